What follows belongs to an exercise in optimizing a design on an open flow for small area, a short achievable clock period and few clock cycles; a production flow would make more cautious choices.
The RTL was checked by simulation tests, not by an equivalence proof against the original design.
The runs stand in the order in which they began. Some may have run side by side, so a run need not build on the results above it, and the first need not be the original design.
The series may have gaps, and a smaller design here may also do less where the tests do not look.

File: design/flow/run.sh
#!/bin/bash
# synth_recipe.tcl (not shown) runs the flow's synth.tcl, then flattens the netlist and writes it again
# the make line also repeats each setting of config.mk as NAME=value (left out here)
make -C /OpenROAD-flow-scripts/flow DESIGN_CONFIG=/design/flow/config.mk WORK_HOME=/design/flow/orfs CLKGATE_MAP_FILE= SYNTH_SCRIPT=/design/flow/synth_recipe.tcl finish
File: design/flow/config.mk
export PLATFORM = sky130hd
export DESIGN_NAME = polygon_rect_clipper
export DESIGN_NICKNAME = polygon_rect_clipper
export VERILOG_FILES = /design/flow/design.v
export SDC_FILE = /design/flow/constraint.sdc
export NUM_CORES = 4
export LEC_CHECK = 0
export CAP_MARGIN = 20
export CORE_MARGIN = 2
export CORE_UTILIZATION = 40
export SLEW_MARGIN = 20
File: design/flow/constraint.sdc
create_clock -name core_clock -period 13.0 [get_ports {clk}]
set_input_delay 2.6000 -clock core_clock [delete_from_list [all_inputs] [get_ports {clk}]]
set_output_delay 2.6000 -clock core_clock [all_outputs]
set_load 0.01 [all_outputs]
File: design/flow/design.v
`default_nettype none
package pcl_pkg;
  localparam int MAX_VERTS = 32;
  localparam int COORD_W   = 24;
  localparam logic [1:0] SIDE_LEFT   = 2'd0;
  localparam logic [1:0] SIDE_RIGHT  = 2'd1;
  localparam logic [1:0] SIDE_BOTTOM = 2'd2;
  localparam logic [1:0] SIDE_TOP    = 2'd3;
  localparam logic [1:0] CFG_LEFT   = 2'd0;
  localparam logic [1:0] CFG_BOTTOM = 2'd1;
  localparam logic [1:0] CFG_RIGHT  = 2'd2;
  localparam logic [1:0] CFG_TOP    = 2'd3;
  localparam logic signed [COORD_W-1:0] RST_LEFT   = 24'sd25600;
  localparam logic signed [COORD_W-1:0] RST_BOTTOM = 24'sd25600;
  localparam logic signed [COORD_W-1:0] RST_RIGHT  = 24'sd102400;
  localparam logic signed [COORD_W-1:0] RST_TOP    = 24'sd102400;
  localparam int DIV_K = 4;
  localparam int DIV_S = 24 / DIV_K;
endpackage
`default_nettype wire
`default_nettype none
module pcl_div #(
  parameter int PW = 8
) (
  input  wire logic          clk,
  input  wire logic          rst,
  input  wire logic          kill,       
  input  wire logic          kill_sel,
  input  wire logic          in_v,
  input  wire logic [23:0]   in_a,
  input  wire logic [23:0]   in_b,
  input  wire logic [23:0]   in_d,
  input  wire logic [PW-1:0] in_pl,
  output logic               out_v,
  output logic [23:0]        out_q,
  output logic [PW-1:0]      out_pl
);
  localparam int K = pcl_pkg::DIV_K;
  localparam int S = pcl_pkg::DIV_S;
  logic          m1_v;
  logic [35:0]   m1_pl_lo, m1_pl_hi;
  logic [23:0]   m1_d;
  logic [PW-1:0] m1_pl;
  logic          m2_v;
  logic [47:0]   m2_n;
  logic [23:0]   m2_d;
  logic [PW-1:0] m2_pl;
  logic          dv_v  [0:S-1];
  logic [23:0]   dv_r  [0:S-1];
  logic [23:0]   dv_nq [0:S-1];
  logic [23:0]   dv_d  [0:S-1];
  logic [PW-1:0] dv_pl [0:S-1];
  function automatic logic [47:0] div_steps(input logic [23:0] r, input logic [23:0] nq,
                                            input logic [23:0] d);
    logic [23:0] rr, qq;
    logic [24:0] t, s;
    rr = r;
    qq = nq;
    for (int k = 0; k < K; k++) begin
      t = {rr, qq[23]};
      s = t - {1'b0, d};
      if (!s[24]) begin
        rr = s[23:0];
        qq = {qq[22:0], 1'b1};
      end else begin
        rr = t[23:0];
        qq = {qq[22:0], 1'b0};
      end
    end
    div_steps = {rr, qq};
  endfunction
  always_ff @(posedge clk) begin
    m1_pl_lo <= in_a * in_b[11:0];
    m1_pl_hi <= in_a * in_b[23:12];
    m1_d     <= in_d;
    m1_pl    <= in_pl;
    m2_n     <= {12'd0, m1_pl_lo} + {m1_pl_hi, 12'd0};
    m2_d     <= m1_d;
    m2_pl    <= m1_pl;
    {dv_r[0], dv_nq[0]} <= div_steps(m2_n[47:24], m2_n[23:0], m2_d);
    dv_d[0]  <= m2_d;
    dv_pl[0] <= m2_pl;
    for (int j = 1; j < S; j++) begin
      {dv_r[j], dv_nq[j]} <= div_steps(dv_r[j-1], dv_nq[j-1], dv_d[j-1]);
      dv_d[j]  <= dv_d[j-1];
      dv_pl[j] <= dv_pl[j-1];
    end
  end
  always_ff @(posedge clk) begin
    if (rst) begin
      m1_v <= 1'b0;
      m2_v <= 1'b0;
      for (int j = 0; j < S; j++) dv_v[j] <= 1'b0;
    end else begin
      m1_v <= in_v;
      m2_v <= m1_v && !(kill && m1_pl[0] == kill_sel);
      dv_v[0] <= m2_v && !(kill && m2_pl[0] == kill_sel);
      for (int j = 1; j < S; j++)
        dv_v[j] <= dv_v[j-1] && !(kill && dv_pl[j-1][0] == kill_sel);
    end
  end
  assign out_v  = dv_v[S-1] && !(kill && dv_pl[S-1][0] == kill_sel);
  assign out_q  = dv_nq[S-1];
  assign out_pl = dv_pl[S-1];
endmodule
`default_nettype wire
`default_nettype none
module polygon_rect_clipper (
  input  wire logic        clk,
  input  wire logic        rst,
  input  wire logic        cfg_we,
  input  wire logic [1:0]  cfg_index,
  input  wire logic [23:0] cfg_data,
  input  wire logic        in_valid,
  output logic             in_ready,
  input  wire logic signed [23:0] vertex_x,
  input  wire logic signed [23:0] vertex_y,
  input  wire logic        final_vertex,
  output logic             out_valid,
  input  wire logic        out_ready,
  output logic signed [23:0] out_x,
  output logic signed [23:0] out_y,
  output logic             out_last,
  output logic             out_empty,
  output logic             out_overflow
);
  logic signed [23:0] win_l, win_b, win_r, win_t;
  always_ff @(posedge clk) begin
    if (rst) begin
      win_l <= pcl_pkg::RST_LEFT;
      win_b <= pcl_pkg::RST_BOTTOM;
      win_r <= pcl_pkg::RST_RIGHT;
      win_t <= pcl_pkg::RST_TOP;
    end else if (cfg_we) begin
      case (cfg_index)
        pcl_pkg::CFG_LEFT:   win_l <= cfg_data;
        pcl_pkg::CFG_BOTTOM: win_b <= cfg_data;
        pcl_pkg::CFG_RIGHT:  win_r <= cfg_data;
        default:             win_t <= cfg_data;
      endcase
    end
  end
  function automatic logic [23:0] edge_of(input logic [1:0] s,
                                          input logic [23:0] l, input logic [23:0] r,
                                          input logic [23:0] b, input logic [23:0] t);
    case (s)
      2'd0:    edge_of = l;
      2'd1:    edge_of = r;
      2'd2:    edge_of = b;
      default: edge_of = t;
    endcase
  endfunction
  localparam logic [2:0] ST_LOAD  = 3'd0;   
  localparam logic [2:0] ST_CLOSE = 3'd1;   
  localparam logic [2:0] ST_START = 3'd2;   
  localparam logic [2:0] ST_READ  = 3'd3;   
  logic [2:0]  st;
  logic [1:0]  side;
  logic        redo;          
  logic        abort_r;       
  logic [4:0]  rptr;
  logic [5:0]  rleft;
  logic        first_rd;
  logic        iv, iv_load;   
  logic [4:0]  caddr_r;
  logic [6:0]  cnt;           
  logic [5:0]  sig_val;
  logic        sig_found;
  logic [5:0]  p1cnt;         
  logic        ovf;
  logic        in_ready_r;
  logic [47:0] in_reg;
  logic        in_v, in_keep, in_first, in_fin;
  logic [47:0] prev, first;
  logic        pin;
  logic [4:0]  first_addr;
  logic [4:0]  a_start, a_sig, a_s0, b_start, b_sig, b_s0;
  logic [5:0]  a_n, b_n;
  logic [5:0]  a_wc, b_wc, a_prelo, b_prelo;
  logic        a_predone, b_predone;
  logic [4:0]  o_ptr, o_start, o_end;
  logic [5:0]  o_left;
  logic        o_emp, o_ovf;
  logic [47:0] mA0 [0:15];
  logic [47:0] mA1 [0:15];
  logic [47:0] mB0 [0:15];
  logic [47:0] mB1 [0:15];
  logic [4:0]  raddrA, raddrB;
  logic [47:0] rdA, rB, rdB;
  logic src_a, dst_b;
  assign src_a = side[0];
  assign dst_b = side[0];
  assign raddrA = rptr;
  assign raddrB = (o_left != '0) ? o_ptr : rptr;
  assign rB     = raddrB[0] ? mB1[raddrB[4:1]] : mB0[raddrB[4:1]];
  always_ff @(posedge clk) begin
    rdA <= raddrA[0] ? mA1[raddrA[4:1]] : mA0[raddrA[4:1]];
    rdB <= rB;
  end
  function automatic logic avail(input logic [4:0] ad, input logic [5:0] wc,
                                 input logic [5:0] prelo, input logic predone);
    if ({1'b0, ad} >= prelo) avail = predone;
    else avail = {1'b0, ad} < wc;
  endfunction
  logic availA_r, availB_r, availB_o;
  assign availA_r = avail(rptr, a_wc, a_prelo, a_predone);
  assign availB_r = avail(rptr, b_wc, b_prelo, b_predone);
  assign availB_o = avail(o_ptr, b_wc, b_prelo, b_predone);
  logic [4:0] l_start, l_sig, l_s0, l_end;
  logic [5:0] l_n;
  assign l_start = src_a ? a_start : b_start;
  assign l_sig   = src_a ? a_sig   : b_sig;
  assign l_s0    = src_a ? a_s0    : b_s0;
  assign l_n     = src_a ? a_n     : b_n;
  assign l_end   = l_start + l_n[4:0];
  function automatic logic [4:0] nxt(input logic [4:0] ad, input logic [4:0] st_,
                                     input logic [4:0] en_);
    nxt = (ad + 5'd1 == en_) ? st_ : ad + 5'd1;
  endfunction
  logic        op_v, op_load, op_close;
  logic [47:0] c;
  logic [4:0]  c_addr;
  logic        cin;
  always_comb begin
    op_v = 1'b0;
    op_load = 1'b0;
    op_close = 1'b0;
    c = src_a ? rdA : rdB;
    c_addr = caddr_r;
    case (st)
      ST_LOAD: begin
        op_v = in_v && in_keep;
        op_load = in_first;
        c = in_reg;
      end
      ST_CLOSE: begin
        op_v = 1'b1;
        op_close = 1'b1;
        c = first;
        c_addr = first_addr;
      end
      ST_READ: begin
        if (!abort_r) begin
          if (iv) begin
            op_v = 1'b1;
            op_load = iv_load;
          end else if (rleft == '0) begin
            op_v = 1'b1;
            op_close = 1'b1;
            c = first;
            c_addr = first_addr;
          end
        end
      end
      default: ;
    endcase
  end
  logic signed [23:0] cx, cy, px, py, ev;
  assign cx = c[47:24];
  assign cy = c[23:0];
  assign px = prev[47:24];
  assign py = prev[23:0];
  assign ev = edge_of(side, win_l, win_r, win_b, win_t);
  always_comb begin
    case (side)
      2'd0:    cin = cx >= win_l;
      2'd1:    cin = cx <= win_r;
      2'd2:    cin = cy >= win_b;
      default: cin = cy <= win_t;
    endcase
  end
  logic signed [23:0] pa, pb, ca, cb;
  logic signed [24:0] dA, dB, dD;
  logic [23:0] mA, mB, mD;
  logic        sgn;
  assign pa = side[1] ? py : px;
  assign pb = side[1] ? px : py;
  assign ca = side[1] ? cy : cx;
  assign cb = side[1] ? cx : cy;
  assign dA = $signed({ev[23], ev}) - $signed({pa[23], pa});
  assign dB = $signed({cb[23], cb}) - $signed({pb[23], pb});
  assign dD = $signed({ca[23], ca}) - $signed({pa[23], pa});
  assign mA = dA[24] ? 24'(-dA) : dA[23:0];
  assign mB = dB[24] ? 24'(-dB) : dB[23:0];
  assign mD = dD[24] ? 24'(-dD) : dD[23:0];
  assign sgn = dA[24] ^ dB[24] ^ dD[24];
  logic       hasX, hasC, pair;
  logic [1:0] g;
  logic [6:0] cnt_g;
  logic       ovf_fast, issue;
  logic [4:0] wa;
  logic       en0, en1, pre;
  assign pair  = op_v && !op_load;
  assign hasX  = pin ^ cin;
  assign hasC  = cin;
  assign g     = {1'b0, hasX} + {1'b0, hasC};
  assign cnt_g = cnt + {5'd0, g};
  assign ovf_fast = pair && (st == ST_READ) && !redo && (cnt_g > 7'd32);
  assign issue = pair && !ovf_fast && (g != 2'd0);
  assign pre   = (st == ST_CLOSE);
  always_comb begin
    if (pre) begin
      wa  = 5'(6'd32 - {4'd0, g});
      en0 = 1'b1;
      en1 = 1'b1;
    end else begin
      wa  = cnt[4:0];
      en0 = cnt < 7'd32;
      en1 = cnt < 7'd31;
    end
  end
  localparam int PW = 48 + 1 + 24 + 1 + 1 + 1 + 5 + 1 + 1 + 2 + 1;
  logic [PW-1:0] pl_in, pl_out;
  logic          x_v;
  logic [23:0]   x_q;
  logic          kill;
  assign pl_in = {c, sgn, pb, pre, en1, en0, wa, hasC, hasX, side, dst_b};
  assign kill  = abort_r;
  pcl_div #(.PW(PW)) u_div (
    .clk(clk), .rst(rst), .kill(kill), .kill_sel(dst_b),
    .in_v(issue), .in_a(mA), .in_b(mB), .in_d(mD), .in_pl(pl_in),
    .out_v(x_v), .out_q(x_q), .out_pl(pl_out));
  logic [47:0] w_c;
  logic        w_sgn, w_pre, w_en1, w_en0, w_hasC, w_hasX, w_dst;
  logic [23:0] w_base, w_res, w_e;
  logic [4:0]  w_wa, w_wa1;
  logic [1:0]  w_side;
  logic [47:0] w_x, w_e0, w_e1;
  logic        w_two;
  logic        w0_we, w1_we;        
  logic [3:0]  w0_row, w1_row;
  logic [47:0] w0_d, w1_d;
  logic [1:0]  w_nstream;
  assign {w_c, w_sgn, w_base, w_pre, w_en1, w_en0, w_wa, w_hasC, w_hasX, w_side, w_dst} = pl_out;
  assign w_e   = edge_of(w_side, win_l, win_r, win_b, win_t);
  assign w_res = w_base + (w_sgn ? 24'(-x_q) : x_q);
  assign w_x   = w_side[1] ? {w_res, w_e} : {w_e, w_res};
  assign w_e0  = w_hasX ? w_x : w_c;
  assign w_e1  = w_c;
  assign w_two = w_hasX && w_hasC;
  assign w_wa1 = w_wa + 5'd1;
  always_comb begin
    w0_we = 1'b0;
    w1_we = 1'b0;
    w0_row = w_wa[4:1];
    w1_row = w_wa[4:1];
    w0_d = w_e0;
    w1_d = w_e0;
    if (x_v) begin
      if (!w_wa[0]) begin
        w0_we = w_en0;
        w0_row = w_wa[4:1];
        w0_d = w_e0;
        w1_we = w_two && w_en1;
        w1_row = w_wa1[4:1];
        w1_d = w_e1;
      end else begin
        w1_we = w_en0;
        w1_row = w_wa[4:1];
        w1_d = w_e0;
        w0_we = w_two && w_en1;
        w0_row = w_wa1[4:1];
        w0_d = w_e1;
      end
    end
    w_nstream = w_pre ? 2'd0 : ({1'b0, w_en0} + {1'b0, w_two && w_en1});
  end
  always_ff @(posedge clk) begin
    if (w0_we && !w_dst) mA0[w0_row] <= w0_d;
    if (w1_we && !w_dst) mA1[w1_row] <= w1_d;
    if (w0_we &&  w_dst) mB0[w0_row] <= w0_d;
    if (w1_we &&  w_dst) mB1[w1_row] <= w1_d;
  end
  logic [6:0] t_tot;       
  logic [5:0] sig_now;     
  logic [5:0] n_out;
  logic       sig_hit;
  assign t_tot   = cnt_g;
  assign sig_hit = pair && (c_addr == l_sig) && !sig_found;
  assign sig_now = sig_hit ? cnt[5:0] : sig_val;
  assign n_out   = (t_tot > 7'd32) ? 6'd32 : t_tot[5:0];
  logic pass_done;      
  assign pass_done = (st == ST_READ) && op_close && !ovf_fast;
  logic [6:0] p1_tot;
  assign p1_tot = cnt + {5'd0, g};
  logic [4:0] l_prevsig;
  assign l_prevsig = (l_sig == l_start) ? l_end - 5'd1 : l_sig - 5'd1;
  always_ff @(posedge clk) begin
    if (rst) begin
      st         <= ST_LOAD;
      side       <= 2'd0;
      redo       <= 1'b0;
      abort_r    <= 1'b0;
      rleft      <= '0;
      first_rd   <= 1'b0;
      iv         <= 1'b0;
      cnt        <= '0;
      sig_found  <= 1'b0;
      p1cnt      <= '0;
      ovf        <= 1'b0;
      in_ready_r <= 1'b1;
      in_v       <= 1'b0;
      a_wc       <= '0;
      b_wc       <= '0;
      a_prelo    <= 6'd32;
      b_prelo    <= 6'd32;
      a_predone  <= 1'b0;
      b_predone  <= 1'b0;
      a_n        <= '0;
      b_n        <= '0;
      o_left     <= '0;
      o_emp      <= 1'b0;
      out_valid  <= 1'b0;
    end else begin
      abort_r <= ovf_fast;
      iv      <= 1'b0;
      if (x_v && !w_dst) begin
        a_wc <= a_wc + {4'd0, w_nstream};
        if (w_pre) a_predone <= 1'b1;
      end
      if (x_v && w_dst) begin
        b_wc <= b_wc + {4'd0, w_nstream};
        if (w_pre) b_predone <= 1'b1;
      end
      if (op_v) begin
        prev <= c;
        pin  <= cin;
        if (op_load) begin
          first      <= c;
          first_addr <= c_addr;
        end
      end
      if (pair && !ovf_fast) begin
        cnt <= cnt_g;
        if (sig_hit) begin
          sig_val   <= cnt[5:0];
          sig_found <= 1'b1;
        end
      end
      in_v <= 1'b0;
      if (in_valid && in_ready_r) begin
        in_reg   <= {vertex_x, vertex_y};
        in_v     <= 1'b1;
        in_keep  <= p1cnt < 6'd32;
        in_first <= p1cnt == 6'd0;
        in_fin   <= final_vertex;
        if (p1cnt < 6'd32) p1cnt <= p1cnt + 6'd1;
        else ovf <= 1'b1;
        if (final_vertex) in_ready_r <= 1'b0;
      end
      case (st)
        ST_LOAD: begin
          if (in_v && in_fin) st <= ST_CLOSE;
        end
        ST_CLOSE: begin
          a_start <= 5'(6'd32 - {4'd0, g});
          a_sig   <= 5'(6'd32 - {4'd0, g});
          a_n     <= (p1_tot > 7'd32) ? 6'd32 : p1_tot[5:0];
          a_s0    <= (cnt != '0) ? 5'd0 : 5'(6'd32 - {4'd0, g});
          if (g != 2'd0) a_prelo <= 6'd32 - {4'd0, g};
          side    <= 2'd1;
          st      <= ST_START;
        end
        ST_START: begin
          if (!(side == 2'd1 && o_left != '0)) begin
            rptr      <= l_s0;
            rleft     <= l_n;
            first_rd  <= 1'b1;
            cnt       <= '0;
            sig_found <= 1'b0;
            redo      <= 1'b0;
            if (dst_b) begin
              b_wc <= '0; b_prelo <= 6'd32; b_predone <= 1'b0;
            end else begin
              a_wc <= '0; a_prelo <= 6'd32; a_predone <= 1'b0;
            end
            if (l_n == '0) begin
              if (dst_b) b_n <= '0; else a_n <= '0;
              if (side == 2'd3) begin
                o_emp      <= 1'b1;
                o_ovf      <= ovf;
                st         <= ST_LOAD;
                side       <= 2'd0;
                cnt        <= '0;
                p1cnt      <= '0;
                ovf        <= 1'b0;
                in_ready_r <= 1'b1;
                a_wc <= '0; a_prelo <= 6'd32; a_predone <= 1'b0;
              end else begin
                side <= side + 2'd1;
              end
            end else begin
              st <= ST_READ;
            end
          end
        end
        ST_READ: begin
          if (abort_r) begin
            rptr      <= l_prevsig;
            rleft     <= l_n;
            first_rd  <= 1'b1;
            cnt       <= '0;
            sig_found <= 1'b0;
            redo      <= 1'b1;
            if (dst_b) b_wc <= '0; else a_wc <= '0;
          end else if (pass_done) begin
            if (dst_b) begin
              b_start <= 5'd0;
              b_s0    <= 5'd0;
              b_n     <= n_out;
              b_sig   <= (redo || sig_now >= {1'b0, t_tot[5:0]}) ? 5'd0 : sig_now[4:0];
            end else begin
              a_start <= 5'd0;
              a_s0    <= 5'd0;
              a_n     <= n_out;
              a_sig   <= (redo || sig_now >= {1'b0, t_tot[5:0]}) ? 5'd0 : sig_now[4:0];
            end
            if (side == 2'd3) begin
              o_ovf   <= ovf;
              o_start <= 5'd0;
              o_end   <= n_out[4:0];
              if (n_out == '0) o_emp <= 1'b1;
              else begin
                o_left <= n_out;
                o_ptr  <= (redo || sig_now >= {1'b0, t_tot[5:0]}) ? 5'd0 : sig_now[4:0];
              end
              st         <= ST_LOAD;
              side       <= 2'd0;
              cnt        <= '0;
              p1cnt      <= '0;
              ovf        <= 1'b0;
              in_ready_r <= 1'b1;
              a_wc <= '0; a_prelo <= 6'd32; a_predone <= 1'b0;
            end else begin
              side <= side + 2'd1;
              st   <= ST_START;
            end
          end else if (rleft != '0 && (src_a ? availA_r : availB_r)) begin
            rptr     <= nxt(rptr, l_start, l_end);
            rleft    <= rleft - 6'd1;
            iv       <= 1'b1;
            iv_load  <= first_rd;
            caddr_r  <= rptr;
            first_rd <= 1'b0;
          end
        end
        default: st <= ST_LOAD;
      endcase
      if (o_emp && (!out_valid || out_ready)) begin
        out_x        <= '0;
        out_y        <= '0;
        out_last     <= 1'b1;
        out_empty    <= 1'b1;
        out_overflow <= o_ovf;
        out_valid    <= 1'b1;
        o_emp        <= 1'b0;
      end else if (o_left != '0 && availB_o && (!out_valid || out_ready)) begin
        out_x        <= rB[47:24];
        out_y        <= rB[23:0];
        out_last     <= o_left == 6'd1;
        out_empty    <= 1'b0;
        out_overflow <= o_ovf;
        out_valid    <= 1'b1;
        o_ptr        <= nxt(o_ptr, o_start, o_end);
        o_left       <= o_left - 6'd1;
      end else if (out_ready) begin
        out_valid <= 1'b0;
      end
    end
  end
  assign in_ready = in_ready_r;
endmodule
`default_nettype wire
==> impl_metrics.env, run 1 <==
export IMPL_drv_cap=0
export IMPL_status="no timing/DRC/antenna violations"
export IMPL_tritoncts="done"
export IMPL_final_common_cell="edfxtp_1"
export IMPL_cts_max_level=5
export IMPL_relSlewSlack_pct=15.1
export IMPL_yosysWarnings=7
export IMPL_drtPass1Iterations=7
export IMPL_layout_common_cells="edfxtp_1, nand2_1, dfxtp_1"
export IMPL_synth_seq_cells=4826
export IMPL_antenna_found_initial=99
export IMPL_synth_flop_cell="edfxtp_1"
export IMPL_reg2reg_from="u_div.dv_d[0][18]"
export IMPL_fin_crit_sh_pct=94.5
export IMPL_die_h_um=759
export IMPL_use_met1_pct=35.3
export IMPL_setup_viol=0
export IMPL_cts_buffer_depth=4
export IMPL_ioPinCount=133
export IMPL_drc=0
export IMPL_core_area_mm2=0.569
export IMPL_cts_hold_buf=0
export IMPL_rows=277
export IMPL_slew_viol_final=0
export IMPL_dp_hpwl_um=483000
export IMPL_grt_use_met3_pct=5.06
export IMPL_rsz0062_at_grt="false"
export IMPL_critPathMaxStageDelay_ns=0.63
export IMPL_critPathMaxFanout=25
export IMPL_grt_pass1_wl_um=1030000
export IMPL_nets=20800
export IMPL_drive_gt1_share_pct=12.1
export IMPL_design_area_mm2=0.258
export IMPL_routed_via_density=5.68
export IMPL_met2_usage_pct=35.5
export IMPL_endpoint_kind="register"
export IMPL_slowest_stage="or4b_2"
export IMPL_worst_path_buf_inv=8
export IMPL_wl_per_cell_um=26.3
export IMPL_synth_top_area_share_pct=43.7
export IMPL_grt_use_total_pct=24.0
export IMPL_crit_family="compound AO/OA/AOI/OAI gates"
export IMPL_r2r_end="u_div.dv_r[1][13]"
export IMPL_syn_cell_area_mm2=0.228
export IMPL_die_x_um=759
export IMPL_clock_latency_ns=1.14
export IMPL_hold_viol_final=0
export IMPL_hp_class="register to register"
export IMPL_grt_pass1_vias=146000
export IMPL_synth_seq_area_share_pct=56.9
export IMPL_hold_start="u_div.dv_pl[4][73]"
export IMPL_dieArea_mm2=0.577
export IMPL_setup_worst_path_class="register to register"
export IMPL_cts_buffers=482
export IMPL_yosysUniqueCellTypes=96
export IMPL_clkSinkCount=4826
export IMPL_worstMarginPinSlew_ns=1.26
export IMPL_fmax_mhz=81.4
export IMPL_cp_arrival_ns=13.23
export IMPL_top_usage_layer="met2"
export IMPL_placed_area_mm2=0.242
export IMPL_ff2ff_setup_slack_ns=0.72
export IMPL_grt_start_max_net_pins=172
export IMPL_yosysTopAreaCell="edfxtp_1"
export IMPL_synth_async_sr_flop_share_pct=0
export IMPL_initial_core_util_pct=40.1
export IMPL_ant_nets=0
export IMPL_numPortBuffers=132
export IMPL_drtIter0Drc=17800
export IMPL_min_path_cells=0
export IMPL_reg2reg_depth=53
export IMPL_avgSynthCellArea_um2=12.1
export IMPL_syn_to_final_growth_pct=13.2
export IMPL_syn_num_nets=20400
export IMPL_worst_setup_path_start_kind="register"
export IMPL_gr_total_overflow=0
export IMPL_clk_pin_slew_ns=0.06
export IMPL_synth_cells=18900
export IMPL_crit_required_ns=13.95
export IMPL_wirelength_um=716000
export IMPL_fin_skew_ns=0.139
export IMPL_ys_top_cells_by_area="edfxtp_1, dfxtp_1, ha_1"
export IMPL_vias=155000
export IMPL_clockRootBuffer="clkbuf_16"
export IMPL_hold_end="u_div.dv_pl[5][73]"
export IMPL_layout_min_cycle_time_ns=12.28
export IMPL_place_gp_congestion=0.946
export IMPL_synth_edf_count=3320
## through the flow
| stage | setup TNS, ns | cells | util [%] | worst slack [ns] | hold WS, ns |
|---|---|---|---|---|---|
| global placement | 0 | 26300 | 42.5 | 0.0650 | 0.310 |
| detailed placement | -0.00923 | 26300 | 42.5 | -0.00923 | 0.312 |
| floorplan | 0 | 18900 | - | 0.255 | 0.310 |
| global route | 0 | 27200 | 45.4 | 0.00284 | 0.280 |
| finish | 0 | 27200 | 45.4 | 0.717 | 0.266 |
| CTS | 0 | 27200 | 45.3 | 0.0356 | 0.258 |
## worst register-to-register path: cells and delay by family, from the launching register on
kind | cells | cell delay [ns]
buffers and inverters | 8 | 1.45
flip-flops | 1 | 0.56
AO/OA/AOI/OAI | 27 | 5.51
AND/OR/NAND/NOR | 11 | 2.55
multiplexers | 1 | 0.34
XOR/XNOR | 2 | 0.39
adder cells (fa/ha/maj) | 4 | 1.43
## worst max path at each step
stage | startpoint | to | slack (ns) | cells past startpoint
6_report | u_div.dv_d[0][18] | u_div.dv_r[1][13] | 0.72 | 53
5_1_grt | u_div.dv_d[3][0] | u_div.dv_r[4][22] | 0.003 | 57
4_1_cts | u_div.dv_d[4][4] | u_div.dv_nq[5][0] | 0.04 | 51
3_5_place_dp | u_div.dv_d[2][0] | u_div.dv_r[3][19] | -0.009 | 54
3_3_place_gp | u_div.dv_d[2][0] | u_div.dv_r[3][12] | 0.06 | 55
2_1_floorplan | u_div.dv_d[3][1] | u_div.dv_r[4][12] | 0.25 | 59
## layer usage
layer / vias up / part of all wire (%)
met5: - / 0.014
met1: 77700 / 44
li1: 69300 / -
met3: 966 / 10
met2: 6739 / 43
met4: 18 / 3.3
## cells in the mapped netlist (143+ instances only)
| cell type | number |
|---|---|
| edfxtp_1 | 3320 |
| nand2_1 | 2876 |
| dfxtp_1 | 1506 |
| inv_1 | 1100 |
| ha_1 | 996 |
| nor2_1 | 965 |
| a21oi_1 | 800 |
| clkbuf_1 | 724 |
| o21ai_0 | 592 |
| nand3_1 | 566 |
| mux4_2 | 480 |
| xnor2_1 | 479 |
| fa_1 | 472 |
| a21o_1 | 333 |
| xor2_1 | 306 |
| a311oi_1 | 299 |
| and3_1 | 258 |
| nand2b_1 | 195 |
| mux2_2 | 191 |
| mux2i_1 | 184 |
| a31oi_1 | 164 |
| nor2b_1 | 160 |
| nor3_1 | 159 |
| and2_1 | 143 |
## cell type report
| cell class | count | area, µm² |
|---|---|---|
| multi-input combinational | 12100 | 92700 |
| clock buffer | 655 | 13600 |
| antenna | 39 | 97.6 |
| sequential | 4826 | 130000 |
| clock inverter | 254 | 2530 |
| timing repair buffer | 716 | 6000 |
| inverter | 1110 | 4170 |
| tap | 7533 | 9430 |
| fill | 50900 | 310000 |
## repair_timing
item                       in CTS  in global routing
pin swaps                       0                 14
resized for setup               3                 99
setup buffers                   0                 12
gates cloned                    0                  3
setup endpoints to repair      26                143
## kinds of logic after synthesis
logic type | Yosys count | synth area share (%)
xor gates and xnor gates | 788 | 3.03
and+or+nand+nor | 5641 | 10.9
DFF | 4826 | 56.9
muxes | 860 | 6.51
adders and majority gates | 1468 | 9.60
buffers and inverters | 1948 | 3.23
AOI/OAI and AO/OA | 3338 | 9.79
Testbench counts, summed over its fixed seeds: cycles 57,023.
Power of run 1 is left out: the tool's default activity adds up to more than one toggle a clock period on the data nets, which glitch-free logic cannot reach.
==> run 2, diff against run 1 <==
==> design/flow/design.v (replaced) <==
`default_nettype none
package pcl_pkg;
  localparam int MAX_VERTS = 32;
  localparam int COORD_W   = 24;
  localparam logic [1:0] SIDE_LEFT   = 2'd0;
  localparam logic [1:0] SIDE_RIGHT  = 2'd1;
  localparam logic [1:0] SIDE_BOTTOM = 2'd2;
  localparam logic [1:0] SIDE_TOP    = 2'd3;
  localparam logic [1:0] CFG_LEFT   = 2'd0;
  localparam logic [1:0] CFG_BOTTOM = 2'd1;
  localparam logic [1:0] CFG_RIGHT  = 2'd2;
  localparam logic [1:0] CFG_TOP    = 2'd3;
  localparam logic signed [COORD_W-1:0] RST_LEFT   = 24'sd25600;
  localparam logic signed [COORD_W-1:0] RST_BOTTOM = 24'sd25600;
  localparam logic signed [COORD_W-1:0] RST_RIGHT  = 24'sd102400;
  localparam logic signed [COORD_W-1:0] RST_TOP    = 24'sd102400;
  localparam int DIV_K0 = 1;
  localparam int DIV_K  = 2;
  localparam int DIV_S  = 5;
endpackage
`default_nettype wire
`default_nettype none
module pcl_ks #(
  parameter int W = 24
) (
  input  wire logic [W-1:0] a,
  input  wire logic [W-1:0] b,
  input  wire logic         ci,
  output logic [W-1:0]      s,
  output logic              co
);
  localparam int L = $clog2(W);
  logic [W-1:0] g [0:L];
  logic [W-1:0] p [0:L];
  logic [W:0]   c;
  assign g[0] = a & b;
  assign p[0] = a ^ b;
  genvar l, i;
  generate
    for (l = 0; l < L; l++) begin : lv
      for (i = 0; i < W; i++) begin : bt
        if (i >= (1 << l)) begin : cmb
          assign g[l+1][i] = g[l][i] | (p[l][i] & g[l][i-(1<<l)]);
          assign p[l+1][i] = p[l][i] & p[l][i-(1<<l)];
        end else begin : pas
          assign g[l+1][i] = g[l][i];
          assign p[l+1][i] = p[l][i];
        end
      end
    end
  endgenerate
  assign c[0] = ci;
  assign c[W:1] = g[L] | (p[L] & {W{ci}});
  assign s  = p[0] ^ c[W-1:0];
  assign co = c[W];
endmodule
module pcl_mul (
  input  wire logic [23:0] a,
  input  wire logic [23:0] b,
  output logic [47:0]      s,
  output logic [47:0]      c
);
  logic [47:0] r0 [0:23];
  logic [47:0] r1 [0:15];
  logic [47:0] r2 [0:10];
  logic [47:0] r3 [0:7];
  logic [47:0] r4 [0:5];
  logic [47:0] r5 [0:3];
  logic [47:0] r6 [0:2];
  function automatic logic [47:0] fs(input logic [47:0] x, input logic [47:0] y,
                                     input logic [47:0] z);
    fs = x ^ y ^ z;
  endfunction
  function automatic logic [47:0] fc(input logic [47:0] x, input logic [47:0] y,
                                     input logic [47:0] z);
    fc = {((x & y) | (x & z) | (y & z)), 1'b0} ;
  endfunction
  always_comb begin
    for (int j = 0; j < 24; j++) r0[j] = b[j] ? ({24'd0, a} << j) : 48'd0;
    for (int k = 0; k < 8; k++) begin
      r1[2*k]   = fs(r0[3*k], r0[3*k+1], r0[3*k+2]);
      r1[2*k+1] = fc(r0[3*k], r0[3*k+1], r0[3*k+2]);
    end
    for (int k = 0; k < 5; k++) begin
      r2[2*k]   = fs(r1[3*k], r1[3*k+1], r1[3*k+2]);
      r2[2*k+1] = fc(r1[3*k], r1[3*k+1], r1[3*k+2]);
    end
    r2[10] = r1[15];
    for (int k = 0; k < 3; k++) begin
      r3[2*k]   = fs(r2[3*k], r2[3*k+1], r2[3*k+2]);
      r3[2*k+1] = fc(r2[3*k], r2[3*k+1], r2[3*k+2]);
    end
    r3[6] = r2[9];
    r3[7] = r2[10];
    for (int k = 0; k < 2; k++) begin
      r4[2*k]   = fs(r3[3*k], r3[3*k+1], r3[3*k+2]);
      r4[2*k+1] = fc(r3[3*k], r3[3*k+1], r3[3*k+2]);
    end
    r4[4] = r3[6];
    r4[5] = r3[7];
    for (int k = 0; k < 2; k++) begin
      r5[2*k]   = fs(r4[3*k], r4[3*k+1], r4[3*k+2]);
      r5[2*k+1] = fc(r4[3*k], r4[3*k+1], r4[3*k+2]);
    end
    r6[0] = fs(r5[0], r5[1], r5[2]);
    r6[1] = fc(r5[0], r5[1], r5[2]);
    r6[2] = r5[3];
    s = fs(r6[0], r6[1], r6[2]);
    c = fc(r6[0], r6[1], r6[2]);
  end
endmodule
module pcl_dstep (
  input  wire logic [23:0] r,
  input  wire logic [23:0] nq,
  input  wire logic [23:0] d,
  input  wire logic [25:0] d3,      
  output logic [23:0]      ro,
  output logic [23:0]      nqo
);
  logic [25:0] t, s1, s2, s3;
  logic        c1, c2, c3;
  assign t = {r, nq[23:22]};
  pcl_ks #(.W(26)) u_s1 (.a(t), .b(~{2'b00, d}),       .ci(1'b1), .s(s1), .co(c1));
  pcl_ks #(.W(26)) u_s2 (.a(t), .b(~{1'b0, d, 1'b0}),  .ci(1'b1), .s(s2), .co(c2));
  pcl_ks #(.W(26)) u_s3 (.a(t), .b(~d3),               .ci(1'b1), .s(s3), .co(c3));
  always_comb begin
    if (c3)      ro = s3[23:0];
    else if (c2) ro = s2[23:0];
    else if (c1) ro = s1[23:0];
    else         ro = t[23:0];
  end
  assign nqo = {nq[21:0], c3 | (c2 & ~c3) , c3 | (c1 & ~c2)};
endmodule
module pcl_div #(
  parameter int PW = 8
) (
  input  wire logic          clk,
  input  wire logic          rst,
  input  wire logic          kill,       
  input  wire logic          kill_sel,
  input  wire logic          in_v,
  input  wire logic [23:0]   in_a,
  input  wire logic [23:0]   in_b,
  input  wire logic [23:0]   in_d,
  input  wire logic [PW-1:0] in_pl,
  output logic               out_v,
  output logic [23:0]        out_q,
  output logic [PW-1:0]      out_pl
);
  localparam int K0 = pcl_pkg::DIV_K0;
  localparam int K  = pcl_pkg::DIV_K;
  localparam int S  = pcl_pkg::DIV_S;
  localparam int KL = 12 - K0 - K * S;
  logic          i_v;
  logic [23:0]   i_a, i_b, i_d;
  logic [PW-1:0] i_pl;
  always_ff @(posedge clk) begin
    i_a  <= in_a;
    i_b  <= in_b;
    i_d  <= in_d;
    i_pl <= in_pl;
  end
  logic          m1_v;
  logic [47:0]   m1_s, m1_c;
  logic [23:0]   m1_d;
  logic [25:0]   m1_d3;
  logic [25:0]   d3w;
  logic          d3co;
  logic [PW-1:0] m1_pl;
  logic [47:0]   ms, mc, n;
  pcl_mul u_mul (.a(i_a), .b(i_b), .s(ms), .c(mc));
  pcl_ks #(.W(26)) u_d3 (.a({2'b00, i_d}), .b({1'b0, i_d, 1'b0}), .ci(1'b0), .s(d3w), .co(d3co));
  always_ff @(posedge clk) begin
    m1_s  <= ms;
    m1_c  <= mc;
    m1_d  <= i_d;
    m1_d3 <= d3w;
    m1_pl <= i_pl;
  end
  logic          dv_v  [0:S];
  logic [23:0]   dv_r  [0:S];
  logic [23:0]   dv_nq [0:S];
  logic [23:0]   dv_d  [0:S];
  logic [25:0]   dv_d3 [0:S];
  logic [PW-1:0] dv_pl [0:S];
  logic          unused_co;
  logic [23:0]   r0 [0:K0];
  logic [23:0]   q0 [0:K0];
  pcl_ks #(.W(48)) u_add (.a(m1_s), .b(m1_c), .ci(1'b0), .s(n), .co(unused_co));
  assign r0[0] = n[47:24];
  assign q0[0] = n[23:0];
  genvar j, k;
  generate
    for (k = 0; k < K0; k++) begin : s0
      pcl_dstep u_step (.r(r0[k]), .nq(q0[k]), .d(m1_d), .d3(m1_d3), .ro(r0[k+1]), .nqo(q0[k+1]));
    end
  endgenerate
  always_ff @(posedge clk) begin
    dv_r[0]  <= r0[K0];
    dv_nq[0] <= q0[K0];
    dv_d[0]  <= m1_d;
    dv_d3[0] <= m1_d3;
    dv_pl[0] <= m1_pl;
  end
  generate
    for (j = 0; j < S; j++) begin : st
      logic [23:0] sr [0:K];
      logic [23:0] sq [0:K];
      assign sr[0] = dv_r[j];
      assign sq[0] = dv_nq[j];
      for (k = 0; k < K; k++) begin : sp
        pcl_dstep u_step (.r(sr[k]), .nq(sq[k]), .d(dv_d[j]), .d3(dv_d3[j]), .ro(sr[k+1]), .nqo(sq[k+1]));
      end
      always_ff @(posedge clk) begin
        dv_r[j+1]  <= sr[K];
        dv_nq[j+1] <= sq[K];
        dv_d[j+1]  <= dv_d[j];
        dv_d3[j+1] <= dv_d3[j];
        dv_pl[j+1] <= dv_pl[j];
      end
      always_ff @(posedge clk) begin
        if (rst) dv_v[j+1] <= 1'b0;
        else     dv_v[j+1] <= dv_v[j] && !(kill && dv_pl[j][0] == kill_sel);
      end
    end
  endgenerate
  logic [23:0] lr [0:KL];
  logic [23:0] lq [0:KL];
  assign lr[0] = dv_r[S];
  assign lq[0] = dv_nq[S];
  generate
    for (k = 0; k < KL; k++) begin : sl
      pcl_dstep u_step (.r(lr[k]), .nq(lq[k]), .d(dv_d[S]), .d3(dv_d3[S]), .ro(lr[k+1]), .nqo(lq[k+1]));
    end
  endgenerate
  always_ff @(posedge clk) begin
    if (rst) begin
      i_v     <= 1'b0;
      m1_v    <= 1'b0;
      dv_v[0] <= 1'b0;
    end else begin
      i_v     <= in_v;
      m1_v    <= i_v && !(kill && i_pl[0] == kill_sel);
      dv_v[0] <= m1_v && !(kill && m1_pl[0] == kill_sel);
    end
  end
  assign out_v  = dv_v[S] && !(kill && dv_pl[S][0] == kill_sel);
  assign out_q  = lq[KL];
  assign out_pl = dv_pl[S];
endmodule
`default_nettype wire
`default_nettype none
module polygon_rect_clipper (
  input  wire logic        clk,
  input  wire logic        rst,
  input  wire logic        cfg_we,
  input  wire logic [1:0]  cfg_index,
  input  wire logic [23:0] cfg_data,
  input  wire logic        in_valid,
  output logic             in_ready,
  input  wire logic signed [23:0] vertex_x,
  input  wire logic signed [23:0] vertex_y,
  input  wire logic        final_vertex,
  output logic             out_valid,
  input  wire logic        out_ready,
  output logic signed [23:0] out_x,
  output logic signed [23:0] out_y,
  output logic             out_last,
  output logic             out_empty,
  output logic             out_overflow
);
  logic signed [23:0] win_l, win_b, win_r, win_t;
  always_ff @(posedge clk) begin
    if (rst) begin
      win_l <= pcl_pkg::RST_LEFT;
      win_b <= pcl_pkg::RST_BOTTOM;
      win_r <= pcl_pkg::RST_RIGHT;
      win_t <= pcl_pkg::RST_TOP;
    end else if (cfg_we) begin
      case (cfg_index)
        pcl_pkg::CFG_LEFT:   win_l <= cfg_data;
        pcl_pkg::CFG_BOTTOM: win_b <= cfg_data;
        pcl_pkg::CFG_RIGHT:  win_r <= cfg_data;
        default:             win_t <= cfg_data;
      endcase
    end
  end
  function automatic logic [23:0] edge_of(input logic [1:0] s,
                                          input logic [23:0] l, input logic [23:0] r,
                                          input logic [23:0] b, input logic [23:0] t);
    case (s)
      2'd0:    edge_of = l;
      2'd1:    edge_of = r;
      2'd2:    edge_of = b;
      default: edge_of = t;
    endcase
  endfunction
  localparam logic [1:0] ST_LOAD  = 2'd0;   
  localparam logic [1:0] ST_START = 2'd1;   
  localparam logic [1:0] ST_READ  = 2'd2;   
  localparam logic [1:0] ST_HAND  = 2'd3;   
  localparam logic [1:0] K_PAIR  = 2'd0;
  localparam logic [1:0] K_LOAD  = 2'd1;
  localparam logic [1:0] K_CLOSE = 2'd2;
  localparam logic [3:0] LAT = 4'(pcl_pkg::DIV_S + 3);
  logic [1:0]  st;
  logic [1:0]  side;
  logic [23:0] ev;            
  logic        wr;            
  logic        ppar;          
  logic [3:1]  skip;          
  logic [3:1]  ai;            
  logic        redo;          
  logic        abort_r;       
  logic [4:0]  rptr;
  logic [5:0]  rleft;
  logic        first_rd;
  logic        iv;            
  logic [1:0]  iv_kind;
  logic [4:0]  caddr_r;       
  logic [47:0] rd;            
  logic [6:0]  cnt;           
  logic [5:0]  sig_val;
  logic        sig_found;
  logic [5:0]  p1cnt;         
  logic        ovf;
  logic        in_ready_r;
  logic        fin_pend;      
  logic [4:0]  wbase;         
  logic [47:0] prev, first;
  logic        pin;
  logic [4:0]  first_addr;
  logic [1:0][4:0] dstart, dsig, ds0, base;
  logic [1:0][5:0] dn, wc;
  logic [1:0][1:0] pren;      
  logic [1:0]      predone;
  logic [1:0][2:0] wtag;      
  logic [47:0] nf;
  logic [4:0]  nf_addr;
  logic        nf_v;
  logic        o_phys;
  logic [4:0]  o_ptr, o_start, o_end, o_sig;
  logic [5:0]  o_left;
  logic [3:0]  o_wait;        
  logic        o_str;         
  logic [5:0]  o_wc;
  logic [2:0]  o_tag;
  logic        o_emp, o_ovf;
  logic        out_busy;
  assign out_busy = (o_left != '0) || o_emp;
  logic [47:0] m00 [0:15];
  logic [47:0] m01 [0:15];
  logic [47:0] m10 [0:15];
  logic [47:0] m11 [0:15];
  logic [4:0]  raddr0, raddr1;
  logic [47:0] r0, r1;
  logic src;
  assign src = !wr;
  logic [4:0] l_start, l_sig, l_s0, l_end;
  logic [5:0] l_n;
  assign l_start = dstart[src];
  assign l_sig   = dsig[src];
  assign l_s0    = ds0[src];
  assign l_n     = dn[src];
  assign l_end   = l_start + l_n[4:0];
  function automatic logic [4:0] nxt(input logic [4:0] ad, input logic [4:0] st_,
                                     input logic [4:0] en_);
    nxt = (ad + 5'd1 == en_) ? st_ : ad + 5'd1;
  endfunction
  function automatic logic [2:0] next_side(input logic [1:0] s, input logic [3:1] sk);
    next_side = 3'd4;
    if (s < 2'd3 && !sk[3]) next_side = 3'd3;
    if (s < 2'd2 && !sk[2]) next_side = 3'd2;
    if (s < 2'd1 && !sk[1]) next_side = 3'd1;
  endfunction
  function automatic logic avail(input logic [4:0] ad, input logic [4:0] bs,
                                 input logic [5:0] w, input logic [1:0] pn,
                                 input logic pd);
    logic [4:0] off;
    off = ad - bs;
    if (pn != 2'd0 && {1'b0, off} >= 6'd32 - {4'd0, pn}) avail = pd;
    else avail = {1'b0, off} < w;
  endfunction
  logic avail_r, avail_s;
  assign avail_r = avail(rptr, base[src], wc[src], pren[src], predone[src]);
  assign avail_s = avail(l_s0, base[src], wc[src], pren[src], predone[src]);
  logic        op_v, op_load, op_close;
  logic [47:0] c;
  logic        cin;
  assign c        = rd;
  assign op_v     = iv && !(st == ST_READ && abort_r);
  assign op_load  = iv_kind == K_LOAD;
  assign op_close = iv_kind == K_CLOSE;
  logic [23:0] pa, pb, ca, cb;
  assign pa = prev[47:24];
  assign pb = prev[23:0];
  assign ca = c[47:24];
  assign cb = c[23:0];
  localparam logic [23:0] SB = 24'h800000;
  logic [23:0] sAf, sAr, sBf, sBr, sDf, sDr, sCm;
  logic        geA, geB, geD, gAr, gBr, gDr, geC, eqC;
  logic [23:0] mA, mB, mD;
  logic        sgn;
  pcl_ks #(.W(24)) u_af (.a(ev ^ SB), .b(~(pa ^ SB)), .ci(1'b1), .s(sAf), .co(geA));
  pcl_ks #(.W(24)) u_ar (.a(pa ^ SB), .b(~(ev ^ SB)), .ci(1'b1), .s(sAr), .co(gAr));
  pcl_ks #(.W(24)) u_bf (.a(cb ^ SB), .b(~(pb ^ SB)), .ci(1'b1), .s(sBf), .co(geB));
  pcl_ks #(.W(24)) u_br (.a(pb ^ SB), .b(~(cb ^ SB)), .ci(1'b1), .s(sBr), .co(gBr));
  pcl_ks #(.W(24)) u_df (.a(ca ^ SB), .b(~(pa ^ SB)), .ci(1'b1), .s(sDf), .co(geD));
  pcl_ks #(.W(24)) u_dr (.a(pa ^ SB), .b(~(ca ^ SB)), .ci(1'b1), .s(sDr), .co(gDr));
  pcl_ks #(.W(24)) u_cm (.a(ca ^ SB), .b(~(ev ^ SB)), .ci(1'b1), .s(sCm), .co(geC));
  assign eqC = (ca == ev);
  assign cin = side[0] ? (!geC || eqC) : geC;
  assign mA  = geA ? sAf : sAr;
  assign mB  = geB ? sBf : sBr;
  assign mD  = geD ? sDf : sDr;
  assign sgn = !geA ^ !geB ^ !geD;
  logic [23:0] sR, sBo, sT;
  logic        inR, inB, inT;
  pcl_ks #(.W(24)) u_ir (.a(win_r ^ SB), .b(~(c[47:24] ^ SB)), .ci(1'b1), .s(sR), .co(inR));
  pcl_ks #(.W(24)) u_ib (.a(c[23:0] ^ SB), .b(~(win_b ^ SB)), .ci(1'b1), .s(sBo), .co(inB));
  pcl_ks #(.W(24)) u_it (.a(win_t ^ SB), .b(~(c[23:0] ^ SB)), .ci(1'b1), .s(sT), .co(inT));
  logic       hasX, hasC, pair;
  logic [1:0] g;
  logic [6:0] cnt_g;
  logic       ovf_fast, issue;
  logic [4:0] wa;
  logic       en0, en1, pre;
  assign pair  = op_v && !op_load;
  assign hasX  = pin ^ cin;
  assign hasC  = cin;
  assign g     = {1'b0, hasX} + {1'b0, hasC};
  assign cnt_g = cnt + {5'd0, g};
  assign ovf_fast = pair && (st == ST_READ) && !redo &&
                    ((cnt == 7'd31 && hasX && hasC) || (cnt == 7'd32 && (hasX || hasC)));
  assign issue = pair && !ovf_fast && (g != 2'd0);
  assign pre   = (st == ST_LOAD) && op_close;   
  always_comb begin
    if (pre) begin
      wa  = 5'(6'd32 - {4'd0, g});
      en0 = 1'b1;
      en1 = 1'b1;
    end else begin
      wa  = wbase + cnt[4:0];
      en0 = cnt < 7'd32;
      en1 = cnt < 7'd31;
    end
  end
  logic [2:0] nsx;
  logic       swp;
  assign nsx = next_side(side, skip);
  assign swp = (st != ST_LOAD) && (side[1] ^ (nsx != 3'd4 && nsx[1]));
  localparam int PW = 48 + 1 + 24 + 1 + 1 + 1 + 5 + 1 + 1 + 1 + 1 + 2 + 1;
  logic [PW-1:0] pl_in, pl_out;
  logic          x_v;
  logic [23:0]   x_q;
  assign pl_in = {c, sgn, pb, pre, en1, en0, wa, hasC, hasX, swp, ppar, side, wr};
  pcl_div #(.PW(PW)) u_div (
    .clk(clk), .rst(rst), .kill(abort_r), .kill_sel(wr),
    .in_v(issue), .in_a(mA), .in_b(mB), .in_d(mD), .in_pl(pl_in),
    .out_v(x_v), .out_q(x_q), .out_pl(pl_out));
  logic [47:0] w_c;
  logic        w_sgn, w_pre, w_en1, w_en0, w_hasC, w_hasX, w_swp, w_ppar, w_dst, w_co;
  logic [23:0] w_base, w_res, w_e;
  logic [4:0]  w_wa, w_wa1;
  logic [1:0]  w_side;
  logic [47:0] w_x, w_e0, w_e1;
  logic        w_two;
  logic        w0_we, w1_we;        
  logic [3:0]  w0_row, w1_row;
  logic [47:0] w0_d, w1_d;
  logic [1:0]  w_nstream;
  assign {w_c, w_sgn, w_base, w_pre, w_en1, w_en0, w_wa, w_hasC, w_hasX, w_swp, w_ppar,
          w_side, w_dst} = pl_out;
  assign w_e = edge_of(w_side, win_l, win_r, win_b, win_t);
  pcl_ks #(.W(24)) u_res (.a(w_base), .b(x_q ^ {24{w_sgn}}), .ci(w_sgn), .s(w_res), .co(w_co));
  assign w_x   = {w_e, w_res};
  assign w_e0  = w_swp ? (w_hasX ? {w_x[23:0], w_x[47:24]} : {w_c[23:0], w_c[47:24]})
                       : (w_hasX ? w_x : w_c);
  assign w_e1  = w_swp ? {w_c[23:0], w_c[47:24]} : w_c;
  assign w_two = w_hasX && w_hasC;
  assign w_wa1 = w_wa + 5'd1;
  always_comb begin
    w0_we = 1'b0;
    w1_we = 1'b0;
    w0_row = w_wa[4:1];
    w1_row = w_wa[4:1];
    w0_d = w_e0;
    w1_d = w_e0;
    if (x_v) begin
      if (!w_wa[0]) begin
        w0_we = w_en0;
        w0_row = w_wa[4:1];
        w0_d = w_e0;
        w1_we = w_two && w_en1;
        w1_row = w_wa1[4:1];
        w1_d = w_e1;
      end else begin
        w1_we = w_en0;
        w1_row = w_wa[4:1];
        w1_d = w_e0;
        w0_we = w_two && w_en1;
        w0_row = w_wa1[4:1];
        w0_d = w_e1;
      end
    end
    w_nstream = w_pre ? 2'd0 : ({1'b0, w_en0} + {1'b0, w_two && w_en1});
  end
  always_ff @(posedge clk) begin
    if (w0_we && !w_dst) m00[w0_row] <= w0_d;
    if (w1_we && !w_dst) m01[w1_row] <= w1_d;
    if (w0_we &&  w_dst) m10[w0_row] <= w0_d;
    if (w1_we &&  w_dst) m11[w1_row] <= w1_d;
  end
  logic [1:0][1:0] winc;
  always_comb begin
    for (int i = 0; i < 2; i++)
      winc[i] = (x_v && w_dst == i[0] && {w_ppar, w_side} == wtag[i]) ? w_nstream : 2'd0;
  end
  logic [2:0] wtag_src;
  assign wtag_src = wtag[src];
  logic o_avail;
  assign o_avail = o_str ? ({1'b0, 5'(o_ptr - o_start)} < o_wc) : (o_wait == '0);
  logic        byp0, byp1, byp, byp_ok;
  logic [47:0] byp_d;
  logic [4:0]  byp_off;
  assign byp_off = rptr - base[src];
  assign byp_ok  = pren[src] == 2'd0 || {1'b0, byp_off} < 6'd32 - {4'd0, pren[src]} || w_pre;
  assign byp0  = w0_we && (w_dst == src) && ({w0_row, 1'b0} == rptr) && byp_ok;
  assign byp1  = w1_we && (w_dst == src) && ({w1_row, 1'b1} == rptr) && byp_ok;
  assign byp   = (st == ST_READ) && (byp0 || byp1);
  assign byp_d = byp0 ? w0_d : w1_d;
  logic [6:0] t_tot;       
  logic [5:0] sig_now;     
  logic [5:0] n_out;
  logic [4:0] sig_fin;
  logic       sig_hit;
  assign t_tot   = cnt_g;
  assign sig_hit = pair && (caddr_r == l_sig) && !sig_found;
  assign sig_now = sig_hit ? cnt[5:0] : sig_val;
  assign n_out   = (t_tot > 7'd32) ? 6'd32 : t_tot[5:0];
  assign sig_fin = (redo || sig_now >= {1'b0, t_tot[5:0]}) ? 5'd0 : sig_now[4:0];
  logic pass_done;      
  assign pass_done = (st == ST_READ) && op_v && op_close && !ovf_fast;
  logic [4:0] o_limit, o_rel_ptr, o_rel_sig;
  logic [6:0] w_room;
  assign o_rel_ptr = o_ptr - o_start;
  assign o_rel_sig = o_sig - o_start;
  assign o_limit   = (o_sig != o_start && o_rel_ptr >= o_rel_sig) ? o_start : o_ptr;
  assign w_room    = (o_left == '0 || wr != o_phys) ? 7'd64 : {2'd0, 5'(o_limit - wbase)};
  logic [6:0] w_room_st;
  assign w_room_st = (o_left == '0 || wr != o_phys) ? 7'd64 : {2'd0, 5'(o_limit - o_end)};
  logic [4:0] l_prevsig;
  assign l_prevsig = (l_sig == l_start) ? l_end - 5'd1 : l_sig - 5'd1;
  logic [47:0] close_c;
  logic [4:0]  close_a;
  assign close_c = (iv && op_load) ? rd : first;
  assign close_a = (iv && op_load) ? caddr_r : first_addr;
  logic close_sched;
  assign close_sched = (st == ST_READ) && iv && !op_close && rleft == '0 && !abort_r;
  logic       pf_go, close_cyc;
  logic [4:0] pf_addr, a2;
  assign close_cyc = iv && iv_kind == K_CLOSE;
  assign pf_addr   = (side == 2'd0) ? 5'd0 : wbase;
  assign pf_go     = !nf_v && (st == ST_LOAD || st == ST_READ) && !close_cyc && !abort_r &&
                     wc[wr] != '0 && !(wr == o_phys && o_left != '0);
  assign a2 = (side == 2'd0) ? 5'd1 : wbase + 5'd1;
  always_comb begin
    raddr0 = (st == ST_START) ? l_s0 : rptr;
    raddr1 = (st == ST_START) ? l_s0 : rptr;
    if (wr == 1'b0) raddr0 = pf_go ? pf_addr : a2;
    else            raddr1 = pf_go ? pf_addr : a2;
    if (o_left != '0 && o_phys == 1'b0) raddr0 = o_ptr;
    if (o_left != '0 && o_phys == 1'b1) raddr1 = o_ptr;
  end
  assign r0 = raddr0[0] ? m01[raddr0[4:1]] : m00[raddr0[4:1]];
  assign r1 = raddr1[0] ? m11[raddr1[4:1]] : m10[raddr1[4:1]];
  logic [47:0] r_src, r_dst, r_out;
  assign r_src = src ? r1 : r0;
  assign r_dst = wr ? r1 : r0;
  assign r_out = o_phys ? r1 : r0;
  logic [2:0]  nsn;
  logic [1:0]  nside;
  logic [23:0] ev_n, sNf;
  logic        geN, eqN, nf_in;
  logic [3:1]  sk_new;
  assign sk_new = {ai[3], ai[2], ai[1] && ai[2] && ai[3]};
  assign nsn    = next_side(side, (st == ST_LOAD) ? sk_new : skip);
  assign nside  = nsn[1:0];
  assign ev_n   = edge_of(nside, win_l, win_r, win_b, win_t);
  pcl_ks #(.W(24)) u_nf (.a(nf[47:24] ^ SB), .b(~(ev_n ^ SB)), .ci(1'b1), .s(sNf), .co(geN));
  assign eqN    = (nf[47:24] == ev_n);
  assign nf_in  = nside[0] ? (!geN || eqN) : geN;
  always_ff @(posedge clk) begin
    if (close_cyc) begin
      rd      <= r_dst;
      caddr_r <= a2;
    end else if (st == ST_LOAD) begin
      rd      <= fin_pend ? close_c : {vertex_x, vertex_y};
      caddr_r <= close_a;
    end else begin
      rd      <= close_sched ? close_c : (byp ? byp_d : r_src);
      caddr_r <= close_sched ? close_a : ((st == ST_START) ? l_s0 : rptr);
    end
  end
  logic       p1_close, trans, go, avail2, last;
  logic [5:0] n_nx;
  logic [4:0] a3, wbase_nx;
  logic [1:0] side_nx;
  assign p1_close = (st == ST_LOAD) && op_v && op_close;
  assign trans    = p1_close || pass_done;
  assign last     = nsn == 3'd4;
  assign n_nx     = (side == 2'd0) ? ((t_tot > 7'd32) ? 6'd32 : t_tot[5:0]) : n_out;
  assign avail2   = wc[wr] >= 6'd2;
  assign go       = trans && !last && nf_v && avail2 && !(wr == o_phys && o_left != '0);
  assign a3       = (side == 2'd0) ? ((cnt == 7'd2) ? 5'(6'd32 - {4'd0, g}) : 5'd2) : wbase + 5'd2;
  assign wbase_nx = (o_left != '0 && wr == o_phys) ? o_end : 5'd0;
  logic start_ok;
  assign start_ok = !(src == o_phys && o_left != '0);
  always_comb begin
    side_nx = side;
    if (trans && !last) side_nx = nside;
    if (trans && last && !out_busy) side_nx = 2'd0;
    if (st == ST_HAND && !out_busy) side_nx = 2'd0;
  end
  always_ff @(posedge clk) begin
    ev <= edge_of(side_nx, win_l, win_r, win_b, win_t);
  end
  logic [4:0] fin_start, fin_sig, fin_s0;
  logic [5:0] fin_n;
  always_comb begin
    if (st == ST_LOAD) begin
      fin_start = 5'(6'd32 - {4'd0, g});
      fin_sig   = 5'(6'd32 - {4'd0, g});
      fin_n     = (t_tot > 7'd32) ? 6'd32 : t_tot[5:0];
      fin_s0    = (cnt != '0) ? 5'd0 : 5'(6'd32 - {4'd0, g});
    end else begin
      fin_start = wbase;
      fin_sig   = wbase + sig_fin;
      fin_n     = n_out;
      fin_s0    = wbase;
    end
  end
  always_ff @(posedge clk) begin
    if (rst) begin
      st         <= ST_LOAD;
      side       <= 2'd0;
      wr         <= 1'b0;
      ppar       <= 1'b0;
      skip       <= '0;
      ai         <= '1;
      nf_v       <= 1'b0;
      redo       <= 1'b0;
      abort_r    <= 1'b0;
      rleft      <= '0;
      first_rd   <= 1'b0;
      iv         <= 1'b0;
      cnt        <= '0;
      sig_found  <= 1'b0;
      p1cnt      <= '0;
      ovf        <= 1'b0;
      in_ready_r <= 1'b1;
      fin_pend   <= 1'b0;
      wbase      <= 5'd0;
      wc         <= '0;
      base       <= '0;
      pren       <= '0;
      predone    <= '0;
      wtag       <= '0;
      dn         <= '0;
      o_phys     <= 1'b1;
      o_left     <= '0;
      o_wait     <= '0;
      o_str      <= 1'b0;
      o_wc       <= '0;
      o_tag      <= '0;
      o_emp      <= 1'b0;
      out_valid  <= 1'b0;
    end else begin
      abort_r  <= ovf_fast;
      iv       <= 1'b0;
      fin_pend <= 1'b0;
      side     <= side_nx;
      if (o_wait != '0) o_wait <= o_wait - 4'd1;
      if (pf_go) begin
        nf      <= r_dst;
        nf_addr <= pf_addr;
        nf_v    <= 1'b1;
      end
      if (trans || abort_r) nf_v <= 1'b0;
      for (int i = 0; i < 2; i++) begin
        wc[i] <= wc[i] + {4'd0, winc[i]};
        if (x_v && w_dst == i[0] && {w_ppar, w_side} == wtag[i] && w_pre) predone[i] <= 1'b1;
      end
      if (x_v && w_dst == o_phys && {w_ppar, w_side} == o_tag)
        o_wc <= o_wc + {4'd0, w_nstream};
      if (op_v) begin
        prev <= c;
        pin  <= cin;
        if (op_load) begin
          first      <= c;
          first_addr <= caddr_r;
        end
      end
      if (close_cyc && nf_v) begin
        prev       <= nf;
        first      <= nf;
        first_addr <= nf_addr;
        pin        <= nf_in;
      end
      if (pair && !ovf_fast) begin
        cnt <= cnt_g;
        if (sig_hit) begin
          sig_val   <= cnt[5:0];
          sig_found <= 1'b1;
        end
      end
      if (trans) begin
        dstart[wr] <= fin_start;
        dsig[wr]   <= fin_sig;
        dn[wr]     <= fin_n;
        ds0[wr]    <= fin_s0;
        if (st == ST_LOAD) pren[wr] <= g;
      end
      case (st)
        ST_LOAD: begin
          if (in_valid && in_ready_r) begin
            iv       <= p1cnt < 6'd32;
            iv_kind  <= (p1cnt == 6'd0) ? K_LOAD : K_PAIR;
            fin_pend <= final_vertex;
            if (p1cnt < 6'd32) p1cnt <= p1cnt + 6'd1;
            else ovf <= 1'b1;
            if (final_vertex) in_ready_r <= 1'b0;
          end
          if (fin_pend) begin
            iv      <= 1'b1;
            iv_kind <= K_CLOSE;
          end
          if (op_v && !op_close) ai <= ai & {inT, inB, inR};
          if (p1_close) begin
            skip <= sk_new;
            st   <= last ? ST_HAND : ST_START;
            wr   <= !wr;
          end
        end
        ST_START: begin
          if (start_ok) begin
            first_rd  <= 1'b1;
            rptr      <= l_s0;
            rleft     <= l_n;
            cnt       <= '0;
            sig_found <= 1'b0;
            redo      <= 1'b0;
            wc[wr]      <= '0;
            pren[wr]    <= '0;
            predone[wr] <= 1'b0;
            wtag[wr]    <= {ppar, side};
            base[wr]    <= wbase_nx;
            wbase       <= wbase_nx;
            if (l_n == '0) begin
              st <= ST_HAND;
            end else begin
              st <= ST_READ;
              if (avail_s && (l_n != 6'd1 || w_room_st >= 7'd6)) begin
                rptr     <= nxt(l_s0, l_start, l_end);
                rleft    <= l_n - 6'd1;
                iv       <= 1'b1;
                iv_kind  <= K_LOAD;
                first_rd <= 1'b0;
              end
            end
          end
        end
        ST_READ: begin
          if (abort_r) begin
            rptr      <= l_prevsig;
            rleft     <= l_n;
            first_rd  <= 1'b1;
            cnt       <= '0;
            sig_found <= 1'b0;
            redo      <= 1'b1;
            wc[wr]    <= '0;
          end
          if (pass_done) begin
            st <= last ? ST_HAND : ST_START;
            wr <= !wr;
          end
          if (close_sched) begin
            iv      <= 1'b1;
            iv_kind <= K_CLOSE;
          end
          if (!abort_r && rleft != '0 && (avail_r || byp) &&
              cnt + ((rleft == 6'd1) ? 7'd6 : 7'd4) <= w_room) begin
            rptr     <= nxt(rptr, l_start, l_end);
            rleft    <= rleft - 6'd1;
            iv       <= 1'b1;
            iv_kind  <= first_rd ? K_LOAD : K_PAIR;
            first_rd <= 1'b0;
          end
        end
        default: begin
          if (!out_busy) begin
            o_phys  <= src;
            o_ovf   <= ovf;
            o_start <= l_start;
            o_end   <= l_end;
            o_sig   <= l_sig;
            o_ptr   <= l_sig;
            o_left  <= l_n;
            o_wait  <= LAT;
            o_str   <= wtag_src[1:0] != 2'd0;
            o_tag   <= wtag[src];
            o_wc    <= wc[src] + {4'd0, winc[src]};
            if (l_n == '0) o_emp <= 1'b1;
            st          <= ST_LOAD;
            cnt         <= '0;
            p1cnt       <= '0;
            ovf         <= 1'b0;
            ai          <= '1;
            in_ready_r  <= 1'b1;
            ppar        <= !ppar;
            wc[wr]      <= '0;
            base[wr]    <= 5'd0;
            pren[wr]    <= '0;
            predone[wr] <= 1'b0;
            wtag[wr]    <= {!ppar, 2'd0};
            wbase       <= 5'd0;
          end
        end
      endcase
      if (go) begin
        st        <= ST_READ;
        cnt       <= '0;
        sig_found <= 1'b0;
        redo      <= 1'b0;
        first_rd  <= 1'b0;
        wc[!wr]      <= '0;
        pren[!wr]    <= '0;
        predone[!wr] <= 1'b0;
        wtag[!wr]    <= {ppar, nside};
        base[!wr]    <= (o_left != '0 && !wr == o_phys) ? o_end : 5'd0;
        wbase        <= (o_left != '0 && !wr == o_phys) ? o_end : 5'd0;
        iv      <= 1'b1;
        iv_kind <= K_PAIR;
        rptr    <= a3;
        rleft   <= n_nx - 6'd2;
      end
      if (trans && last && !out_busy) begin
        o_phys      <= wr;
        o_ovf       <= ovf;
        o_start     <= fin_start;
        o_end       <= fin_start + fin_n[4:0];
        o_sig       <= fin_sig;
        o_ptr       <= fin_sig;
        o_left      <= fin_n;
        o_wait      <= LAT;
        o_str       <= st != ST_LOAD;
        o_tag       <= wtag[wr];
        o_wc        <= wc[wr] + {4'd0, winc[wr]};
        if (fin_n == '0) o_emp <= 1'b1;
        st          <= ST_LOAD;
        cnt         <= '0;
        p1cnt       <= '0;
        ovf         <= 1'b0;
        ai          <= '1;
        in_ready_r  <= 1'b1;
        ppar        <= !ppar;
        wc[!wr]      <= '0;
        base[!wr]    <= 5'd0;
        pren[!wr]    <= '0;
        predone[!wr] <= 1'b0;
        wtag[!wr]    <= {!ppar, 2'd0};
        wbase        <= 5'd0;
      end
      if (o_emp && (!out_valid || out_ready)) begin
        out_x        <= '0;
        out_y        <= '0;
        out_last     <= 1'b1;
        out_empty    <= 1'b1;
        out_overflow <= o_ovf;
        out_valid    <= 1'b1;
        o_emp        <= 1'b0;
      end else if (o_left != '0 && o_avail && (!out_valid || out_ready)) begin
        out_x        <= r_out[47:24];
        out_y        <= r_out[23:0];
        out_last     <= o_left == 6'd1;
        out_empty    <= 1'b0;
        out_overflow <= o_ovf;
        out_valid    <= 1'b1;
        o_ptr        <= nxt(o_ptr, o_start, o_end);
        o_left       <= o_left - 6'd1;
      end else if (out_ready) begin
        out_valid <= 1'b0;
      end
    end
  end
  assign in_ready = in_ready_r;
endmodule
`default_nettype wire
==> design/flow/flow/run.sh (new file) <==
#!/bin/bash
set -euo pipefail
sed -e 's/SETUP_SLACK_MARGIN=[0-9.]*/SETUP_SLACK_MARGIN=7/' standard.sh > standard_m7.sh
bash standard_m7.sh > standard.log 2>&1
==> design/flow/standard.sh (new file) <==
#!/bin/bash
# synth_recipe.tcl (not shown) runs the flow's synth.tcl, then flattens the netlist and writes it again
# the make line also repeats each setting of config.mk as NAME=value (left out here)
make -C /OpenROAD-flow-scripts/flow DESIGN_CONFIG=/design/flow/config.mk WORK_HOME=/design/flow/orfs CLKGATE_MAP_FILE= SYNTH_SCRIPT=/design/flow/synth_recipe.tcl "${@:-finish}"
--- a/design/flow/config.mk
+++ b/design/flow/config.mk
@@ -9,3 +9,4 @@
 export CORE_MARGIN = 2
 export CORE_UTILIZATION = 40
+export SETUP_SLACK_MARGIN = 5
 export SLEW_MARGIN = 20
removed: design/flow/run.sh
==> impl_metrics.env, run 2 <==
export IMPL_status="finished with violations"
export IMPL_checkFailReasons="capacitance limit, slew limit"
export IMPL_fin_skew_ns=0.101
export IMPL_drtPass1Iterations=9
export IMPL_drv_cap=1
export IMPL_slew_viol_final=5
export IMPL_synthTopCellsByCount="edfxtp_1, dfxtp_1, nand2_1, ha_1, a21oi_1"
export IMPL_synth_async_sr_flop_share_pct=0
export IMPL_fmax_mhz=154
export IMPL_layout_min_cycle_time_ns=6.51
export IMPL_ys_top_cells_by_area="edfxtp_1, dfxtp_1, ha_1"
export IMPL_tritoncts="done"
export IMPL_yosysTopAreaCell="edfxtp_1"
export IMPL_rsz0062_at_grt="true"
export IMPL_crit_top_cell="buf_6"
export IMPL_hold_viol_final=0
export IMPL_cts_buffer_depth=4
export IMPL_rows=292
export IMPL_critPathMaxStageDelay_ns=0.39
export IMPL_ioPinCount=133
export IMPL_syn_to_final_growth_pct=19.0
export IMPL_relSlewSlack_pct=-36.3
export IMPL_final_common_cell="edfxtp_1"
export IMPL_endpoint_kind="register"
export IMPL_clk_pin_slew_ns=0.06
export IMPL_cts_buffers=551
export IMPL_worstMarginPinSlew_ns=1.99
export IMPL_crit_required_ns=13.94
export IMPL_cp_arrival_ns=7.46
export IMPL_grt_use_met3_pct=7.58
export IMPL_synth_edf_count=3342
export IMPL_setup_worst_path_class="register to register"
export IMPL_worst_setup_path_start_kind="register"
export IMPL_yosysMostFrequentCell="edfxtp_1"
export IMPL_place_gp_congestion=0.956
export IMPL_use_met1_pct=37.1
export IMPL_top_usage_layer="met2"
export IMPL_drtIter0Drc=23800
export IMPL_dp_hpwl_um=654000
export IMPL_synth_flop_cell="edfxtp_1"
export IMPL_numPortBuffers=132
export IMPL_setup_viol=0
export IMPL_core_area_mm2=0.632
export IMPL_nets=23900
export IMPL_grt_start_max_net_pins=135
export IMPL_syn_cell_area_mm2=0.254
export IMPL_routed_via_density=6.02
export IMPL_crit_family="compound AO/OA/AOI/OAI gates"
export IMPL_die_x_um=801
export IMPL_grt_use_total_pct=29.1
export IMPL_vias=186000
export IMPL_cts_hold_buf=0
export IMPL_grt_pass1_wl_um=1340000
export IMPL_avgSynthCellArea_um2=12.2
export IMPL_grt_pass1_vias=176000
export IMPL_clockRootBuffer="clkbuf_16"
export IMPL_cts_max_level=6
export IMPL_synth_cells=20800
export IMPL_gr_total_overflow=0
export IMPL_layout_common_cells="edfxtp_1, dfxtp_1, nand2_1"
export IMPL_syn_num_nets=22900
export IMPL_ant_nets=0
export IMPL_met2_usage_pct=44.8
export IMPL_fin_crit_sh_pct=50.1
export IMPL_antenna_found_initial=107
export IMPL_wirelength_um=982000
export IMPL_synth_seq_cells=5132
export IMPL_wl_per_cell_um=31.9
export IMPL_fillers=55600
export IMPL_die_h_um=801
export IMPL_initial_core_util_pct=40.1
export IMPL_clock_latency_ns=1.14
export IMPL_synth_seq_area_share_pct=53.6
export IMPL_slowest_stage="a211o_1"
export IMPL_yosysWarnings=60
export IMPL_hp_class="register to register"
export IMPL_clkSinkCount=5132
export IMPL_yosysUniqueCellTypes=109
export IMPL_tns_ns=0
export IMPL_drive_gt1_share_pct=19.0
export IMPL_worst_path_buf_inv=9
export IMPL_drc=0
export IMPL_critPathMaxFanout=10
export IMPL_dieArea_mm2=0.641
export IMPL_synth_top_area_share_pct=39.5
-- run 2: changes by cell type after synthesis, moves of 125 or more --
cell / previous run / this run
a21oi_1: 800 / 1293
a311oi_1: 299 / 20
and2_1: 143 / 534
buf_2: 16 / 176
clkbuf_1: 724 / 592
dfxtp_1: 1506 / 1790
ha_1: 996 / 1463
inv_1: 1100 / 1258
mux2i_1: 184 / 576
nand2_1: 2876 / 1710
nor2_1: 965 / 1090
o21ai_0: 592 / 725
-- run 2: logic make-up (layout without fill, tap and decap cells) --
logic type / count (synthesis) / after routing / share of synthesized area [%]
buffers and inverters: 2180 / 3612 / 3.42
xor gates and xnor gates: 895 / 895 / 3.09
muxes: 1321 / 1326 / 8.15
AOI/OAI and AO/OA: 4326 / 4343 / 11.2
other: 0 / 121 / 0
and+or+nand+nor: 5008 / 5018 / 9.27
adders and majority gates: 1976 / 1976 / 11.3
DFF: 5132 / 5132 / 53.6
-- run 2: stage by stage --
| step | hold slack (ns) | setup WS [ns] | cell area [µm²] | instances | utilization [%] |
|---|---|---|---|---|---|
| finish | 0.283 | 6.49 | 302000 | 30800 | 47.8 |
| global route | 0.295 | 6.23 | 302000 | 30700 | 47.8 |
| CTS | 0.293 | 6.47 | 297000 | 30500 | 46.9 |
| detailed placement | 0.312 | 4.80 | 268000 | 28900 | 42.4 |
| global placement | 0.310 | 4.90 | 268000 | 28900 | 42.4 |
| floorplan | 0.310 | 6.88 | 255000 | 20800 | - |
-- run 2: area by class of cell --
class                      count  area, µm²  area share (%)
inverter                    1263       4850            1.61
clock inverter               310       3660            1.21
multi-input combinational  13600     118000            39.1
clock buffer                 694      14900            4.95
timing repair inverter         5       46.3          0.0153
sequential                  5132     136000            45.1
timing repair buffer        1340      13200            4.38
antenna                      121        303           0.100
tap                         8379      10500            3.47
-- run 2: path summary, 6_finish.rpt --
check        slack [ns]        startpoint  cells past startpoint          endpoint
min reg2reg        0.28    u_div.i_pl[29]                      0   u_div.m1_pl[29]
max                6.49  u_div.dv_d[1][5]                     31  u_div.dv_r[2][9]
min                0.28    u_div.i_pl[29]                      0   u_div.m1_pl[29]
max reg2reg        6.49  u_div.dv_d[1][5]                     31  u_div.dv_r[2][9]
-- run 2: routing by layer --
layer | up-vias | part of all wire [%]
met5 | - | 0.021
met4 | 30 | 7.5
met3 | 2562 | 12
met2 | 11200 | 44
met1 | 92900 | 37
li1 | 78900 | -
-- run 2: timing repair --
| action | in CTS | in global routing |
|---|---|---|
| setup buffers | 438 | 187 |
| cloned | 67 | 30 |
| gates resized for setup | 1194 | 581 |
| pin swaps | 443 | 325 |
| setup endpoints to repair | 2569 | 1534 |
Testbench counts for the RTL of run 2, summed over its fixed seeds: cycles 46,249.
Power of run 2 is left out for the same reason.

what the ideal ports hide:
Ports are ideal in the flow. The routed layouts listed here were re-timed in OpenROAD.
Step 1, drivers: a clkbuf_16 drives clk and a buf_2 each remaining input, both assumed.
Step 2 moves the port delays by t, midway between the first and last clock arrival at a register: inputs arrive t later, outputs are due t later. That takes back most of the time a late clock gives input paths.
Slacks: ideal ports / drivers / drivers and shift; pairs: ideal ports / drivers.
run	t, ns	setup WS [ns]	hold WS [ns]	latest minus earliest clock arrival (ns)
run 1	1.177	0.717 / 0.717 / 0.717	0.266 / 0.266 / 0.266	0.139 / 0.140
run 2	1.232	6.486 / 6.486 / 6.486	0.283 / 0.283 / 0.283	0.106 / 0.105
